Context: an optimization exercise on an open-source flow, tuned for a short achievable clock period and few clock cycles. The choices shown serve that exercise and are no tape-out recipe.
Function was checked by simulation only, so behaviour that the tests miss may differ from the original.
Runs are listed by start time; runs that overlapped did not see each other's results, and the first one shown may already differ from the original design.
Some runs may be left out. An edit can pass the tests and still lose a function that they never use.
No activity file was given, so power comes from the tool's default toggle rates.

$ cat design/flow/config.mk
export PLATFORM = sky130hd
export DESIGN_NAME = cpu_top
export DESIGN_NICKNAME = cpu_top
export VERILOG_FILES = /design/flow/design.v
export SDC_FILE = /design/flow/constraint.sdc
export NUM_CORES = 4
export LEC_CHECK = 0
export CAP_MARGIN = 20
export CORE_MARGIN = 2
export CORE_UTILIZATION = 30
export PLACE_DENSITY = 0.45
export SLEW_MARGIN = 20
$ cat design/flow/constraint.sdc
create_clock -name core_clock -period 11.0 [get_ports {clk}]
set_input_delay 2.2000 -clock core_clock [delete_from_list [all_inputs] [get_ports {clk}]]
set_output_delay 2.2000 -clock core_clock [all_outputs]
set_load 0.01 [all_outputs]
$ cat design/flow/design.v
module cpu_top #(
  parameter logic [31:0] RESET_PC = 32'h0000_0000
) (
  input  logic        clk,
  input  logic        rst_n,
  output logic [31:0] i_mem_addr,
  input  logic [31:0] i_mem_rdata,
  output logic [31:0] d_mem_addr,
  output logic [31:0] d_mem_wdata,
  output logic [3:0]  d_mem_wen,
  input  logic [31:0] d_mem_rdata
);
  localparam logic [31:0] NOP        = 32'h0000_0013;
  localparam logic [6:0]  OPC_LUI    = 7'b0110111;
  localparam logic [6:0]  OPC_AUIPC  = 7'b0010111;
  localparam logic [6:0]  OPC_JAL    = 7'b1101111;
  localparam logic [6:0]  OPC_JALR   = 7'b1100111;
  localparam logic [6:0]  OPC_BRANCH = 7'b1100011;
  localparam logic [6:0]  OPC_LOAD   = 7'b0000011;
  localparam logic [6:0]  OPC_STORE  = 7'b0100011;
  localparam logic [6:0]  OPC_OPIMM  = 7'b0010011;
  localparam logic [6:0]  OPC_OP     = 7'b0110011;
  logic [31:0] pc_q, pc_d;
  logic [31:0] ifex_instr_q, ifex_instr_d;
  logic [31:0] ifex_pc_q, ifex_pc_d;
  logic [31:0] regs_q [32];
  logic [6:0]  opcode;
  logic [4:0]  rd, rs1, rs2;
  logic [2:0]  funct3;
  logic        alt_bit;
  logic [31:0] imm_i, imm_s, imm_b, imm_u, imm_j;
  logic [31:0] rs1_val, rs2_val;
  logic [31:0] alu_b, alu_res;
  logic [4:0]  shamt;
  logic        ex_is_jal, ex_is_jalr, ex_is_branch, branch_cond, branch_taken;
  logic [31:0] branch_target_addr, link_addr;
  logic        load_ok;
  logic [31:0] load_data;
  logic        wb_en;
  logic [31:0] wb_data;
  assign i_mem_addr = pc_q;
  always_comb begin
    opcode  = ifex_instr_q[6:0];
    rd      = ifex_instr_q[11:7];
    funct3  = ifex_instr_q[14:12];
    rs1     = ifex_instr_q[19:15];
    rs2     = ifex_instr_q[24:20];
    alt_bit = ifex_instr_q[30];
    imm_i   = {{20{ifex_instr_q[31]}}, ifex_instr_q[31:20]};
    imm_s   = {{20{ifex_instr_q[31]}}, ifex_instr_q[31:25], ifex_instr_q[11:7]};
    imm_b   = {{19{ifex_instr_q[31]}}, ifex_instr_q[31], ifex_instr_q[7],
               ifex_instr_q[30:25], ifex_instr_q[11:8], 1'b0};
    imm_u   = {ifex_instr_q[31:12], 12'd0};
    imm_j   = {{11{ifex_instr_q[31]}}, ifex_instr_q[31], ifex_instr_q[19:12],
               ifex_instr_q[20], ifex_instr_q[30:21], 1'b0};
  end
  assign rs1_val = (rs1 == 5'd0) ? 32'd0 : regs_q[rs1];
  assign rs2_val = (rs2 == 5'd0) ? 32'd0 : regs_q[rs2];
  always_comb begin
    alu_b   = (opcode == OPC_OP) ? rs2_val : imm_i;
    shamt   = alu_b[4:0];
    alu_res = 32'd0;
    case (funct3)
      3'b000: alu_res = (opcode == OPC_OP && alt_bit) ? (rs1_val - alu_b) : (rs1_val + alu_b);
      3'b001: alu_res = rs1_val << shamt;
      3'b010: alu_res = {31'd0, ($signed(rs1_val) < $signed(alu_b))};
      3'b011: alu_res = {31'd0, (rs1_val < alu_b)};
      3'b100: alu_res = rs1_val ^ alu_b;
      3'b101: alu_res = alt_bit ? $unsigned($signed(rs1_val) >>> shamt) : (rs1_val >> shamt);
      3'b110: alu_res = rs1_val | alu_b;
      3'b111: alu_res = rs1_val & alu_b;
      default: alu_res = 32'd0;
    endcase
  end
  always_comb begin
    ex_is_jal    = (opcode == OPC_JAL);
    ex_is_jalr   = (opcode == OPC_JALR) && (funct3 == 3'b000);
    ex_is_branch = (opcode == OPC_BRANCH);
    case (funct3)
      3'b000:  branch_cond = (rs1_val == rs2_val);
      3'b001:  branch_cond = (rs1_val != rs2_val);
      3'b100:  branch_cond = ($signed(rs1_val) <  $signed(rs2_val));
      3'b101:  branch_cond = ($signed(rs1_val) >= $signed(rs2_val));
      3'b110:  branch_cond = (rs1_val <  rs2_val);
      3'b111:  branch_cond = (rs1_val >= rs2_val);
      default: branch_cond = 1'b0;
    endcase
    branch_taken = ex_is_jal | ex_is_jalr | (ex_is_branch & branch_cond);
    link_addr    = ifex_pc_q + 32'd4;
    if (ex_is_jalr) begin
      branch_target_addr = (rs1_val + imm_i) & ~32'd1;
    end else begin
      branch_target_addr = ifex_pc_q + (ex_is_jal ? imm_j : imm_b);
    end
  end
  always_comb begin
    logic [31:0] lane_shift;
    logic [15:0] half_sel;
    d_mem_addr  = rs1_val + ((opcode == OPC_STORE) ? imm_s : imm_i);
    d_mem_wdata = rs2_val;
    d_mem_wen   = 4'b0000;
    load_ok     = 1'b0;
    load_data   = d_mem_rdata;
    lane_shift  = d_mem_rdata >> {d_mem_addr[1:0], 3'b000};
    half_sel    = d_mem_addr[1] ? d_mem_rdata[31:16] : d_mem_rdata[15:0];
    if (opcode == OPC_STORE) begin
      case (funct3)
        3'b010: d_mem_wen = 4'b1111;
        3'b000: begin
          d_mem_wen   = 4'b0001 << d_mem_addr[1:0];
          d_mem_wdata = {4{rs2_val[7:0]}};
        end
        3'b001: begin
          d_mem_wen   = 4'b0011 << {d_mem_addr[1], 1'b0};
          d_mem_wdata = {2{rs2_val[15:0]}};
        end
        default: d_mem_wen = 4'b0000;
      endcase
    end
    if (opcode == OPC_LOAD) begin
      case (funct3)
        3'b010: load_ok = 1'b1;
        3'b000: begin load_ok = 1'b1; load_data = {{24{lane_shift[7]}}, lane_shift[7:0]}; end
        3'b100: begin load_ok = 1'b1; load_data = {24'd0, lane_shift[7:0]}; end
        3'b001: begin load_ok = 1'b1; load_data = {{16{half_sel[15]}}, half_sel}; end
        3'b101: begin load_ok = 1'b1; load_data = {16'd0, half_sel}; end
        default: load_ok = 1'b0;
      endcase
    end
  end
  always_comb begin
    wb_en   = 1'b0;
    wb_data = alu_res;
    case (opcode)
      OPC_LUI:   begin wb_en = 1'b1;       wb_data = imm_u;             end
      OPC_AUIPC: begin wb_en = 1'b1;       wb_data = ifex_pc_q + imm_u; end
      OPC_JAL:   begin wb_en = 1'b1;       wb_data = link_addr;         end
      OPC_JALR:  begin wb_en = ex_is_jalr; wb_data = link_addr;         end
      OPC_LOAD:  begin wb_en = load_ok;    wb_data = load_data;         end
      OPC_OPIMM: wb_en = 1'b1;
      OPC_OP:    wb_en = 1'b1;
      default:   wb_en = 1'b0;
    endcase
  end
  always_comb begin
    pc_d         = branch_taken ? branch_target_addr : (pc_q + 32'd4);
    ifex_instr_d = branch_taken ? NOP : i_mem_rdata;
    ifex_pc_d    = pc_q;
  end
  always_ff @(posedge clk or negedge rst_n) begin
    if (!rst_n) begin
      pc_q         <= RESET_PC;
      ifex_instr_q <= NOP;
      ifex_pc_q    <= RESET_PC;
    end else begin
      pc_q         <= pc_d;
      ifex_instr_q <= ifex_instr_d;
      ifex_pc_q    <= ifex_pc_d;
    end
  end
  always_ff @(posedge clk or negedge rst_n) begin
    if (!rst_n) begin
      for (int i = 0; i < 32; i++) regs_q[i] <= 32'd0;
    end else if (wb_en && (rd != 5'd0)) begin
      regs_q[rd] <= wb_data;
    end
  end
endmodule
$ cat design/flow/run.sh
#!/bin/bash
# synth_recipe.tcl (not shown) runs the flow's synth.tcl, then flattens the netlist and writes it again
# the make line also repeats each setting of config.mk as NAME=value (left out here)
make -C /OpenROAD-flow-scripts/flow DESIGN_CONFIG=/design/flow/config.mk WORK_HOME=/design/flow/orfs CLKGATE_MAP_FILE= SYNTH_SCRIPT=/design/flow/synth_recipe.tcl finish
==> summary.txt, run 1 <==
Timing
  – Final hold slack: 421.5 ps
  – Final period util: 0.9263
  – Slew Viols, Final: 0
  – Unrepaired setup endpoints after global routing: no
  – Post-layout min period: 10,190 ps
  – Clk_skew: 62.37 ps
  – Relative slew slack: 0.1532
  – Fin worst setup slack: 810.7 ps
  – Final setup viols: 0
  – Final hold vios: 0
  – Setup TNS: 0 ps
  – FMAX: 0.09814 GHz
  – Slew @ Worst Pin: 1270 ps

Yosys
  – Synth Flop Type: dfrtp_1
  – Register area share after synthesis: 0.3702
  – Yosys top cell by area: dfrtp_1
  – Yosys top cell area share: 0.3692
  – Top cells by area, synth: dfrtp_1 (37%), mux2_2 (8.0%), a22oi_1 (4.8%), nand2_1 (4.3%), ha_1 (3.7%)
  – Number of flops mapped to enable cells by yosys: 0
  – Fraction of registers with async set/reset: 1.000
  – Synth cell types: 118
  – Syn Std Cell Area: 0.07355 mm2
  – Synthesized area per cell: 8.864 um2
  – Gate Count Post-Synth: 8,297
  – Synthesis Warnings: 2
  – Synthesis-stage register bit count: 1,088

Setup path
  – Worst R2R Path Depth: 23
  – Crit path buf inv count: 5
  – Most used cell, CP: a21oi_1
  – Crit path capture type: primary output
  – Reg-to-Reg Start: ifex_instr_q[17]
  – Crit-path max cell delay: 740 ps
  – WP data required: 8800 ps
  – Crit Path Category: reg2out
  – Crit-path cells: buf_4, or2_1, nor2_2, buf_4, a22oi_1, nand4_1, or4_1, nand2_1, inv_1, ha_1, a21o_1, a21oi_1, o21bai_1, a21oi_1, inv_1, a21o_1, a21oi_1, o21bai_1, a21oi_1, xnor2_1, clkdlybuf4s50_1
  – RR Endpoint: regs_q[31][0]
  – Crit-path max FO: 30
  – Startpoint Class: flop
  – CP max stage cell: or2_1
  – Worst R2R Setup Slack: 1370 ps
  – Critical Path Stages: 21
  – CP delay by family, top: compound AO/OA/AOI/OAI gates
  – Arrival time worst endpoint: 7990 ps

Detailed routing
  – Starting DRT DRC Count: 13.40k
  – TritonRoute pass-1 iters: 10
  – Vias: 77.93k
  – DRC viols: 0
  – DRT Wirelength: 492,200 um
  – Post-DR vias/cell: 6.736
  – Avg WL per Cell: 42.55 um
  – Post-route ant nets: 0

Clock tree
  – CTS clk-pin slew, worst paths: 60 ps
  – Post-CTS Hold Fix Bufs: 0
  – CTS H-Tree Depth: 4
  – Clock Root Buffer: clkbuf_16
  – Post-CTS Setup Inserts: 0
  – Clk sink count: 1,088
  – Worst-skew pair later-pin latency: 860 ps
  – Post-cts resize count: 0
  – Clock tree buffer depth: 3
  – TritonCTS clock tree: done
  – TritonCTS Buffers: 138

Min path
  – Min-Delay Endpoint: ifex_pc_q[0]
  – Hold path depth: 0
  – Hold Crit Class: reg2reg
  – HP Start: pc_q[0]

Flow run
  – MaxCap Viol Count: 0

Layout
  – Utilization after layout: 0.3482
  – Most frequent cells in the layout: dfrtp_1 (1,072), nand2_1 (839), mux2_2 (521)
  – Final non-filler cell total: 11.57k
  – Commonest non-fill, non-tap cell in the layout: dfrtp_1
  – Layout cell share with drive strength beyond 1: 0.1742
  – Layout area overhead: 15.25%
  – NumNets Final: 8,519

Floorplan
  – Initial Util: 0.3021
  – Die X: 499.1 um
  – Row count: 181
  – Core Area: 0.2435 mm2
  – Ports: 166
  – Die height: 499.1 um
  – DIE AREA: 0.2491 mm2

Power and ir drop
  – Max rail drop VDD: 0.1708 mV
  – PwrDens: 156.7 mW/mm2
  – Leak pwr: 0.03665 uW

Outcome
  – Status: timing/DRC/antenna clean

Global route
  – First-pass GRT wire length: 658,000 um
  – Total track usage: 0.3814
  – Initial antenna violation count: 44
  – Largest net degree at the start of global routing: 157
  – Congestion Overflow GR: 0
  – Vias in the first global route: 73.16k

Placed design
  – IO buf count: 165
  – Post-DP HPWL: 341,900 um
  – Worst slack, placed: 1816 ps
  – Placer Congestion: 1.013
  – Dpl cells: 11.29k
-- layout make-up --
| type | instances | area (um2) |
|---|---|---|
| Fill cell | 24980 | 158700 |
| Multi-Input combinational cell | 6290 | 43440 |
| Sequential cell | 1088 | 27260 |
| Timing Repair Buffer | 549 | 4752 |
| Tap cell | 3202 | 4006 |
| Clock buffer | 192 | 3969 |
| Clock inverter | 59 | 661.9 |
| Inverter | 165 | 619.3 |
| Antenna cell | 24 | 60.06 |
-- worst max-delay path by stage --
stage	startpoint	slack [ps]	end
after floorplan	ifex_instr_q[15]	4320	d_mem_addr[16]
after global placement	ifex_instr_q[19]	1910	d_mem_addr[30]
after detailed placement	ifex_instr_q[19]	1820	d_mem_addr[30]
after CTS	ifex_instr_q[19]	930	d_mem_addr[30]
after global routing	ifex_instr_q[18]	520	d_mem_addr[28]
final	ifex_instr_q[19]	810	d_mem_addr[28]
-- power breakdown --
part	internal, uW	leakage [uW]	switching [uW]
sequential	4290	0.0128	571
clock	2650	0.00227	2060
combinational	1240	0.0216	2460
-- layer usage --
layer  track usage  up-vias  wire length (um)
met4        0.2237       20             34840
met3        0.1221     1434             59850
li1              -    30930                 -
met1        0.5165    39480            201800
met2        0.5260     6075            195600
met5             0        -               142
-- cells by family (layout without fill, tap and decap cells) --
logic type / after synthesis / in the layout / synth area share
AOI/OAI and AO/OA: 2511 / 2511 / 0.2281
xor gates and xnor gates: 169 / 169 / 0.02013
adders and majority gates: 221 / 221 / 0.03821
buffers and inverters: 919 / 965 / 0.05376
DFF: 1088 / 1088 / 0.3702
muxes: 700 / 700 / 0.1063
other: 0 / 24 / 0
and+or+nand+nor: 2689 / 2689 / 0.1833
-- stage by stage --
step	area (um2)	power, uW
after floorplan	73550	6616
after global placement	79930	8462
after detailed placement	79970	8467
after CTS	84600	13170
after global routing	84730	13660
final	84770	13280
-- cell usage after synthesis (149+ instances only) --
cell type,n
mux2_2,521
nor2_1,363
o21ai_1,206
clkbuf_1,517
inv_1,157
and3_1,335
a22oi_1,474
dfrtp_1,1085
nand2_1,843
ha_1,215
o21ai_0,463
nand4_1,157
mux2i_1,149
a21oi_1,443
nand3_1,409
-- registers in the layout, indices dropped and copies added, names as in the netlist --
register and flops:
regs_q 992, ifex_pc_q 32, pc_q 32, ifex_instr_q 32
-- worst register-to-register path, delay by kind of cell (launching register included) --
kind | cells | cell delay [ps]
compound gates | 11 | 3970
buf+inv | 6 | 2620
simple gates | 5 | 1670
flops | 1 | 890
fa+ha+maj | 1 | 330
Testbench counts, summed over its fixed seeds: cycles 108,088.
==> run 2, diff against run 1 <==
==> design/flow/design.v (replaced) <==
module cpu_top #(
  parameter logic [31:0] RESET_PC = 32'h0000_0000
) (
  input  logic        clk,
  input  logic        rst_n,
  output logic [31:0] i_mem_addr,
  input  logic [31:0] i_mem_rdata,
  output logic [31:0] d_mem_addr,
  output logic [31:0] d_mem_wdata,
  output logic [3:0]  d_mem_wen,
  input  logic [31:0] d_mem_rdata
);
  localparam logic [6:0]  OPC_LUI    = 7'b0110111;
  localparam logic [6:0]  OPC_AUIPC  = 7'b0010111;
  localparam logic [6:0]  OPC_JAL    = 7'b1101111;
  localparam logic [6:0]  OPC_JALR   = 7'b1100111;
  localparam logic [6:0]  OPC_BRANCH = 7'b1100011;
  localparam logic [6:0]  OPC_LOAD   = 7'b0000011;
  localparam logic [6:0]  OPC_STORE  = 7'b0100011;
  localparam logic [6:0]  OPC_OPIMM  = 7'b0010011;
  localparam logic [6:0]  OPC_OP     = 7'b0110011;
  localparam int BTB_BITS = 4;
  localparam int BTB_N    = 1 << BTB_BITS;
  localparam int TAG_W    = 32 - BTB_BITS - 2 + 1;    
  logic [31:0] pc_q;
  logic [31:0] regs_q [32];
  logic             btb_v_q   [BTB_N];
  logic [TAG_W-1:0] btb_tag_q [BTB_N];
  logic [31:1]      btb_tgt_q [BTB_N];
  logic        x_valid_q;
  logic [31:0] x_pc_q, x_link_q, x_imm_q, x_rv1_q, x_rv2_q;
  logic [4:0]  x_rd_q;
  logic        x_wb_q;                      
  logic        x_load_q, x_store_q, x_branch_q, x_jal_q, x_jalr_q, x_link_sel_q;
  logic [2:0]  x_f3_q;
  logic        x_sub_q, x_sra_q;
  logic        x_r_add_q, x_r_sll_q, x_r_slt_q, x_r_sltu_q, x_r_xor_q, x_r_srl_q, x_r_or_q, x_r_and_q;
  logic        x_a_m_q, x_a_w_q, x_a_rv_q, x_a_pc_q;    
  logic        x_b_m_q, x_b_w_q, x_b_rv_q, x_b_imm_q;   
  logic        x_s_m_q, x_s_w_q;                        
  logic        x_pred_q;
  logic [31:1] x_ptgt_q;
  logic [31:0] m_res_q, m_addr_q, m_wdata_q;
  logic [3:0]  m_wen_q;
  logic [4:0]  m_rd_q;
  logic        m_wb_q, m_load_q;
  logic [2:0]  m_f3_q;
  logic [1:0]  m_lane_q;
  logic [31:0] w_res_q;
  logic [31:0] ins;
  logic [6:0]  opcode;
  logic [4:0]  rd, rs1, rs2;
  logic [2:0]  funct3;
  logic [31:0] imm_i, imm_s, imm_b, imm_u, imm_j;
  assign i_mem_addr = pc_q;
  assign ins    = i_mem_rdata;
  assign opcode = ins[6:0];
  assign rd     = ins[11:7];
  assign funct3 = ins[14:12];
  assign rs1    = ins[19:15];
  assign rs2    = ins[24:20];
  assign imm_i  = {{20{ins[31]}}, ins[31:20]};
  assign imm_s  = {{20{ins[31]}}, ins[31:25], ins[11:7]};
  assign imm_b  = {{19{ins[31]}}, ins[31], ins[7], ins[30:25], ins[11:8], 1'b0};
  assign imm_u  = {ins[31:12], 12'd0};
  assign imm_j  = {{11{ins[31]}}, ins[31], ins[19:12], ins[20], ins[30:21], 1'b0};
  logic d_lui, d_auipc, d_jal, d_jalr, d_branch, d_load, d_store, d_opimm, d_op;
  logic d_use1, d_use2, d_wb;
  logic [31:0] d_imm;
  always_comb begin
    d_lui    = (opcode == OPC_LUI);
    d_auipc  = (opcode == OPC_AUIPC);
    d_jal    = (opcode == OPC_JAL);
    d_jalr   = (opcode == OPC_JALR) && (funct3 == 3'b000);
    d_branch = (opcode == OPC_BRANCH) && (funct3[2:1] != 2'b01);
    d_load   = (opcode == OPC_LOAD) && (funct3 == 3'b000 || funct3 == 3'b001 || funct3 == 3'b010 ||
                                        funct3 == 3'b100 || funct3 == 3'b101);
    d_store  = (opcode == OPC_STORE) && (funct3 == 3'b000 || funct3 == 3'b001 || funct3 == 3'b010);
    d_opimm  = (opcode == OPC_OPIMM);
    d_op     = (opcode == OPC_OP);
    d_use1   = d_jalr | d_branch | d_load | d_store | d_opimm | d_op;
    d_use2   = d_branch | d_store | d_op;
    d_wb     = (d_lui | d_auipc | d_jal | d_jalr | d_load | d_opimm | d_op) && (rd != 5'd0);
    if (d_store)            d_imm = imm_s;
    else if (d_branch)      d_imm = imm_b;
    else if (d_jal)         d_imm = imm_j;
    else if (d_lui | d_auipc) d_imm = imm_u;
    else                    d_imm = imm_i;
  end
  logic [31:0] d_rv1, d_rv2;
  assign d_rv1 = (rs1 == 5'd0) ? 32'd0 : regs_q[rs1];
  assign d_rv2 = (rs2 == 5'd0) ? 32'd0 : regs_q[rs2];
  logic hit1_x, hit2_x, hit1_m, hit2_m, stall;
  assign hit1_x = x_valid_q && x_wb_q && (x_rd_q == rs1);
  assign hit2_x = x_valid_q && x_wb_q && (x_rd_q == rs2);
  assign hit1_m = m_wb_q && (m_rd_q == rs1);
  assign hit2_m = m_wb_q && (m_rd_q == rs2);
  assign stall  = x_load_q && ((d_use1 && hit1_x) || (d_use2 && hit2_x));
  logic [BTB_BITS-1:0] f_idx;
  logic [TAG_W-1:0]    f_tag;
  logic                f_hit;
  logic [31:1]         f_tgt;
  logic [31:0]         pc_plus4;
  assign f_idx    = pc_q[BTB_BITS+1:2];
  assign f_tag    = {pc_q[31:BTB_BITS+2], pc_q[1]};
  assign f_hit    = btb_v_q[f_idx] && (btb_tag_q[f_idx] == f_tag);
  assign f_tgt    = btb_tgt_q[f_idx];
  assign pc_plus4 = pc_q + 32'd4;
  logic [31:0] a, b, sdata, sum, sh_l, sh_r, alu, x_tgt_b;
  logic        lt, ltu, eq, cond, taken, jalr_ok, redirect;
  logic [31:0] redirect_pc;
  always_comb begin
    a     = ({32{x_a_m_q}} & m_res_q) | ({32{x_a_w_q}} & w_res_q) |
            ({32{x_a_rv_q}} & x_rv1_q) | ({32{x_a_pc_q}} & x_pc_q);
    b     = ({32{x_b_m_q}} & m_res_q) | ({32{x_b_w_q}} & w_res_q) |
            ({32{x_b_rv_q}} & x_rv2_q) | ({32{x_b_imm_q}} & x_imm_q);
    sdata = x_s_m_q ? m_res_q : (x_s_w_q ? w_res_q : x_rv2_q);
  end
  assign sum  = x_sub_q ? (a - b) : (a + b);
  assign lt   = $signed(a) < $signed(b);
  assign ltu  = a < b;
  assign eq   = (a == b);
  assign sh_l = a << b[4:0];
  assign sh_r = $unsigned($signed({x_sra_q & a[31], a}) >>> b[4:0]);
  always_comb begin
    alu = ({32{x_r_add_q}}  & sum) |
          ({32{x_r_sll_q}}  & sh_l) |
          ({32{x_r_slt_q}}  & {31'd0, lt}) |
          ({32{x_r_sltu_q}} & {31'd0, ltu}) |
          ({32{x_r_xor_q}}  & (a ^ b)) |
          ({32{x_r_srl_q}}  & sh_r) |
          ({32{x_r_or_q}}   & (a | b)) |
          ({32{x_r_and_q}}  & (a & b)) |
          ({32{x_link_sel_q}} & x_link_q);
  end
  always_comb begin
    case (x_f3_q)
      3'b000:  cond = eq;
      3'b001:  cond = !eq;
      3'b100:  cond = lt;
      3'b101:  cond = !lt;
      3'b110:  cond = ltu;
      3'b111:  cond = !ltu;
      default: cond = 1'b0;
    endcase
  end
  logic [31:1] cs_s, cs_c;
  logic [31:1] cs_k;
  always_comb begin
    cs_s = a[31:1] ^ x_imm_q[31:1] ^ ~x_ptgt_q[31:1];
    cs_k = (a[31:1] & x_imm_q[31:1]) | (a[31:1] & ~x_ptgt_q[31:1]) | (x_imm_q[31:1] & ~x_ptgt_q[31:1]);
    cs_c = {cs_k[30:1], a[0] & x_imm_q[0]};
    jalr_ok = &(cs_s ^ cs_c);
  end
  assign x_tgt_b  = x_pc_q + x_imm_q;
  assign taken    = x_jal_q | x_jalr_q | (x_branch_q & cond);
  assign redirect = x_valid_q && (x_pred_q ? (!taken || (x_jalr_q && !jalr_ok)) : taken);
  assign redirect_pc = !taken ? x_link_q : (x_jalr_q ? {sum[31:1], 1'b0} : x_tgt_b);
  logic [3:0]  st_wen;
  logic [31:0] st_data;
  always_comb begin
    case (x_f3_q[1:0])
      2'b00: begin
        st_wen  = 4'b0001 << sum[1:0];
        st_data = {4{sdata[7:0]}};
      end
      2'b01: begin
        st_wen  = sum[1] ? 4'b1100 : 4'b0011;
        st_data = {2{sdata[15:0]}};
      end
      default: begin
        st_wen  = 4'b1111;
        st_data = sdata;
      end
    endcase
  end
  logic [31:0] ld_data, wb_data;
  logic [7:0]  ld_byte;
  logic [15:0] ld_half;
  always_comb begin
    case (m_lane_q)
      2'b00: ld_byte = d_mem_rdata[7:0];
      2'b01: ld_byte = d_mem_rdata[15:8];
      2'b10: ld_byte = d_mem_rdata[23:16];
      default: ld_byte = d_mem_rdata[31:24];
    endcase
    ld_half = m_lane_q[1] ? d_mem_rdata[31:16] : d_mem_rdata[15:0];
    case (m_f3_q)
      3'b000:  ld_data = {{24{ld_byte[7]}}, ld_byte};
      3'b100:  ld_data = {24'd0, ld_byte};
      3'b001:  ld_data = {{16{ld_half[15]}}, ld_half};
      3'b101:  ld_data = {16'd0, ld_half};
      default: ld_data = d_mem_rdata;
    endcase
    wb_data = m_load_q ? ld_data : m_res_q;
  end
  assign d_mem_addr  = m_addr_q;
  assign d_mem_wdata = m_wdata_q;
  assign d_mem_wen   = m_wen_q;
  always_ff @(posedge clk or negedge rst_n) begin
    if (!rst_n) begin
      pc_q <= RESET_PC;
    end else if (redirect) begin
      pc_q <= redirect_pc;
    end else if (!stall) begin
      pc_q <= f_hit ? {f_tgt, 1'b0} : pc_plus4;
    end
  end
  always_ff @(posedge clk or negedge rst_n) begin
    if (!rst_n) begin
      x_valid_q <= 1'b0;
    end else begin
      x_valid_q <= !redirect && !stall;
    end
  end
  always_ff @(posedge clk) begin
    x_pc_q     <= pc_q;
    x_link_q   <= pc_plus4;
    x_imm_q    <= d_imm;
    x_rv1_q    <= d_rv1;
    x_rv2_q    <= d_rv2;
    x_rd_q     <= rd;
    x_wb_q     <= d_wb;
    x_load_q   <= d_load;
    x_store_q  <= d_store;
    x_branch_q <= d_branch;
    x_jal_q    <= d_jal;
    x_jalr_q   <= d_jalr;
    x_link_sel_q <= d_jal | d_jalr;
    x_f3_q     <= funct3;
    x_sub_q    <= d_op && ins[30] && (funct3 == 3'b000);
    x_sra_q    <= ins[30];
    x_r_add_q  <= d_lui | d_auipc | ((d_op | d_opimm) && funct3 == 3'b000);
    x_r_sll_q  <= (d_op | d_opimm) && funct3 == 3'b001;
    x_r_slt_q  <= (d_op | d_opimm) && funct3 == 3'b010;
    x_r_sltu_q <= (d_op | d_opimm) && funct3 == 3'b011;
    x_r_xor_q  <= (d_op | d_opimm) && funct3 == 3'b100;
    x_r_srl_q  <= (d_op | d_opimm) && funct3 == 3'b101;
    x_r_or_q   <= (d_op | d_opimm) && funct3 == 3'b110;
    x_r_and_q  <= (d_op | d_opimm) && funct3 == 3'b111;
    x_a_m_q    <= !(d_lui | d_auipc) && rs1 != 5'd0 && hit1_x;
    x_a_w_q    <= !(d_lui | d_auipc) && rs1 != 5'd0 && !hit1_x && hit1_m;
    x_a_rv_q   <= !(d_lui | d_auipc) && !hit1_x && !hit1_m;
    x_a_pc_q   <= d_auipc;
    x_b_m_q    <= (d_op | d_branch) && rs2 != 5'd0 && hit2_x;
    x_b_w_q    <= (d_op | d_branch) && rs2 != 5'd0 && !hit2_x && hit2_m;
    x_b_rv_q   <= (d_op | d_branch) && !hit2_x && !hit2_m;
    x_b_imm_q  <= !(d_op | d_branch);
    x_s_m_q    <= rs2 != 5'd0 && hit2_x;
    x_s_w_q    <= rs2 != 5'd0 && !hit2_x && hit2_m;
    x_pred_q   <= f_hit;
    x_ptgt_q   <= f_tgt;
  end
  always_ff @(posedge clk or negedge rst_n) begin
    if (!rst_n) begin
      m_wen_q  <= 4'b0000;
      m_wb_q   <= 1'b0;
      m_load_q <= 1'b0;
    end else begin
      m_wen_q  <= (x_valid_q && x_store_q) ? st_wen : 4'b0000;
      m_wb_q   <= x_valid_q && x_wb_q;
      m_load_q <= x_valid_q && x_load_q;
    end
  end
  always_ff @(posedge clk) begin
    m_res_q   <= alu;
    m_addr_q  <= sum;
    m_wdata_q <= st_data;
    m_rd_q    <= x_rd_q;
    m_f3_q    <= x_f3_q;
    m_lane_q  <= sum[1:0];
  end
  always_ff @(posedge clk) begin
    w_res_q <= wb_data;
  end
  always_ff @(posedge clk or negedge rst_n) begin
    if (!rst_n) begin
      for (int i = 0; i < 32; i++) regs_q[i] <= 32'd0;
    end else if (m_wb_q) begin
      regs_q[m_rd_q] <= wb_data;
    end
  end
  logic [BTB_BITS-1:0] u_idx;
  assign u_idx = x_pc_q[BTB_BITS+1:2];
  always_ff @(posedge clk or negedge rst_n) begin
    if (!rst_n) begin
      for (int i = 0; i < BTB_N; i++) btb_v_q[i] <= 1'b0;
    end else if (x_valid_q && taken) begin
      btb_v_q[u_idx] <= 1'b1;
    end else if (x_valid_q && x_pred_q) begin
      btb_v_q[u_idx] <= 1'b0;
    end
  end
  always_ff @(posedge clk) begin
    if (x_valid_q && taken) begin
      btb_tag_q[u_idx] <= {x_pc_q[31:BTB_BITS+2], x_pc_q[1]};
      btb_tgt_q[u_idx] <= redirect_pc[31:1];
    end
  end
endmodule
--- a/design/flow/config.mk
+++ b/design/flow/config.mk
@@ -9,4 +9,5 @@
 export CORE_MARGIN = 2
 export CORE_UTILIZATION = 30
 export PLACE_DENSITY = 0.45
+export SETUP_SLACK_MARGIN = 5
 export SLEW_MARGIN = 20
==> run 2 against run 1 <==
Still clean. Non-clock buffer count decreased by 57. Sequential power increased by 120%. Count of clock-buffer cells in the layout increased by 174. Critical path type is now in2reg. Largest power group unchanged. Highest routed layer unchanged.
==> summary.txt, run 2 <==
Global route
  – Congestion Overflow GR: 0 (unchanged)
  – Initial antenna violation count: 40 (was 44)
  – First-pass GRT wire length: 742,600 um (was 658,000 um)
  – Largest net degree at the start of global routing: 166 (was 157)
  – Grt peak-use layer: met2 (unchanged)
  – GR Util met1: 0.3924 (was 0.5165)
  – Vias in the first global route: 85.40k (was 73.16k)
  – Global-route met3 utilization: 0.07960 (was 0.1221)
  – GRT met2 Usage: 0.4309 (was 0.5260)
  – Total track usage: 0.2934 (was 0.3814)

Outcome
  – Status: timing/DRC/antenna clean (unchanged)

Setup path
  – Critical Path Stages: 8 (was 21)
  – Arrival time worst endpoint: 6980 ps (was 7990 ps)
  – Crit-path cells: clkdlybuf4s50_1, nand2b_1, nor2_4, buf_4, a22oi_1, nand4_1, nor3_1, a21oi_1 (was buf_4, or2_1, nor2_2, buf_4, a22oi_1, nand4_1, or4_1, nand2_1, inv_1, ha_1, a21o_1, a21oi_1, o21bai_1, a21oi_1, inv_1, a21o_1, a21oi_1, o21bai_1, a21oi_1, xnor2_1, clkdlybuf4s50_1)
  – Crit path capture type: flop (was primary output)
  – CP delay by family, top: simple AND/OR/NAND/NOR gates (was compound AO/OA/AOI/OAI gates)
  – Reg-to-Reg Start: x_b_rv_q (was ifex_instr_q[17])
  – Crit path buf inv count: 2 (was 5)
  – Worst R2R Setup Slack: 5000 ps (was 1370 ps)
  – Startpoint Class: input pin (was flop)
  – Crit. Startpoint: i_mem_rdata[23] (was ifex_instr_q[19])
  – Worst Setup EP: x_rv2_q[18] (was d_mem_addr[28])
  – WP data required: 11,650 ps (was 8800 ps)
  – CP max stage cell: a21oi_1 (was or2_1)
  – Crit-path max FO: 22 (was 30)
  – RR Endpoint: pc_q[21] (was regs_q[31][0])
  – Worst R2R Path Depth: 15 (was 23)
  – Crit-path max cell delay: 1000 ps (was 740 ps)
  – Crit Path Category: in2reg (was reg2out)

Timing
  – Final setup viols: 0 (unchanged)
  – Slew @ Worst Pin: 1388 ps (was 1270 ps)
  – Fin worst setup slack: 4672 ps (was 810.7 ps)
  – FMAX: 0.1580 GHz (was 0.09814 GHz)
  – Relative slew slack: 0.06765 (was 0.1532)
  – Slew Viols, Final: 0 (unchanged)
  – Unrepaired setup endpoints after global routing: no (unchanged)
  – Final hold vios: 0 (unchanged)
  – Setup TNS: 0 ps (unchanged)
  – Clk_skew: 107.4 ps (was 62.37 ps)
  – Post-layout min period: 6328 ps (was 10,190 ps)
  – Final period util: 0.5753 (was 0.9263)

Layout
  – NumNets Final: 9,850 (was 8,519)
  – Layout cell share with drive strength beyond 1: 0.1332 (was 0.1742)
  – Most frequent cells in the layout: nand2_1 (1,428), o21ai_0 (1,159), dfrtp_1 (1,042) (was dfrtp_1 (1,072), nand2_1 (839), mux2_2 (521))
  – Max reg flops: 992 (unchanged)
  – Final non-filler cell total: 14.64k (was 11.57k)
  – Fill count: 35.52k (was 24.98k)
  – Largest Register: regs_q (unchanged)
  – Commonest non-fill, non-tap cell in the layout: nand2_1 (was dfrtp_1)
  – Finished Cell Area: 0.1262 mm2 (was 0.08477 mm2)
  – Largest registers: regs_q x992, btb_tgt_q x496, btb_tag_q x432
  – Layout area overhead: 16.68% (was 15.25%)
  – Utilization after layout: 0.3516 (was 0.3482)

Placed design
  – Placer Congestion: 1.023 (was 1.013)
  – Dpl cells: 14.08k (was 11.29k)
  – Post-DP HPWL: 353,400 um (was 341,900 um)
  – Worst slack, placed: 2998 ps (was 1816 ps)
  – IO buf count: 165 (unchanged)
  – Placed cell area: 0.1164 mm2 (was 0.07997 mm2)

Yosys
  – Most frequent cell after synthesis: nand2_1 (was dfrtp_1)
  – Yosys top cell by area: edfxtp_1 (was dfrtp_1)
  – Syn Std Cell Area: 0.1082 mm2 (was 0.07355 mm2)
  – Synthesized area per cell: 11.24 um2 (was 8.864 um2)
  – Top cells by area, synth: edfxtp_1 (26%), dfrtp_1 (24%), dfxtp_1 (6.7%), o21ai_0 (5.5%), mux4_2 (5.4%) (was dfrtp_1 (37%), mux2_2 (8.0%), a22oi_1 (4.8%), nand2_1 (4.3%), ha_1 (3.7%))
  – Fraction of registers with async set/reset: 0.4482 (was 1.000)
  – Synthesis-stage register bit count: 2,336 (was 1,088)
  – Synthesis Warnings: 3 (was 2)
  – Gate Count Post-Synth: 9,628 (was 8,297)
  – Yosys top cell area share: 0.2576 (was 0.3692)
  – Synth cell types: 92 (was 118)
  – Register area share after synthesis: 0.5666 (was 0.3702)
  – Number of flops mapped to enable cells by yosys: 928 (was 0)
  – Synth Flop Type: dfrtp_1 (unchanged)
  – Most frequent cells after synthesis: nand2_1 (1,450), o21ai_0 (1,190), dfrtp_1 (1,047) (was dfrtp_1 (1,085), nand2_1 (843), mux2_2 (521))

Clock tree
  – CTS H-Tree Depth: 5 (was 4)
  – Clock tree buffer depth: 4 (was 3)
  – CTS clk-pin slew, worst paths: 60 ps (about the same)
  – Clock Root Buffer: clkbuf_16 (unchanged)
  – Worst-skew pair later-pin latency: 930 ps (was 860 ps)
  – TritonCTS clock tree: done (unchanged)
  – Clk sink count: 2,336 (was 1,088)
  – TritonCTS Buffers: 272 (was 138)

Detailed routing
  – Avg WL per Cell: 37.71 um (was 42.55 um)
  – DRC viols: 0 (unchanged)
  – TritonRoute pass-1 iters: 12 (was 10)
  – DRT Wirelength: 552,200 um (was 492,200 um)
  – Starting DRT DRC Count: 14.20k (was 13.40k)
  – Post-DR vias/cell: 6.105 (was 6.736)
  – Post-route ant nets: 0 (unchanged)
  – Vias: 89.40k (was 77.93k)

Power and ir drop
  – PwrDens: 212.4 mW/mm2 (was 156.7 mW/mm2)
  – Max rail drop VDD: 0.1593 mV (was 0.1708 mV)
  – Leak pwr: 0.05009 uW (was 0.03665 uW)

Floorplan
  – Die X: 604.5 um (was 499.1 um)
  – Die height: 604.5 um (was 499.1 um)
  – Initial Util: 0.3014 (was 0.3021)
  – Ports: 166 (unchanged)
  – DIE AREA: 0.3654 mm2 (was 0.2491 mm2)
  – Row count: 220 (was 181)
  – Core Area: 0.3589 mm2 (was 0.2435 mm2)

Min path
  – Hold Crit Class: reg2reg (unchanged)
  – Hold path depth: 0 (unchanged)

Flow run
  – MaxCap Viol Count: 0 (unchanged)
[run 2: how the worst min path moves through the flow]
stage	slack [ps]	start	to
global route	410	x_rd_q[1]	m_rd_q[1]
floorplan	330	x_f3_q[0]	m_f3_q[0]
CTS	400	x_f3_q[2]	m_f3_q[2]
detailed placement	380	x_f3_q[2]	m_f3_q[2]
finish	400	x_rd_q[3]	m_rd_q[3]
global placement	380	x_f3_q[2]	m_f3_q[2]
[run 2: repair_timing]
item	4_1_cts	5_1_grt
hold endpoints to repair	0	0
cloned	7	0
setup endpoints to repair	1475	839
hold buffers	0	0
pin swaps	15	1
setup buffers	20	5
resized for setup	62	27
[run 2: report_power, final]
part	total (uW)	leakage, uW	internal, uW	switching [uW]
clock	9350	0.00442	5470	3880
combinational	6840	0.0240	2400	4440
sequential	10600	0.0216	9770	849
total	26800	0.0501	17600	9170
[run 2: kinds of logic (layout without fill, tap and decap cells)]
group,count (synthesis),count (layout),share of synthesized area
AO/OA/AOI/OAI,3040,3040,0.1844
AND/OR/NAND/NOR,2359,2366,0.09455
flip-flops,2336,2336,0.5666
buffers and inverters,997,1196,0.03632
multiplexers,583,583,0.08487
adder cells (fa/ha/maj),164,164,0.02119
XOR/XNOR,149,149,0.01206
other,0,37,0
[run 2: through the flow]
step	hold slack, ps	total power (uW)
final	399.7	26810
after global routing	407.7	27570
after CTS	398.5	26750
after detailed placement	380.9	17410
after global placement	376.4	17400
after floorplan	329.0	13990
[run 2: cell type report]
| cell class | count | area (um2) | share of cell area |
|---|---|---|---|
| clock inverter | 122 | 1378 | 0.01091 |
| inverter | 216 | 817.0 | 0.006473 |
| sequential | 2336 | 61330 | 0.4859 |
| multi-input combinational | 6302 | 44440 | 0.3521 |
| timing repair buffer | 492 | 4548 | 0.03603 |
| antenna | 37 | 92.59 | 0.0007335 |
| tap | 4773 | 5972 | 0.04731 |
| clock buffer | 366 | 7649 | 0.06060 |
[run 2: layer usage]
layer / wire length (um) / up-vias
met3: 60350 / 1515
met2: 232700 / 6082
met4: 35990 / 14
met5: 100 / -
li1: - / 36210
met1: 223000 / 45580
Testbench counts for the RTL of run 2, summed over its fixed seeds: cycles 98,073.
==> run 3, diff against run 2 <==
--- a/design/flow/design.v
+++ b/design/flow/design.v
@@ -155,7 +155,7 @@
   assign x_tgt_b  = x_pc_q + x_imm_q;
   assign taken    = x_jal_q | x_jalr_q | (x_branch_q & cond);
   assign redirect = x_valid_q && (x_pred_q ? (!taken || (x_jalr_q && !jalr_ok)) : taken);
-  assign redirect_pc = !taken ? x_link_q : (x_jalr_q ? {sum[31:1], 1'b0} : x_tgt_b);
+  assign redirect_pc = x_jalr_q ? {sum[31:1], 1'b0} : (x_pred_q ? x_link_q : x_tgt_b);
   logic [3:0]  st_wen;
   logic [31:0] st_data;
   always_comb begin
@@ -280,21 +280,37 @@
       regs_q[m_rd_q] <= wb_data;
     end
   end
-  logic [BTB_BITS-1:0] u_idx;
-  assign u_idx = x_pc_q[BTB_BITS+1:2];
+  logic                u_set_q, u_clr_q;
+  logic [BTB_BITS-1:0] u_idx_q;
+  logic [TAG_W-1:0]    u_tag_q;
+  logic [31:1]         u_tgt_q;
+  always_ff @(posedge clk or negedge rst_n) begin
+    if (!rst_n) begin
+      u_set_q <= 1'b0;
+      u_clr_q <= 1'b0;
+    end else begin
+      u_set_q <= x_valid_q && taken;
+      u_clr_q <= x_valid_q && x_pred_q && !taken;
+    end
+  end
+  always_ff @(posedge clk) begin
+    u_idx_q <= x_pc_q[BTB_BITS+1:2];
+    u_tag_q <= {x_pc_q[31:BTB_BITS+2], x_pc_q[1]};
+    u_tgt_q <= x_jalr_q ? sum[31:1] : x_tgt_b[31:1];
+  end
   always_ff @(posedge clk or negedge rst_n) begin
     if (!rst_n) begin
       for (int i = 0; i < BTB_N; i++) btb_v_q[i] <= 1'b0;
-    end else if (x_valid_q && taken) begin
-      btb_v_q[u_idx] <= 1'b1;
-    end else if (x_valid_q && x_pred_q) begin
-      btb_v_q[u_idx] <= 1'b0;
+    end else if (u_set_q) begin
+      btb_v_q[u_idx_q] <= 1'b1;
+    end else if (u_clr_q) begin
+      btb_v_q[u_idx_q] <= 1'b0;
     end
   end
   always_ff @(posedge clk) begin
-    if (x_valid_q && taken) begin
-      btb_tag_q[u_idx] <= {x_pc_q[31:BTB_BITS+2], x_pc_q[1]};
-      btb_tgt_q[u_idx] <= redirect_pc[31:1];
+    if (u_set_q) begin
+      btb_tag_q[u_idx_q] <= u_tag_q;
+      btb_tgt_q[u_idx_q] <= u_tgt_q;
     end
   end
 endmodule
==> design/flow/flow/run.sh (new file) <==
#!/bin/bash
# Standard synthesis, then the standard layout with a larger setup-repair margin so that the
# resizer keeps working on paths well below the design's clock period. Each step logs to its own file.
set -euo pipefail
MARGIN=${MARGIN:-6.5}
bash standard.sh synth > synth.log 2>&1
bash standard.sh SETUP_SLACK_MARGIN=$MARGIN REMOVE_ABC_BUFFERS=1 floorplan > floorplan.log 2>&1
bash standard.sh SETUP_SLACK_MARGIN=$MARGIN place > place.log 2>&1
bash standard.sh SETUP_SLACK_MARGIN=$MARGIN cts > cts.log 2>&1
bash standard.sh SETUP_SLACK_MARGIN=$MARGIN route > route.log 2>&1
bash standard.sh SETUP_SLACK_MARGIN=$MARGIN finish > finish.log 2>&1
==> design/flow/standard.sh (new file) <==
#!/bin/bash
# synth_recipe.tcl (not shown) runs the flow's synth.tcl, then flattens the netlist and writes it again
# the make line also repeats each setting of config.mk as NAME=value (left out here)
make -C /OpenROAD-flow-scripts/flow DESIGN_CONFIG=/design/flow/config.mk WORK_HOME=/design/flow/orfs CLKGATE_MAP_FILE= SYNTH_SCRIPT=/design/flow/synth_recipe.tcl "${@:-finish}"
--- a/design/flow/config.mk
+++ b/design/flow/config.mk
@@ -9,5 +9,4 @@
 export CORE_MARGIN = 2
 export CORE_UTILIZATION = 30
 export PLACE_DENSITY = 0.45
-export SETUP_SLACK_MARGIN = 5
 export SLEW_MARGIN = 20
removed: design/flow/run.sh
==> run 3 against run 2 <==
First-iteration DRC count up 4.8%. Non-clock buffer count up 5. Critical path depth up 1. Cell count up 0.84%. Flip-flop and latch count up 64. Via count up 1.2%. Sequential power up 15%. Synthesized cell count up 0.87%. Clock power up 4.4%. Global-route usage down 0.68 points. Setup slack better by 1600 ps.
==> summary.txt, run 3 <==
Power and ir drop
  – Max rail drop VDD: 0.1434 mV (was 0.1593 mV)
  – PwrDens: 226.9 mW/mm2 (was 212.4 mW/mm2)
  – Leak pwr: 0.05027 uW (was 0.05009 uW)

Detailed routing
  – M1 wire length: 222,800 um (was 223,000 um)
  – Post-route ant nets: 0 (unchanged)
  – TritonRoute pass-1 iters: 14 (was 12)
  – DRC viols: 0 (unchanged)
  – Vias: 90.51k (was 89.40k)
  – DRT Wirelength: 542,700 um (was 552,200 um)
  – Met2 WL: 222,700 um (was 232,700 um)
  – Avg WL per Cell: 36.75 um (was 37.71 um)
  – Starting DRT DRC Count: 14.88k (was 14.20k)
  – Met3 WL: 59,420 um (was 60,350 um)
  – Top sig layer: met5 (unchanged)
  – Post-DR vias/cell: 6.129 (was 6.105)

Yosys
  – Fraction of registers with async set/reset: 0.4371 (was 0.4482)
  – Most frequent cell after synthesis: nand2_1 (unchanged)
  – Compound-gate portion of the synthesized area: 0.1862 (was 0.1844)
  – Syn Std Cell Area: 0.1089 mm2 (was 0.1082 mm2)
  – Gate Count Post-Synth: 9,712 (was 9,628)
  – Synthesis Warnings: 3 (unchanged)
  – Simple-Gate Fraction of Synth Area: 0.09304 (was 0.09455)
  – Synthesis-stage register bit count: 2,400 (was 2,336)
  – Multiplexer share of the synthesized area: 0.07685 (was 0.08487)
  – Largest family of logic cells by synthesized area: compound AO/OA/AOI/OAI gates (unchanged)
  – Yosys top cell area share: 0.2560 (was 0.2576)
  – Top cells by area, synth: edfxtp_1 (26%), dfrtp_1 (24%), dfxtp_1 (7.8%), o21ai_0 (5.8%), mux4_2 (5.4%) (was edfxtp_1 (26%), dfrtp_1 (24%), dfxtp_1 (6.7%), o21ai_0 (5.5%), mux4_2 (5.4%))
  – Yosys top cell by area: edfxtp_1 (unchanged)
  – Most frequent cells after synthesis: nand2_1 (1,457), o21ai_0 (1,263), dfrtp_1 (1,049) (was nand2_1 (1,450), o21ai_0 (1,190), dfrtp_1 (1,047))
  – Synthesized area per cell: 11.21 um2 (was 11.24 um2)
  – Register area share after synthesis: 0.5749 (was 0.5666)
  – Synth cell types: 80 (was 92)
  – Number of flops mapped to enable cells by yosys: 928 (unchanged)
  – Post-synthesis adder-cell area fraction: 0.02106 (was 0.02119)
  – Xor-xnor portion of the synthesized cell area: 0.01271 (was 0.01206)
  – Synth Flop Type: dfrtp_1 (unchanged)

Clock tree
  – TritonCTS clock tree: done (unchanged)
  – Clk sink count: 2,400 (was 2,336)
  – CTS H-Tree Depth: 5 (unchanged)
  – Clock Root Buffer: clkbuf_16 (unchanged)
  – Post-CTS Hold Fix Bufs: 0 (unchanged)
  – Clock tree buffer depth: 4 (unchanged)
  – TritonCTS Buffers: 282 (was 272)
  – CTS clk-pin slew, worst paths: 60 ps (about the same)
  – Worst-skew pair later-pin latency: 950 ps (was 930 ps)

Global route
  – Total track usage: 0.2866 (was 0.2934)
  – Congestion Overflow GR: 0 (unchanged)
  – Initial antenna violation count: 54 (was 40)
  – Largest net degree at the start of global routing: 174 (was 166)
  – Vias in the first global route: 85.88k (was 85.40k)
  – First-pass GRT wire length: 733,500 um (was 742,600 um)

Placed design
  – Worst slack, placed: 4637 ps (was 2998 ps)
  – Post-DP HPWL: 333,100 um (was 353,400 um)
  – IO buf count: 165 (unchanged)
  – Placer Congestion: 0.9725 (was 1.023)
  – Placed cell area: 0.1165 mm2 (was 0.1164 mm2)

Layout
  – Largest registers: regs_q x992, btb_tgt_q x496, btb_tag_q x432 (unchanged)
  – NumNets Final: 9,937 (was 9,850)
  – Layout area overhead: 18.21% (was 16.68%)
  – Largest Register: regs_q (unchanged)
  – Layout cell share with drive strength beyond 1: 0.1415 (was 0.1332)
  – Multi-input logic area: 0.04441 mm2 (was 0.04444 mm2)
  – FF/Latch Area: 0.06266 mm2 (was 0.06133 mm2)
  – Most frequent cells in the layout: nand2_1 (1,421), o21ai_0 (1,226), dfrtp_1 (1,033) (was nand2_1 (1,428), o21ai_0 (1,159), dfrtp_1 (1,042))
  – Finished Cell Area: 0.1287 mm2 (was 0.1262 mm2)
  – Commonest non-fill, non-tap cell in the layout: nand2_1 (unchanged)
  – Fill count: 35.61k (was 35.52k)
  – Max reg flops: 992 (unchanged)

Floorplan
  – DIE AREA: 0.3677 mm2 (was 0.3654 mm2)
  – Core Area: 0.3617 mm2 (was 0.3589 mm2)
  – Initial Util: 0.3010 (was 0.3014)
  – Die X: 606.4 um (was 604.5 um)
  – Row count: 221 (was 220)
  – Die height: 606.4 um (was 604.5 um)
  – Ports: 166 (unchanged)

Timing
  – Unrepaired setup endpoints after global routing: yes (was no)
  – Relative slew slack: 0.1477 (was 0.06765)
  – Post-layout min period: 4693 ps (was 6328 ps)
  – Fin worst setup slack: 6307 ps (was 4672 ps)
  – Slew Viols, Final: 0 (unchanged)
  – Clk_skew: 56.30 ps (was 107.4 ps)
  – Final hold vios: 0 (unchanged)
  – FMAX: 0.2131 GHz (was 0.1580 GHz)
  – Final setup viols: 0 (unchanged)
  – Slew @ Worst Pin: 1273 ps (was 1388 ps)
  – Final period util: 0.4267 (was 0.5753)

Setup path
  – Worst R2R Path Depth: 14 (was 15)
  – Reg-to-Reg Start: x_rv2_q[6] (was x_b_rv_q)
  – Startpoint Class: input pin (unchanged)
  – Crit-path max FO: 25 (was 22)
  – Arrival time worst endpoint: 5460 ps (was 6980 ps)
  – Crit path capture type: flop (unchanged)
  – WP data required: 11,760 ps (was 11,650 ps)
  – Crit. Startpoint: i_mem_rdata[20] (was i_mem_rdata[23])
  – Crit Path Category: in2reg (unchanged)

Flow run
  – MaxCap Viol Count: 0 (unchanged)

Min path
  – HP Start: x_rd_q[3] (unchanged)
  – Hold Crit Class: reg2reg (unchanged)
  – Hold path depth: 0 (unchanged)

Outcome
  – Status: timing/DRC/antenna clean (unchanged)
run 3: cell types whose count changed in the layout (fill, tap and decap cells not counted), sizes merged, moves of 18 or more:
cell / delta
o21ai: +77
dfxtp: +62
mux2: -54
clkbuf: +39
a21oi: +28
mux2i: -27
inv: -24
a211oi: +21
a21o: +18
o22ai: +18
run 3: cells by family after synthesis:
logic type / Yosys count
AO/OA/AOI/OAI: 3129
XOR/XNOR: 158
adder cells (fa/ha/maj): 164
buffers and inverters: 993
flip-flops: 2400
multiplexers: 505
AND/OR/NAND/NOR: 2363
run 3: layout make-up:
| cell class | count | share of cell area |
|---|---|---|
| Multi-Input combinational cell | 6323 | 0.3451 |
| Tap cell | 4794 | 0.04661 |
| Clock inverter | 121 | 0.01104 |
| Clock buffer | 395 | 0.06278 |
| Inverter | 203 | 0.006135 |
| Timing Repair Buffer | 497 | 0.04077 |
| Sequential cell | 2400 | 0.4869 |
| Antenna cell | 34 | 0.0006611 |
run 3: what timing repair did:
action	CTS	global route
endpoints found under the hold margin	0	0
resized for setup	233	125
setup buffers	47	16
pin swaps	36	32
cloned	13	11
setup endpoints to repair	309	122
run 3: power by group:
| part | switching (uW) | internal (uW) | leakage (uW) |
|---|---|---|---|
| Clock | 4030 | 5730 | 0.00467 |
| Sequential | 1570 | 10600 | 0.0216 |
| Combinational | 4380 | 2890 | 0.0240 |
| Total | 9970 | 19200 | 0.0503 |
run 3: per-layer routing:
metal	GRT usage	vias up
met4	0.1625	30
met1	0.3873	45860
met2	0.4082	6403
met5	0.002613	-
met3	0.08284	1747
li1	-	36470
run 3: worst paths after layout:
check	endpoint	slack (ps)
min	m_rd_q[3]	400
max reg2reg	m_res_q[22]	6480
max	x_rv2_q[3]	6310
max in group asynchronous	regs_q[11][30]	7340
min reg2reg	m_rd_q[3]	400
min in group asynchronous	regs_q[25][14]	1280
run 3: per-stage QoR:
step / setup TNS, ps / util / hold slack (ps) / power (uW) / cells
after floorplan: -76300 / - / 354.8 / 15900 / 8922
after global placement: 0 / 0.3218 / 390.6 / 18970 / 14130
after detailed placement: 0 / 0.3220 / 384.5 / 19020 / 14130
after CTS: 0 / 0.3528 / 395.5 / 29070 / 14710
after global routing: 0 / 0.3556 / 401.7 / 30160 / 14740
final: 0 / 0.3558 / 396.3 / 29190 / 14770
run 3: critical path, stage by stage:
cell	delay (ps)
buf_2	80
buf_4	380
nand3b_1	460
nor2_4	600
buf_4	790
a22oi_1	150
nand3_1	140
nor3_1	80
a21oi_2	430
Testbench counts for the RTL of run 3, summed over its fixed seeds: cycles 98,035.
==> run 4, diff against run 3 <==
--- a/design/flow/design.v
+++ b/design/flow/design.v
@@ -19,9 +19,9 @@
   localparam logic [6:0]  OPC_STORE  = 7'b0100011;
   localparam logic [6:0]  OPC_OPIMM  = 7'b0010011;
   localparam logic [6:0]  OPC_OP     = 7'b0110011;
-  localparam int BTB_BITS = 4;
+  localparam int BTB_BITS = 3;
   localparam int BTB_N    = 1 << BTB_BITS;
-  localparam int TAG_W    = 32 - BTB_BITS - 2 + 1;    
+  localparam int TAG_W    = 14 - BTB_BITS - 2 + 1;    
   logic [31:0] pc_q;
   logic [31:0] regs_q [32];
   logic             btb_v_q   [BTB_N];
@@ -38,8 +38,12 @@
   logic        x_a_m_q, x_a_w_q, x_a_rv_q, x_a_pc_q;    
   logic        x_b_m_q, x_b_w_q, x_b_rv_q, x_b_imm_q;   
   logic        x_s_m_q, x_s_w_q;                        
+  logic        x_bhit_q;                                
+  logic        x_nobtb_q;                               
+  logic        x_ldep_q;                                
   logic        x_pred_q;
   logic [31:1] x_ptgt_q;
+  logic [31:1] ras_q;
   logic [31:0] m_res_q, m_addr_q, m_wdata_q;
   logic [3:0]  m_wen_q;
   logic [4:0]  m_rd_q;
@@ -90,22 +94,46 @@
   logic [31:0] d_rv1, d_rv2;
   assign d_rv1 = (rs1 == 5'd0) ? 32'd0 : regs_q[rs1];
   assign d_rv2 = (rs2 == 5'd0) ? 32'd0 : regs_q[rs2];
-  logic hit1_x, hit2_x, hit1_m, hit2_m, stall;
+  logic hit1_x, hit2_x, hit1_m, hit2_m, d_ldep;
   assign hit1_x = x_valid_q && x_wb_q && (x_rd_q == rs1);
   assign hit2_x = x_valid_q && x_wb_q && (x_rd_q == rs2);
   assign hit1_m = m_wb_q && (m_rd_q == rs1);
   assign hit2_m = m_wb_q && (m_rd_q == rs2);
-  assign stall  = x_load_q && ((d_use1 && hit1_x) || (d_use2 && hit2_x));
-  logic [BTB_BITS-1:0] f_idx;
+  assign d_ldep = x_load_q && ((d_use1 && hit1_x) || (d_use2 && hit2_x));
   logic [TAG_W-1:0]    f_tag;
+  logic [BTB_N-1:0]    f_way;
   logic                f_hit;
   logic [31:1]         f_tgt;
   logic [31:0]         pc_plus4;
-  assign f_idx    = pc_q[BTB_BITS+1:2];
-  assign f_tag    = {pc_q[31:BTB_BITS+2], pc_q[1]};
-  assign f_hit    = btb_v_q[f_idx] && (btb_tag_q[f_idx] == f_tag);
-  assign f_tgt    = btb_tgt_q[f_idx];
+  assign f_tag    = {pc_q[13:BTB_BITS+2], pc_q[1]};
+  always_comb begin
+    f_tgt = '0;
+    for (int i = 0; i < BTB_N; i++) begin
+      f_way[i] = btb_v_q[i] && (pc_q[BTB_BITS+1:2] == i[BTB_BITS-1:0]) && (btb_tag_q[i] == f_tag);
+      f_tgt    = f_tgt | ({31{f_way[i]}} & btb_tgt_q[i]);
+    end
+  end
+  assign f_hit    = |f_way;
   assign pc_plus4 = pc_q + 32'd4;
+  logic        d_ret, d_static, d_pred;
+  logic [31:0] st_tgt, pred_pc;
+  logic [13:0] st_j, st_b;
+  assign d_ret    = d_jalr && (rs1 == 5'd1);
+  assign d_static = d_jal || (d_branch && ins[31]);
+  assign st_j     = pc_q[13:0] + imm_j[13:0];
+  assign st_b     = pc_q[13:0] + imm_b[13:0];
+  assign d_pred   = d_ret || f_hit || d_static;
+  logic sel_ret, sel_hit, sel_j, sel_b, sel_p4;
+  assign sel_ret = d_ret;
+  assign sel_hit = f_hit && !d_ret;
+  assign sel_j   = d_jal && !f_hit;
+  assign sel_b   = d_static && !d_jal && !f_hit;
+  assign sel_p4  = !d_pred;
+  assign st_tgt  = {pc_q[31:14], ({14{sel_j}} & st_j) | ({14{sel_b}} & st_b)};
+  assign pred_pc = ({32{sel_ret}} & {ras_q, 1'b0}) |
+                   ({32{sel_hit}} & {f_tgt, 1'b0}) |
+                   ({32{sel_j | sel_b}} & st_tgt) |
+                   ({32{sel_p4}} & pc_plus4);
   logic [31:0] a, b, sdata, sum, sh_l, sh_r, alu, x_tgt_b;
   logic        lt, ltu, eq, cond, taken, jalr_ok, redirect;
   logic [31:0] redirect_pc;
@@ -152,10 +180,24 @@
     cs_c = {cs_k[30:1], a[0] & x_imm_q[0]};
     jalr_ok = &(cs_s ^ cs_c);
   end
+  logic [31:1] cb_s, cb_c, cb_k;
+  logic        br_ok, tgt_ok;
+  always_comb begin
+    cb_s  = x_pc_q[31:1] ^ x_imm_q[31:1] ^ ~x_ptgt_q[31:1];
+    cb_k  = (x_pc_q[31:1] & x_imm_q[31:1]) | (x_pc_q[31:1] & ~x_ptgt_q[31:1]) |
+            (x_imm_q[31:1] & ~x_ptgt_q[31:1]);
+    cb_c  = {cb_k[30:1], x_pc_q[0] & x_imm_q[0]};
+    br_ok = &(cb_s ^ cb_c);
+  end
+  assign tgt_ok = x_jalr_q ? jalr_ok : br_ok;
+  logic x_go;
+  assign x_go     = x_valid_q && !x_ldep_q;
   assign x_tgt_b  = x_pc_q + x_imm_q;
   assign taken    = x_jal_q | x_jalr_q | (x_branch_q & cond);
-  assign redirect = x_valid_q && (x_pred_q ? (!taken || (x_jalr_q && !jalr_ok)) : taken);
-  assign redirect_pc = x_jalr_q ? {sum[31:1], 1'b0} : (x_pred_q ? x_link_q : x_tgt_b);
+  assign redirect = x_valid_q && (x_ldep_q || (x_pred_q ? (!taken || !tgt_ok) : taken));
+  assign redirect_pc = x_ldep_q ? x_pc_q :
+                       x_jalr_q ? {sum[31:1], 1'b0} :
+                       ((x_jal_q || (x_branch_q && cond)) ? x_tgt_b : x_link_q);
   logic [3:0]  st_wen;
   logic [31:0] st_data;
   always_comb begin
@@ -202,15 +244,15 @@
       pc_q <= RESET_PC;
     end else if (redirect) begin
       pc_q <= redirect_pc;
-    end else if (!stall) begin
-      pc_q <= f_hit ? {f_tgt, 1'b0} : pc_plus4;
+    end else begin
+      pc_q <= pred_pc;
     end
   end
   always_ff @(posedge clk or negedge rst_n) begin
     if (!rst_n) begin
       x_valid_q <= 1'b0;
     end else begin
-      x_valid_q <= !redirect && !stall;
+      x_valid_q <= !redirect;
     end
   end
   always_ff @(posedge clk) begin
@@ -248,8 +290,11 @@
     x_b_imm_q  <= !(d_op | d_branch);
     x_s_m_q    <= rs2 != 5'd0 && hit2_x;
     x_s_w_q    <= rs2 != 5'd0 && !hit2_x && hit2_m;
-    x_pred_q   <= f_hit;
-    x_ptgt_q   <= f_tgt;
+    x_ldep_q   <= d_ldep;
+    x_pred_q   <= d_pred;
+    x_bhit_q   <= f_hit && !d_ret;
+    x_nobtb_q  <= d_ret || d_static;
+    x_ptgt_q   <= pred_pc[31:1];
   end
   always_ff @(posedge clk or negedge rst_n) begin
     if (!rst_n) begin
@@ -257,9 +302,9 @@
       m_wb_q   <= 1'b0;
       m_load_q <= 1'b0;
     end else begin
-      m_wen_q  <= (x_valid_q && x_store_q) ? st_wen : 4'b0000;
-      m_wb_q   <= x_valid_q && x_wb_q;
-      m_load_q <= x_valid_q && x_load_q;
+      m_wen_q  <= (x_go && x_store_q) ? st_wen : 4'b0000;
+      m_wb_q   <= x_go && x_wb_q;
+      m_load_q <= x_go && x_load_q;
     end
   end
   always_ff @(posedge clk) begin
@@ -270,6 +315,13 @@
     m_f3_q    <= x_f3_q;
     m_lane_q  <= sum[1:0];
   end
+  always_ff @(posedge clk or negedge rst_n) begin
+    if (!rst_n) begin
+      ras_q <= '0;
+    end else if (x_go && x_link_sel_q && x_rd_q == 5'd1) begin
+      ras_q <= x_link_q[31:1];
+    end
+  end
   always_ff @(posedge clk) begin
     w_res_q <= wb_data;
   end
@@ -289,13 +341,13 @@
       u_set_q <= 1'b0;
       u_clr_q <= 1'b0;
     end else begin
-      u_set_q <= x_valid_q && taken;
-      u_clr_q <= x_valid_q && x_pred_q && !taken;
+      u_set_q <= x_go && taken && !x_nobtb_q;
+      u_clr_q <= x_go && x_bhit_q && !taken;
     end
   end
   always_ff @(posedge clk) begin
     u_idx_q <= x_pc_q[BTB_BITS+1:2];
-    u_tag_q <= {x_pc_q[31:BTB_BITS+2], x_pc_q[1]};
+    u_tag_q <= {x_pc_q[13:BTB_BITS+2], x_pc_q[1]};
     u_tgt_q <= x_jalr_q ? sum[31:1] : x_tgt_b[31:1];
   end
   always_ff @(posedge clk or negedge rst_n) begin
==> design/flow/flow/run.sh (replaced) <==
#!/bin/bash
# Standard synthesis, then the standard layout with a larger setup-repair margin so that the
# resizer keeps working on paths well below the design's clock period. Each step logs to its own file.
# Port buffers are plain buf_4 cells (the default pick is a slow delay buffer).
set -euo pipefail
MARGIN=${MARGIN:-7.2}
bash standard.sh synth > synth.log 2>&1
bash standard.sh SETUP_SLACK_MARGIN=$MARGIN REMOVE_ABC_BUFFERS=1 floorplan > floorplan.log 2>&1
bash standard.sh SETUP_SLACK_MARGIN=$MARGIN "BUFFER_PORTS_ARGS=-buffer_cell sky130_fd_sc_hd__buf_4" place > place.log 2>&1
bash standard.sh SETUP_SLACK_MARGIN=$MARGIN cts > cts.log 2>&1
bash standard.sh SETUP_SLACK_MARGIN=$MARGIN route > route.log 2>&1
bash standard.sh SETUP_SLACK_MARGIN=$MARGIN finish > finish.log 2>&1
==> run 4 against run 3 <==
Via count fell by 8.7%. Fmax is 2.8% higher. Non-clock buffer count grew 267. Setup slack gained 130 ps. Die area decreased by 19%. Flip-flop and latch count shrank 592. Critical endpoint is now m_res_q[0]. Largest cell class unchanged.
==> summary.txt, run 4 <==
Clock tree
  – TritonCTS clock tree: done (unchanged)
  – Post-CTS Hold Fix Bufs: 0 (unchanged)
  – CTS H-Tree Depth: 4 (was 5)
  – Clk sink count: 1,808 (was 2,400)
  – TritonCTS Buffers: 214 (was 282)
  – Clock tree buffer depth: 4 (unchanged)
  – CTS clk-pin slew, worst paths: 60 ps (about the same)
  – Clock Root Buffer: clkbuf_16 (unchanged)
  – Worst-skew pair later-pin latency: 940 ps (was 950 ps)

Yosys
  – Number of flops mapped to enable cells by yosys: 328 (was 928)
  – Yosys top cell by area: dfrtp_1 (was edfxtp_1)
  – Compound-gate portion of the synthesized area: 0.2432 (was 0.1862)
  – Top cells by area, synth: dfrtp_1 (30%), edfxtp_1 (11%), dfxtp_1 (9.3%), o21ai_0 (6.8%), nand2_1 (6.4%) (was edfxtp_1 (26%), dfrtp_1 (24%), dfxtp_1 (7.8%), o21ai_0 (5.8%), mux4_2 (5.4%))
  – Xor-xnor portion of the synthesized cell area: 0.02609 (was 0.01271)
  – Synthesized area per cell: 9.612 um2 (was 11.21 um2)
  – Synth Flop Type: dfrtp_1 (unchanged)
  – Largest family of logic cells by synthesized area: compound AO/OA/AOI/OAI gates (unchanged)
  – Syn Std Cell Area: 0.08830 mm2 (was 0.1089 mm2)
  – Register area share after synthesis: 0.5079 (was 0.5749)
  – Fraction of registers with async set/reset: 0.5929 (was 0.4371)
  – Multiplexer share of the synthesized area: 0.02296 (was 0.07685)
  – Most frequent cell after synthesis: nand2_1 (unchanged)
  – Post-synthesis adder-cell area fraction: 0.03605 (was 0.02106)
  – Most frequent cells after synthesis: nand2_1 (1,498), o21ai_0 (1,202), dfrtp_1 (1,072) (was nand2_1 (1,457), o21ai_0 (1,263), dfrtp_1 (1,049))
  – Synthesis-stage register bit count: 1,808 (was 2,400)
  – Synthesis Warnings: 3 (unchanged)
  – Gate Count Post-Synth: 9,186 (was 9,712)
  – Yosys top cell area share: 0.3038 (was 0.2560)
  – Simple-Gate Fraction of Synth Area: 0.1213 (was 0.09304)
  – Synth cell types: 90 (was 80)

Placed design
  – Worst slack, placed: 4792 ps (was 4637 ps)
  – Placer Congestion: 0.9975 (was 0.9725)
  – IO buf count: 165 (unchanged)
  – Post-DP HPWL: 315,100 um (was 333,100 um)

Timing
  – Final hold slack: 437.1 ps (was 396.3 ps)
  – Unrepaired setup endpoints after global routing: yes (unchanged)
  – Final setup viols: 0 (unchanged)
  – Final hold vios: 0 (unchanged)
  – Final period util: 0.4151 (was 0.4267)
  – Fin worst setup slack: 6434 ps (was 6307 ps)
  – Slew @ Worst Pin: 1275 ps (was 1273 ps)
  – Slew Viols, Final: 0 (unchanged)
  – Clk_skew: 93.23 ps (was 56.30 ps)
  – Post-layout min period: 4566 ps (was 4693 ps)
  – Setup TNS: 0 ps (unchanged)
  – Relative slew slack: 0.1498 (was 0.1477)
  – FMAX: 0.2190 GHz (was 0.2131 GHz)

Detailed routing
  – DRC viols: 0 (unchanged)
  – Vias: 82.61k (was 90.51k)
  – TritonRoute pass-1 iters: 11 (was 14)
  – Post-DR vias/cell: 6.110 (was 6.129)
  – Starting DRT DRC Count: 11.82k (was 14.88k)
  – Avg WL per Cell: 36.69 um (was 36.75 um)
  – Post-route ant nets: 0 (unchanged)
  – DRT Wirelength: 496,100 um (was 542,700 um)

Floorplan
  – Ports: 166 (unchanged)
  – Row count: 199 (was 221)
  – Initial Util: 0.3010 (about the same)
  – Die X: 546.5 um (was 606.4 um)
  – DIE AREA: 0.2987 mm2 (was 0.3677 mm2)
  – Core Area: 0.2933 mm2 (was 0.3617 mm2)
  – Die height: 546.5 um (was 606.4 um)

Setup path
  – Crit Path Category: reg2reg (was in2reg)
  – Arrival time worst endpoint: 5300 ps (was 5460 ps)
  – WP data required: 11,740 ps (was 11,760 ps)
  – Crit-path max FO: 8 (was 25)
  – Startpoint Class: flop (was input pin)
  – Crit path capture type: flop (unchanged)

Layout
  – Largest registers: regs_q x992, btb_tgt_q x248, btb_tag_q x80 (was regs_q x992, btb_tgt_q x496, btb_tag_q x432)
  – Most frequent cells in the layout: nand2_1 (1,432), o21ai_0 (1,148), dfrtp_1 (1,055) (was nand2_1 (1,421), o21ai_0 (1,226), dfrtp_1 (1,033))
  – Fill count: 29.40k (was 35.61k)
  – Largest Register: regs_q (unchanged)
  – Layout cell share with drive strength beyond 1: 0.1799 (was 0.1415)
  – Commonest non-fill, non-tap cell in the layout: nand2_1 (unchanged)
  – Layout area overhead: 23.57% (was 18.21%)
  – Max reg flops: 992 (unchanged)
  – NumNets Final: 9,698 (was 9,937)

Global route
  – Total track usage: 0.3199 (was 0.2866)
  – Initial antenna violation count: 24 (was 54)
  – Largest net degree at the start of global routing: 152 (was 174)
  – First-pass GRT wire length: 673,100 um (was 733,500 um)
  – Congestion Overflow GR: 0 (unchanged)
  – Vias in the first global route: 79.58k (was 85.88k)

Power and ir drop
  – Max rail drop VDD: 0.1299 mV (was 0.1434 mV)
  – Total power: 22,420 uW (was 29,190 uW)
  – Leak pwr: 0.04547 uW (was 0.05027 uW)
  – PwrDens: 205.4 mW/mm2 (was 226.9 mW/mm2)

Min path
  – Hold Crit Class: reg2reg (unchanged)

Flow run
  – MaxCap Viol Count: 0 (unchanged)

Outcome
  – Status: timing/DRC/antenna clean (unchanged)
## run 4: cells by family (layout without fill, tap and decap cells)
| group | Yosys count | count (layout) |
|---|---|---|
| AO/OA/AOI/OAI | 3244 | 3246 |
| AND/OR/NAND/NOR | 2470 | 2472 |
| flip-flops | 1808 | 1808 |
| buffers and inverters | 989 | 1392 |
| XOR/XNOR | 263 | 263 |
| adder cells (fa/ha/maj) | 216 | 216 |
| multiplexers | 196 | 196 |
| other | 0 | 9 |
## run 4: where the power goes
part	internal (uW)	total, uW	leakage (uW)	switching, uW
sequential	7710	8860	0.0164	1150
clock	4270	7320	0.00345	3060
combinational	2470	6230	0.0256	3760
## run 4: worst max-delay path, stage by stage, from the launching register on
cell and delay (ps):
dfxtp_4 390, buf_12 160, a22o_1 210, a221o_2 380, buf_6 140, buf_6 110, buf_6 110, inv_4 50
ha_4 130, inv_2 50, ha_4 170, nor4b_4 280, a211oi_4 150, nor4_4 190, buf_6 170, nor3_4 60
buf_4 140, nor2_2 560, xnor2_1 500, a221o_1 460
## run 4: final timing paths
| kind | slack, ps | cells past startpoint | to | start |
|---|---|---|---|---|
| max in group asynchronous | 7540 | 3 | pc_q[2] | rst_n |
| min in group asynchronous | 1300 | 1 | regs_q[4][28] | rst_n |
| min reg2reg | 440 | 1 | u_set_q | x_nobtb_q |
| max reg2reg | 6430 | 19 | m_res_q[0] | x_a_rv_q |
| min | 440 | 1 | u_set_q | x_nobtb_q |
| max | 6430 | 19 | m_res_q[0] | x_a_rv_q |
## run 4: repair_timing
item / in CTS / in global routing
resized for setup: 637 / 283
gates cloned: 20 / 4
setup buffers: 215 / 88
pin swaps: 118 / 105
endpoints found under the hold margin: 0 / 0
setup endpoints to repair: 237 / 210
## run 4: per-layer routing
layer	wire length, um	vias to the layer above	global-route usage
li1	-	34270	-
met1	188900	41230	0.3935
met2	219300	5346	0.4966
met3	47370	1746	0.08022
met4	40420	20	0.2102
met5	161	-	0.0003166
## run 4: cell type report
type | instances | area [um2] | area share
Antenna cell | 9 | 22.52 | 0.0002064
Clock buffer | 318 | 6192 | 0.05675
Clock inverter | 75 | 904.6 | 0.008291
Inverter | 235 | 910.9 | 0.008348
Multi-Input combinational cell | 6393 | 43630 | 0.3998
Sequential cell | 1808 | 44910 | 0.4116
Tap cell | 3919 | 4903 | 0.04494
Timing Repair Buffer | 764 | 7640 | 0.07002
## run 4: per-stage QoR
step	utilization	instances	cell area, um2
floorplan	-	8432	85420
global placement	0.3229	12790	94700
detailed placement	0.3231	12790	94760
CTS	0.3650	13420	107000
global route	0.3719	13510	109100
finish	0.3720	13520	109100
Testbench counts for the RTL of run 4, summed over its fixed seeds: cycles 95,019.
==> run 5, diff against run 4 <==
--- a/design/flow/design.v
+++ b/design/flow/design.v
@@ -40,7 +40,8 @@
   logic        x_s_m_q, x_s_w_q;                        
   logic        x_bhit_q;                                
   logic        x_nobtb_q;                               
-  logic        x_ldep_q;                                
+  logic        x_ldep_q;
+  logic        x_s_eq_q, x_s_lt_q, x_s_ltu_q, x_inv_q;      
   logic        x_pred_q;
   logic [31:1] x_ptgt_q;
   logic [31:1] ras_q;
@@ -51,6 +52,8 @@
   logic [2:0]  m_f3_q;
   logic [1:0]  m_lane_q;
   logic [31:0] w_res_q;
+  logic        redirect;
+  logic [31:0] redirect_pc;
   logic [31:0] ins;
   logic [6:0]  opcode;
   logic [4:0]  rd, rs1, rs2;
@@ -85,15 +88,15 @@
     d_use1   = d_jalr | d_branch | d_load | d_store | d_opimm | d_op;
     d_use2   = d_branch | d_store | d_op;
     d_wb     = (d_lui | d_auipc | d_jal | d_jalr | d_load | d_opimm | d_op) && (rd != 5'd0);
-    if (d_store)            d_imm = imm_s;
-    else if (d_branch)      d_imm = imm_b;
-    else if (d_jal)         d_imm = imm_j;
-    else if (d_lui | d_auipc) d_imm = imm_u;
-    else                    d_imm = imm_i;
+    if (ins[3])                         d_imm = imm_j;
+    else if (ins[4] & ins[2])           d_imm = imm_u;
+    else if (ins[6] & !ins[2])          d_imm = imm_b;
+    else if (!ins[6] & ins[5] & !ins[4]) d_imm = imm_s;
+    else                                d_imm = imm_i;
   end
   logic [31:0] d_rv1, d_rv2;
-  assign d_rv1 = (rs1 == 5'd0) ? 32'd0 : regs_q[rs1];
-  assign d_rv2 = (rs2 == 5'd0) ? 32'd0 : regs_q[rs2];
+  assign d_rv1 = regs_q[rs1];
+  assign d_rv2 = regs_q[rs2];
   logic hit1_x, hit2_x, hit1_m, hit2_m, d_ldep;
   assign hit1_x = x_valid_q && x_wb_q && (x_rd_q == rs1);
   assign hit2_x = x_valid_q && x_wb_q && (x_rd_q == rs2);
@@ -114,29 +117,43 @@
     end
   end
   assign f_hit    = |f_way;
-  assign pc_plus4 = pc_q + 32'd4;
+  ks_add #(.W(30), .L(5)) u_pc4 (.a(pc_q[31:2]), .b(30'd1), .cin(1'b0), .s(pc_plus4[31:2]), .cout());
+  assign pc_plus4[1:0] = pc_q[1:0];
   logic        d_ret, d_static, d_pred;
-  logic [31:0] st_tgt, pred_pc;
+  logic [31:0] pred_pc;
   logic [13:0] st_j, st_b;
-  assign d_ret    = d_jalr && (rs1 == 5'd1);
-  assign d_static = d_jal || (d_branch && ins[31]);
-  assign st_j     = pc_q[13:0] + imm_j[13:0];
-  assign st_b     = pc_q[13:0] + imm_b[13:0];
+  logic g_jal, g_jalr, g_br;
+  assign g_jal    = ins[6] & ins[5] & !ins[4] &  ins[3] &  ins[2];
+  assign g_jalr   = ins[6] & ins[5] & !ins[4] & !ins[3] &  ins[2];
+  assign g_br     = ins[6] & ins[5] & !ins[4] & !ins[3] & !ins[2];
+  assign d_ret    = g_jalr && (rs1 == 5'd1);
+  assign d_static = g_jal || (g_br && ins[31]);
+  ks_add #(.W(14), .L(4)) u_stj (.a(pc_q[13:0]), .b(imm_j[13:0]), .cin(1'b0), .s(st_j), .cout());
+  ks_add #(.W(14), .L(4)) u_stb (.a(pc_q[13:0]), .b(imm_b[13:0]), .cin(1'b0), .s(st_b), .cout());
   assign d_pred   = d_ret || f_hit || d_static;
   logic sel_ret, sel_hit, sel_j, sel_b, sel_p4;
   assign sel_ret = d_ret;
   assign sel_hit = f_hit && !d_ret;
-  assign sel_j   = d_jal && !f_hit;
-  assign sel_b   = d_static && !d_jal && !f_hit;
+  assign sel_j   = g_jal && !f_hit;
+  assign sel_b   = g_br && ins[31] && !f_hit;
   assign sel_p4  = !d_pred;
-  assign st_tgt  = {pc_q[31:14], ({14{sel_j}} & st_j) | ({14{sel_b}} & st_b)};
-  assign pred_pc = ({32{sel_ret}} & {ras_q, 1'b0}) |
-                   ({32{sel_hit}} & {f_tgt, 1'b0}) |
-                   ({32{sel_j | sel_b}} & st_tgt) |
-                   ({32{sel_p4}} & pc_plus4);
+  logic [31:0] early_pc, pc_d;
+  logic        k_j, k_b, k_e;
+  assign pred_pc  = ({32{sel_ret}} & {ras_q, 1'b0}) |
+                    ({32{sel_hit}} & {f_tgt, 1'b0}) |
+                    ({32{sel_j}} & {pc_q[31:14], st_j}) |
+                    ({32{sel_b}} & {pc_q[31:14], st_b}) |
+                    ({32{sel_p4}} & pc_plus4);
+  assign early_pc = redirect ? redirect_pc :
+                    (({32{sel_ret}} & {ras_q, 1'b0}) | ({32{sel_hit}} & {f_tgt, 1'b0}) |
+                     ({32{sel_p4}} & pc_plus4) | ({32{sel_j | sel_b}} & pc_q));
+  assign k_j      = sel_j && !redirect;
+  assign k_b      = sel_b && !redirect;
+  assign k_e      = !(k_j || k_b);
+  assign pc_d     = {early_pc[31:14],
+                     ({14{k_j}} & st_j) | ({14{k_b}} & st_b) | ({14{k_e}} & early_pc[13:0])};
   logic [31:0] a, b, sdata, sum, sh_l, sh_r, alu, x_tgt_b;
-  logic        lt, ltu, eq, cond, taken, jalr_ok, redirect;
-  logic [31:0] redirect_pc;
+  logic        lt, ltu, eq, cond, taken, jalr_ok;
   always_comb begin
     a     = ({32{x_a_m_q}} & m_res_q) | ({32{x_a_w_q}} & w_res_q) |
             ({32{x_a_rv_q}} & x_rv1_q) | ({32{x_a_pc_q}} & x_pc_q);
@@ -144,9 +161,11 @@
             ({32{x_b_rv_q}} & x_rv2_q) | ({32{x_b_imm_q}} & x_imm_q);
     sdata = x_s_m_q ? m_res_q : (x_s_w_q ? w_res_q : x_rv2_q);
   end
-  assign sum  = x_sub_q ? (a - b) : (a + b);
-  assign lt   = $signed(a) < $signed(b);
-  assign ltu  = a < b;
+  logic cmp_co;
+  ks_add #(.W(32), .L(5)) u_alu (.a(a), .b(b ^ {32{x_sub_q}}), .cin(x_sub_q), .s(sum), .cout());
+  ks_add #(.W(32), .L(5)) u_cmp (.a(a), .b(~b), .cin(1'b1), .s(), .cout(cmp_co));
+  assign ltu  = !cmp_co;
+  assign lt   = (a[31] ^ b[31]) ? a[31] : !cmp_co;
   assign eq   = (a == b);
   assign sh_l = a << b[4:0];
   assign sh_r = $unsigned($signed({x_sra_q & a[31], a}) >>> b[4:0]);
@@ -161,17 +180,9 @@
           ({32{x_r_and_q}}  & (a & b)) |
           ({32{x_link_sel_q}} & x_link_q);
   end
-  always_comb begin
-    case (x_f3_q)
-      3'b000:  cond = eq;
-      3'b001:  cond = !eq;
-      3'b100:  cond = lt;
-      3'b101:  cond = !lt;
-      3'b110:  cond = ltu;
-      3'b111:  cond = !ltu;
-      default: cond = 1'b0;
-    endcase
-  end
+  logic r_s;
+  assign r_s  = (x_s_eq_q & eq) | (x_s_lt_q & lt) | (x_s_ltu_q & ltu);
+  assign cond = r_s ^ x_inv_q;
   logic [31:1] cs_s, cs_c;
   logic [31:1] cs_k;
   always_comb begin
@@ -192,9 +203,15 @@
   assign tgt_ok = x_jalr_q ? jalr_ok : br_ok;
   logic x_go;
   assign x_go     = x_valid_q && !x_ldep_q;
-  assign x_tgt_b  = x_pc_q + x_imm_q;
+  ks_add #(.W(32), .L(5)) u_tgt (.a(x_pc_q), .b(x_imm_q), .cin(1'b0), .s(x_tgt_b), .cout());
   assign taken    = x_jal_q | x_jalr_q | (x_branch_q & cond);
-  assign redirect = x_valid_q && (x_ldep_q || (x_pred_q ? (!taken || !tgt_ok) : taken));
+  logic jump, br_v, rd_e, h1, h0;
+  assign jump   = x_jal_q | x_jalr_q;
+  assign br_v   = x_valid_q && !x_ldep_q && x_branch_q;
+  assign rd_e   = x_valid_q && (x_ldep_q || (!x_branch_q && (x_pred_q ? (!jump || !tgt_ok) : jump)));
+  assign h1     = rd_e || (br_v && (x_inv_q ? x_pred_q : (!x_pred_q || !br_ok)));
+  assign h0     = rd_e || (br_v && (x_inv_q ? (!x_pred_q || !br_ok) : x_pred_q));
+  assign redirect = r_s ? h1 : h0;
   assign redirect_pc = x_ldep_q ? x_pc_q :
                        x_jalr_q ? {sum[31:1], 1'b0} :
                        ((x_jal_q || (x_branch_q && cond)) ? x_tgt_b : x_link_q);
@@ -242,10 +259,8 @@
   always_ff @(posedge clk or negedge rst_n) begin
     if (!rst_n) begin
       pc_q <= RESET_PC;
-    end else if (redirect) begin
-      pc_q <= redirect_pc;
     end else begin
-      pc_q <= pred_pc;
+      pc_q <= pc_d;
     end
   end
   always_ff @(posedge clk or negedge rst_n) begin
@@ -291,6 +306,10 @@
     x_s_m_q    <= rs2 != 5'd0 && hit2_x;
     x_s_w_q    <= rs2 != 5'd0 && !hit2_x && hit2_m;
     x_ldep_q   <= d_ldep;
+    x_s_eq_q   <= funct3[2:1] == 2'b00;
+    x_s_lt_q   <= funct3[2:1] == 2'b10;
+    x_s_ltu_q  <= funct3[2:1] == 2'b11;
+    x_inv_q    <= funct3[0];
     x_pred_q   <= d_pred;
     x_bhit_q   <= f_hit && !d_ret;
     x_nobtb_q  <= d_ret || d_static;
@@ -366,3 +385,33 @@
     end
   end
 endmodule
+module ks_add #(
+  parameter int W = 32,
+  parameter int L = 5           
+) (
+  input  logic [W-1:0] a,
+  input  logic [W-1:0] b,
+  input  logic         cin,
+  output logic [W-1:0] s,
+  output logic         cout
+);
+  logic [W-1:0] g [L+1];
+  logic [W-1:0] p [L+1];
+  logic [W-1:0] hp;
+  assign hp   = a ^ b;
+  assign g[0] = (a & b) | {{(W-1){1'b0}}, hp[0] & cin};
+  assign p[0] = hp;
+  for (genvar l = 0; l < L; l++) begin : g_lvl
+    for (genvar i = 0; i < W; i++) begin : g_bit
+      if (i >= (1 << l)) begin : g_merge
+        assign g[l+1][i] = g[l][i] | (p[l][i] & g[l][i - (1 << l)]);
+        assign p[l+1][i] = p[l][i] & p[l][i - (1 << l)];
+      end else begin : g_pass
+        assign g[l+1][i] = g[l][i];
+        assign p[l+1][i] = p[l][i];
+      end
+    end
+  end
+  assign s    = hp ^ {g[L][W-2:0], cin};
+  assign cout = g[L][W-1];
+endmodule
==> run 5 against run 4 <==
Count of clock-buffer cells in the layout is 10 lower. Cell count is 0.91% lower. Global-route usage hardly changed. Clock power is 0.5% higher. Clock skew is 8.2 ps lower. Final area is 0.56% lower. First-iteration DRC count is 6.1% higher. Critical endpoint is now pc_q[27]. Via count is 0.51% higher. Wire length is 1.4% higher. Combinational power is 12% lower.
==> summary.txt, run 5 <==
Layout
  – Layout area overhead: 20.99% (was 23.57%)
  – Fill count: 29.74k (was 29.40k)
  – Most frequent cells in the layout: nand2_1 (1,366), o21ai_0 (1,181), dfrtp_1 (1,088) (was nand2_1 (1,432), o21ai_0 (1,148), dfrtp_1 (1,055))
  – Layout cell share with drive strength beyond 1: 0.1715 (was 0.1799)
  – Largest registers: regs_q x1024, btb_tgt_q x248, btb_tag_q x80 (was regs_q x992, btb_tgt_q x248, btb_tag_q x80)
  – Max reg flops: 1,024 (was 992)
  – NumNets Final: 9,574 (was 9,698)
  – Commonest non-fill, non-tap cell in the layout: nand2_1 (unchanged)
  – Largest Register: regs_q (unchanged)
  – Final non-filler cell total: 13.40k (was 13.52k)

Yosys
  – Simple-Gate Fraction of Synth Area: 0.1113 (was 0.1213)
  – Register area share after synthesis: 0.5096 (was 0.5079)
  – Xor-xnor portion of the synthesized cell area: 0.02842 (was 0.02609)
  – Synthesis Warnings: 12 (was 3)
  – Compound-gate portion of the synthesized area: 0.2448 (was 0.2432)
  – Top cells by area, synth: dfrtp_1 (31%), edfxtp_1 (11%), dfxtp_1 (9.2%), o21ai_0 (6.8%), nand2_1 (6.1%) (was dfrtp_1 (30%), edfxtp_1 (11%), dfxtp_1 (9.3%), o21ai_0 (6.8%), nand2_1 (6.4%))
  – Number of flops mapped to enable cells by yosys: 328 (unchanged)
  – Multiplexer share of the synthesized area: 0.02506 (was 0.02296)
  – Synthesis-stage register bit count: 1,843 (was 1,808)
  – Largest family of logic cells by synthesized area: compound AO/OA/AOI/OAI gates (unchanged)
  – Post-synthesis adder-cell area fraction: 0.03968 (was 0.03605)
  – Yosys top cell by area: dfrtp_1 (unchanged)
  – Yosys top cell area share: 0.3081 (was 0.3038)
  – Synth Flop Type: dfrtp_1 (unchanged)
  – Most frequent cell after synthesis: nand2_1 (unchanged)
  – Most frequent cells after synthesis: nand2_1 (1,457), o21ai_0 (1,225), dfrtp_1 (1,104) (was nand2_1 (1,498), o21ai_0 (1,202), dfrtp_1 (1,072))
  – Fraction of registers with async set/reset: 0.5990 (was 0.5929)
  – Gate Count Post-Synth: 9,099 (was 9,186)
  – Syn Std Cell Area: 0.08968 mm2 (was 0.08830 mm2)
  – Synth cell types: 97 (was 90)
  – Synthesized area per cell: 9.856 um2 (was 9.612 um2)

Global route
  – Total track usage: 0.3201 (was 0.3199)
  – Initial antenna violation count: 31 (was 24)
  – Largest net degree at the start of global routing: 156 (was 152)
  – Vias in the first global route: 78.64k (was 79.58k)
  – Congestion Overflow GR: 0 (unchanged)
  – First-pass GRT wire length: 676,300 um (was 673,100 um)

Timing
  – Final hold vios: 0 (unchanged)
  – FMAX: 0.2364 GHz (was 0.2190 GHz)
  – Slew @ Worst Pin: 1243 ps (was 1275 ps)
  – Final setup viols: 0 (unchanged)
  – Clk_skew: 84.98 ps (was 93.23 ps)
  – Slew Viols, Final: 0 (unchanged)
  – Unrepaired setup endpoints after global routing: yes (unchanged)
  – Setup TNS: 0 ps (unchanged)
  – Relative slew slack: 0.1713 (was 0.1498)
  – Final period util: 0.3845 (was 0.4151)
  – Post-layout min period: 4230 ps (was 4566 ps)

Setup path
  – Crit-path cells: clkbuf_16, a22oi_2, nand2_2, ha_4, or4_4, nor4_4, buf_4, a32o_2, mux2i_2, o31a_4, a21oi_4, o31ai_4, buf_12, inv_8, buf_12, a221o_1 (was buf_12, a22o_1, a221o_2, buf_6, buf_6, buf_6, inv_4, ha_4, inv_2, ha_4, nor4b_4, a211oi_4, nor4_4, buf_6, nor3_4, buf_4, nor2_2, xnor2_1, a221o_1)
  – Startpoint Class: flop (unchanged)
  – Crit-path max FO: 8 (unchanged)
  – RR Endpoint: pc_q[27] (was m_res_q[0])
  – Crit path capture type: flop (unchanged)
  – CP max stage cell: or4_4 (was nor2_2)
  – WP data required: 11,750 ps (was 11,740 ps)
  – Arrival time worst endpoint: 4980 ps (was 5300 ps)
  – Most used cell, CP: buf_12 (was buf_6)
  – Crit-path max cell delay: 530 ps (was 560 ps)
  – Worst R2R Path Depth: 16 (was 19)
  – Crit Path Category: reg2reg (unchanged)
  – Reg-to-Reg Start: x_b_m_q (was x_a_rv_q)
  – Worst R2R Setup Slack: 6770 ps (was 6430 ps)

Floorplan
  – Row count: 200 (was 199)
  – Core Area: 0.2970 mm2 (was 0.2933 mm2)
  – Die height: 550.7 um (was 546.5 um)
  – Die X: 550.7 um (was 546.5 um)
  – DIE AREA: 0.3033 mm2 (was 0.2987 mm2)
  – Initial Util: 0.3019 (was 0.3010)
  – Ports: 166 (unchanged)

Detailed routing
  – Avg WL per Cell: 37.57 um (was 36.69 um)
  – DRC viols: 0 (unchanged)
  – Post-route ant nets: 0 (unchanged)
  – Starting DRT DRC Count: 12.54k (was 11.82k)
  – TritonRoute pass-1 iters: 11 (unchanged)
  – Vias: 83.03k (was 82.61k)
  – DRT Wirelength: 503,300 um (was 496,100 um)
  – Post-DR vias/cell: 6.197 (was 6.110)

Clock tree
  – Post-CTS Hold Fix Bufs: 0 (unchanged)
  – CTS H-Tree Depth: 4 (unchanged)
  – Clk sink count: 1,843 (was 1,808)
  – TritonCTS Buffers: 214 (unchanged)
  – Clock Root Buffer: clkbuf_16 (unchanged)
  – Clock tree buffer depth: 4 (unchanged)
  – CTS clk-pin slew, worst paths: 60 ps (about the same)
  – TritonCTS clock tree: done (unchanged)
  – Worst-skew pair later-pin latency: 910 ps (was 940 ps)

Placed design
  – Placer Congestion: 0.9662 (was 0.9975)
  – IO buf count: 165 (unchanged)
  – Post-DP HPWL: 309,800 um (was 315,100 um)
  – Dpl cells: 12.70k (was 12.79k)

Power and ir drop
  – PwrDens: 201.7 mW/mm2 (was 205.4 mW/mm2)
  – Max rail drop VDD: 0.1331 mV (was 0.1299 mV)
  – Leak pwr: 0.04547 uW (about the same)

Min path
  – Hold Crit Class: reg2reg (unchanged)
  – HP Start: x_f3_q[2] (was x_nobtb_q)
  – Min-Delay Endpoint: m_f3_q[2] (was u_set_q)
  – Hold path depth: 0 (was 1)

Outcome
  – Status: timing/DRC/antenna clean (unchanged)

Flow run
  – MaxCap Viol Count: 0 (unchanged)
-- run 5: changes by cell type after synthesis, sizes merged, moves of 51 or more --
cell    change
o32a       +64
a21oi     -126
a222oi     -60
nor3       -67
xor2       +62
nor2       -51
a22o      +101
a221oi     +99
a22oi      -59
-- run 5: final cells by class --
cell class,instances,area [um2],share of cell area
flip-flops and latches,1843,45810,0.4222
multi-input cells,6301,43200,0.3982
inverters,217,833.3,0.007680
clock buffers,308,6245,0.05756
clock inverters,80,858.3,0.007911
repair buffers,685,6555,0.06042
diodes,25,62.56,0.0005766
well taps,3939,4928,0.04542
-- run 5: kinds of logic (layout without fill, tap and decap cells) --
family | count (synthesis) | count (layout)
compound gates | 3244 | 3246
simple gates | 2300 | 2302
flops | 1843 | 1843
buf+inv | 959 | 1290
xor+xnor | 291 | 291
fa+ha+maj | 246 | 246
mux | 216 | 216
other cells | 0 | 25
-- run 5: power breakdown --
part / leakage [uW] / internal (uW) / total [uW] / switching, uW
sequential: 0.0167 / 7830 / 9010 / 1190
combinational: 0.0253 / 2170 / 5510 / 3340
clock: 0.00349 / 4280 / 7360 / 3080
-- run 5: worst max-delay path by stage --
stage          slack (ps)  cells after the start       end             from
3_5_place_dp         5310                     14   pc_q[1]         x_a_rv_q
6_report             6770                     16  pc_q[27]          x_b_m_q
5_1_grt              6720                     18  pc_q[28]         x_a_rv_q
3_3_place_gp         5160                     14   pc_q[1]         x_a_rv_q
4_1_cts              6830                     17  pc_q[27]          x_b_m_q
2_1_floorplan        5360                      7  pc_q[12]  i_mem_rdata[16]
-- run 5: timing repair --
action,CTS,global route
cloned,8,14
setup endpoints to repair,398,198
pin swaps,95,108
setup buffers,162,96
gates resized for setup,431,220
-- run 5: critical path: cells and delay by family, from the launching register on --
family | cells | cell delay [ps]
muxes | 1 | 240
and+or+nand+nor | 3 | 940
AOI/OAI and AO/OA | 6 | 1480
adders and majority gates | 1 | 270
DFF | 1 | 410
buffers and inverters | 5 | 770
-- run 5: stage by stage --
| step | instance area (um2) | utilization | hold slack, ps | setup slack [ps] | power, uW |
|---|---|---|---|---|---|
| after global placement | 95890 | 0.3228 | 318.1 | 5160 | 13700 |
| after global routing | 108500 | 0.3652 | 354.8 | 6724 | 22610 |
| after CTS | 106400 | 0.3582 | 333.5 | 6829 | 21540 |
| after floorplan | 86810 | - | 309.6 | 5355 | 11150 |
| after detailed placement | 95940 | 0.3230 | 317.8 | 5307 | 13710 |
| final | 108500 | 0.3653 | 335.3 | 6770 | 21890 |
-- run 5: layer usage --
layer  GRT usage  part of all wire  vias to the layer above
met2      0.4917              0.44                     5794
met1      0.3982              0.38                    41330
met5    0.002345           0.00057                        -
li1            -                 -                    34000
met4      0.2045             0.080                       22
met3     0.08421              0.10                     1889
Testbench counts for the RTL of run 5, summed over its fixed seeds: cycles 95,187.
==> run 6, diff against run 5 <==
--- a/design/flow/design.v
+++ b/design/flow/design.v
@@ -40,8 +40,8 @@
   logic        x_s_m_q, x_s_w_q;                        
   logic        x_bhit_q;                                
   logic        x_nobtb_q;                               
-  logic        x_ldep_q;
-  logic        x_s_eq_q, x_s_lt_q, x_s_ltu_q, x_inv_q;      
+  logic        x_ldep_q;                                
+  logic        x_s_eq_q, x_s_lt_q, x_s_ltu_q, x_inv_q;  
   logic        x_pred_q;
   logic [31:1] x_ptgt_q;
   logic [31:1] ras_q;
@@ -53,7 +53,6 @@
   logic [1:0]  m_lane_q;
   logic [31:0] w_res_q;
   logic        redirect;
-  logic [31:0] redirect_pc;
   logic [31:0] ins;
   logic [6:0]  opcode;
   logic [4:0]  rd, rs1, rs2;
@@ -137,22 +136,12 @@
   assign sel_j   = g_jal && !f_hit;
   assign sel_b   = g_br && ins[31] && !f_hit;
   assign sel_p4  = !d_pred;
-  logic [31:0] early_pc, pc_d;
-  logic        k_j, k_b, k_e;
   assign pred_pc  = ({32{sel_ret}} & {ras_q, 1'b0}) |
                     ({32{sel_hit}} & {f_tgt, 1'b0}) |
                     ({32{sel_j}} & {pc_q[31:14], st_j}) |
                     ({32{sel_b}} & {pc_q[31:14], st_b}) |
                     ({32{sel_p4}} & pc_plus4);
-  assign early_pc = redirect ? redirect_pc :
-                    (({32{sel_ret}} & {ras_q, 1'b0}) | ({32{sel_hit}} & {f_tgt, 1'b0}) |
-                     ({32{sel_p4}} & pc_plus4) | ({32{sel_j | sel_b}} & pc_q));
-  assign k_j      = sel_j && !redirect;
-  assign k_b      = sel_b && !redirect;
-  assign k_e      = !(k_j || k_b);
-  assign pc_d     = {early_pc[31:14],
-                     ({14{k_j}} & st_j) | ({14{k_b}} & st_b) | ({14{k_e}} & early_pc[13:0])};
-  logic [31:0] a, b, sdata, sum, sh_l, sh_r, alu, x_tgt_b;
+  logic [31:0] a, b, sdata, sum, addr, sh_l, sh_r, alu, x_tgt_b;
   logic        lt, ltu, eq, cond, taken, jalr_ok;
   always_comb begin
     a     = ({32{x_a_m_q}} & m_res_q) | ({32{x_a_w_q}} & w_res_q) |
@@ -161,16 +150,26 @@
             ({32{x_b_rv_q}} & x_rv2_q) | ({32{x_b_imm_q}} & x_imm_q);
     sdata = x_s_m_q ? m_res_q : (x_s_w_q ? w_res_q : x_rv2_q);
   end
-  logic cmp_co;
-  ks_add #(.W(32), .L(5)) u_alu (.a(a), .b(b ^ {32{x_sub_q}}), .cin(x_sub_q), .s(sum), .cout());
-  ks_add #(.W(32), .L(5)) u_cmp (.a(a), .b(~b), .cin(1'b1), .s(), .cout(cmp_co));
+  logic        cmp_co;
+  logic [31:0] diff;
+  ks_add #(.W(32), .L(5)) u_alu (.a(a), .b(b), .cin(1'b0), .s(sum), .cout());
+  ks_add #(.W(32), .L(5)) u_adr (.a(a), .b(x_imm_q), .cin(1'b0), .s(addr), .cout());
+  ks_add #(.W(32), .L(5)) u_cmp (.a(a), .b(~b), .cin(1'b1), .s(diff), .cout(cmp_co));
   assign ltu  = !cmp_co;
   assign lt   = (a[31] ^ b[31]) ? a[31] : !cmp_co;
-  assign eq   = (a == b);
+  assign eq   = (x_a_m_q  & x_b_m_q) | (x_a_w_q & x_b_w_q) |
+                (x_a_m_q  & x_b_w_q  & (m_res_q == w_res_q)) |
+                (x_a_m_q  & x_b_rv_q & (m_res_q == x_rv2_q)) |
+                (x_a_w_q  & x_b_m_q  & (w_res_q == m_res_q)) |
+                (x_a_w_q  & x_b_rv_q & (w_res_q == x_rv2_q)) |
+                (x_a_rv_q & x_b_m_q  & (x_rv1_q == m_res_q)) |
+                (x_a_rv_q & x_b_w_q  & (x_rv1_q == w_res_q)) |
+                (x_a_rv_q & x_b_rv_q & (x_rv1_q == x_rv2_q));
   assign sh_l = a << b[4:0];
   assign sh_r = $unsigned($signed({x_sra_q & a[31], a}) >>> b[4:0]);
   always_comb begin
     alu = ({32{x_r_add_q}}  & sum) |
+          ({32{x_sub_q}}    & diff) |
           ({32{x_r_sll_q}}  & sh_l) |
           ({32{x_r_slt_q}}  & {31'd0, lt}) |
           ({32{x_r_sltu_q}} & {31'd0, ltu}) |
@@ -183,23 +182,19 @@
   logic r_s;
   assign r_s  = (x_s_eq_q & eq) | (x_s_lt_q & lt) | (x_s_ltu_q & ltu);
   assign cond = r_s ^ x_inv_q;
-  logic [31:1] cs_s, cs_c;
-  logic [31:1] cs_k;
-  always_comb begin
-    cs_s = a[31:1] ^ x_imm_q[31:1] ^ ~x_ptgt_q[31:1];
-    cs_k = (a[31:1] & x_imm_q[31:1]) | (a[31:1] & ~x_ptgt_q[31:1]) | (x_imm_q[31:1] & ~x_ptgt_q[31:1]);
-    cs_c = {cs_k[30:1], a[0] & x_imm_q[0]};
-    jalr_ok = &(cs_s ^ cs_c);
-  end
-  logic [31:1] cb_s, cb_c, cb_k;
-  logic        br_ok, tgt_ok;
-  always_comb begin
-    cb_s  = x_pc_q[31:1] ^ x_imm_q[31:1] ^ ~x_ptgt_q[31:1];
-    cb_k  = (x_pc_q[31:1] & x_imm_q[31:1]) | (x_pc_q[31:1] & ~x_ptgt_q[31:1]) |
-            (x_imm_q[31:1] & ~x_ptgt_q[31:1]);
-    cb_c  = {cb_k[30:1], x_pc_q[0] & x_imm_q[0]};
-    br_ok = &(cb_s ^ cb_c);
-  end
+  function automatic logic tgt_match(input logic [31:0] v, input logic [31:0] imm,
+                                     input logic [31:1] ptgt);
+    logic [31:1] cs_s, cs_k, cs_c;
+    cs_s = v[31:1] ^ imm[31:1] ^ ~ptgt;
+    cs_k = (v[31:1] & imm[31:1]) | (v[31:1] & ~ptgt) | (imm[31:1] & ~ptgt);
+    cs_c = {cs_k[30:1], v[0] & imm[0]};
+    tgt_match = &(cs_s ^ cs_c);
+  endfunction
+  assign jalr_ok = (x_a_m_q  & tgt_match(m_res_q, x_imm_q, x_ptgt_q)) |
+                   (x_a_w_q  & tgt_match(w_res_q, x_imm_q, x_ptgt_q)) |
+                   (x_a_rv_q & tgt_match(x_rv1_q, x_imm_q, x_ptgt_q));
+  logic br_ok, tgt_ok;
+  assign br_ok = tgt_match(x_pc_q, x_imm_q, x_ptgt_q);
   assign tgt_ok = x_jalr_q ? jalr_ok : br_ok;
   logic x_go;
   assign x_go     = x_valid_q && !x_ldep_q;
@@ -212,19 +207,24 @@
   assign h1     = rd_e || (br_v && (x_inv_q ? x_pred_q : (!x_pred_q || !br_ok)));
   assign h0     = rd_e || (br_v && (x_inv_q ? (!x_pred_q || !br_ok) : x_pred_q));
   assign redirect = r_s ? h1 : h0;
-  assign redirect_pc = x_ldep_q ? x_pc_q :
-                       x_jalr_q ? {sum[31:1], 1'b0} :
-                       ((x_jal_q || (x_branch_q && cond)) ? x_tgt_b : x_link_q);
+  logic [31:0] rpc1, rpc0, pc_d;
+  assign rpc1 = x_ldep_q ? x_pc_q :
+                x_jalr_q ? {addr[31:1], 1'b0} :
+                ((x_jal_q || (x_branch_q && !x_inv_q)) ? x_tgt_b : x_link_q);
+  assign rpc0 = x_ldep_q ? x_pc_q :
+                x_jalr_q ? {addr[31:1], 1'b0} :
+                ((x_jal_q || (x_branch_q && x_inv_q)) ? x_tgt_b : x_link_q);
+  assign pc_d = r_s ? (h1 ? rpc1 : pred_pc) : (h0 ? rpc0 : pred_pc);
   logic [3:0]  st_wen;
   logic [31:0] st_data;
   always_comb begin
     case (x_f3_q[1:0])
       2'b00: begin
-        st_wen  = 4'b0001 << sum[1:0];
+        st_wen  = 4'b0001 << addr[1:0];
         st_data = {4{sdata[7:0]}};
       end
       2'b01: begin
-        st_wen  = sum[1] ? 4'b1100 : 4'b0011;
+        st_wen  = addr[1] ? 4'b1100 : 4'b0011;
         st_data = {2{sdata[15:0]}};
       end
       default: begin
@@ -287,7 +287,7 @@
     x_f3_q     <= funct3;
     x_sub_q    <= d_op && ins[30] && (funct3 == 3'b000);
     x_sra_q    <= ins[30];
-    x_r_add_q  <= d_lui | d_auipc | ((d_op | d_opimm) && funct3 == 3'b000);
+    x_r_add_q  <= d_lui | d_auipc | ((d_op | d_opimm) && funct3 == 3'b000 && !(d_op && ins[30]));
     x_r_sll_q  <= (d_op | d_opimm) && funct3 == 3'b001;
     x_r_slt_q  <= (d_op | d_opimm) && funct3 == 3'b010;
     x_r_sltu_q <= (d_op | d_opimm) && funct3 == 3'b011;
@@ -328,11 +328,11 @@
   end
   always_ff @(posedge clk) begin
     m_res_q   <= alu;
-    m_addr_q  <= sum;
+    m_addr_q  <= addr;
     m_wdata_q <= st_data;
     m_rd_q    <= x_rd_q;
     m_f3_q    <= x_f3_q;
-    m_lane_q  <= sum[1:0];
+    m_lane_q  <= addr[1:0];
   end
   always_ff @(posedge clk or negedge rst_n) begin
     if (!rst_n) begin
@@ -355,6 +355,7 @@
   logic [BTB_BITS-1:0] u_idx_q;
   logic [TAG_W-1:0]    u_tag_q;
   logic [31:1]         u_tgt_q;
+  logic                u_jalr_q;                        
   always_ff @(posedge clk or negedge rst_n) begin
     if (!rst_n) begin
       u_set_q <= 1'b0;
@@ -367,7 +368,8 @@
   always_ff @(posedge clk) begin
     u_idx_q <= x_pc_q[BTB_BITS+1:2];
     u_tag_q <= {x_pc_q[13:BTB_BITS+2], x_pc_q[1]};
-    u_tgt_q <= x_jalr_q ? sum[31:1] : x_tgt_b[31:1];
+    u_jalr_q <= x_jalr_q;
+    u_tgt_q <= x_tgt_b[31:1];
   end
   always_ff @(posedge clk or negedge rst_n) begin
     if (!rst_n) begin
@@ -381,7 +383,7 @@
   always_ff @(posedge clk) begin
     if (u_set_q) begin
       btb_tag_q[u_idx_q] <= u_tag_q;
-      btb_tgt_q[u_idx_q] <= u_tgt_q;
+      btb_tgt_q[u_idx_q] <= u_jalr_q ? m_addr_q[31:1] : u_tgt_q;
     end
   end
 endmodule
==> run 6 against run 5 <==
Still clean on timing, DRC and antenna. Setup slack better by 66 ps. First-iteration DRC count is 26% higher. Global-route usage is 2.8 points higher. Cell count is 12% higher. Combinational power is 58% higher. Non-clock buffer count is 154 higher. Via count is 15% higher. Clock skew is 35 ps higher. Largest cell class is now multi-input gates. Largest power group unchanged.
==> summary.txt, run 6 <==
Outcome
  – Status: timing/DRC/antenna clean (unchanged)

Layout
  – FF/Latch Area: 0.04602 mm2 (was 0.04581 mm2)
  – Max reg flops: 1,024 (unchanged)
  – Layout cell share with drive strength beyond 1: 0.1869 (was 0.1715)
  – Most frequent cells in the layout: nand2_1 (1,478), o21ai_0 (1,233), dfrtp_1 (1,078) (was nand2_1 (1,366), o21ai_0 (1,181), dfrtp_1 (1,088))
  – NumNets Final: 10.89k (was 9,574)
  – Commonest non-fill, non-tap cell in the layout: nand2_1 (unchanged)
  – Largest registers: regs_q x1024, btb_tgt_q x248, btb_tag_q x80 (unchanged)
  – Layout area overhead: 21.96% (was 20.99%)
  – Fill count: 32.43k (was 29.74k)
  – Multi-input logic area: 0.05140 mm2 (was 0.04320 mm2)
  – Largest Register: regs_q (unchanged)

Yosys
  – Yosys top cell area share: 0.2820 (was 0.3081)
  – Post-synthesis adder-cell area fraction: 0.04976 (was 0.03968)
  – Number of flops mapped to enable cells by yosys: 328 (unchanged)
  – Synthesis-stage register bit count: 1,844 (was 1,843)
  – Top cells by area, synth: dfrtp_1 (28%), edfxtp_1 (10%), dfxtp_1 (8.4%), o21ai_0 (6.6%), nand2_1 (5.9%) (was dfrtp_1 (31%), edfxtp_1 (11%), dfxtp_1 (9.2%), o21ai_0 (6.8%), nand2_1 (6.1%))
  – Compound-gate portion of the synthesized area: 0.2411 (was 0.2448)
  – Multiplexer share of the synthesized area: 0.02742 (was 0.02506)
  – Yosys top cell by area: dfrtp_1 (unchanged)
  – Gate Count Post-Synth: 10.33k (was 9,099)
  – Synthesis Warnings: 12 (unchanged)
  – Simple-Gate Fraction of Synth Area: 0.1247 (was 0.1113)
  – Synth Flop Type: dfrtp_1 (unchanged)
  – Synth cell types: 102 (was 97)
  – Fraction of registers with async set/reset: 0.5987 (was 0.5990)
  – Synthesized area per cell: 9.485 um2 (was 9.856 um2)
  – Most frequent cells after synthesis: nand2_1 (1,546), o21ai_0 (1,300), dfrtp_1 (1,104) (was nand2_1 (1,457), o21ai_0 (1,225), dfrtp_1 (1,104))
  – Syn Std Cell Area: 0.09797 mm2 (was 0.08968 mm2)
  – Most frequent cell after synthesis: nand2_1 (unchanged)
  – Xor-xnor portion of the synthesized cell area: 0.04567 (was 0.02842)
  – Register area share after synthesis: 0.4667 (was 0.5096)
  – Largest family of logic cells by synthesized area: compound AO/OA/AOI/OAI gates (unchanged)

Power and ir drop
  – PwrDens: 216.7 mW/mm2 (was 201.7 mW/mm2)
  – Max rail drop VDD: 0.1322 mV (was 0.1331 mV)
  – Total power: 25,890 uW (was 21,890 uW)
  – Leak pwr: 0.04937 uW (was 0.04547 uW)

Global route
  – Initial antenna violation count: 52 (was 31)
  – Congestion Overflow GR: 0 (unchanged)
  – Vias in the first global route: 90.52k (was 78.64k)
  – First-pass GRT wire length: 798,700 um (was 676,300 um)
  – Total track usage: 0.3480 (was 0.3201)
  – Largest net degree at the start of global routing: 149 (was 156)

Timing
  – Slew @ Worst Pin: 1262 ps (was 1243 ps)
  – Final setup viols: 0 (unchanged)
  – FMAX: 0.2402 GHz (was 0.2364 GHz)
  – Setup TNS: 0 ps (unchanged)
  – Post-layout min period: 4163 ps (was 4230 ps)
  – Final hold slack: 400.8 ps (was 335.3 ps)
  – Unrepaired setup endpoints after global routing: yes (unchanged)
  – Final period util: 0.3785 (was 0.3845)
  – Clk_skew: 119.6 ps (was 84.98 ps)
  – Final hold vios: 0 (unchanged)
  – Slew Viols, Final: 0 (unchanged)
  – Relative slew slack: 0.1590 (was 0.1713)

Placed design
  – IO buf count: 165 (unchanged)
  – Post-DP HPWL: 372,200 um (was 309,800 um)
  – Placer Congestion: 0.9933 (was 0.9662)

Floorplan
  – Core Area: 0.3245 mm2 (was 0.2970 mm2)
  – Die height: 575.5 um (was 550.7 um)
  – Die X: 575.5 um (was 550.7 um)
  – Initial Util: 0.3019 (about the same)
  – DIE AREA: 0.3311 mm2 (was 0.3033 mm2)
  – Ports: 166 (unchanged)
  – Row count: 209 (was 200)

Setup path
  – Crit Path Category: reg2reg (unchanged)
  – Most used cell, CP: buf_12 (unchanged)
  – Startpoint Class: flop (unchanged)
  – Crit-path max FO: 13 (was 8)
  – WP data required: 11,780 ps (was 11,750 ps)
  – Crit-path max cell delay: 500 ps (was 530 ps)
  – Arrival time worst endpoint: 4950 ps (was 4980 ps)
  – Crit-path cells: buf_12, buf_4, a22oi_1, nand2_1, ha_4, nor3_1, o21ai_1, o311ai_4, a221oi_2, buf_4, a21oi_4, nor4bb_4, nor4_4, buf_12, buf_6, buf_12, buf_12, buf_16, a31o_4 (was clkbuf_16, a22oi_2, nand2_2, ha_4, or4_4, nor4_4, buf_4, a32o_2, mux2i_2, o31a_4, a21oi_4, o31ai_4, buf_12, inv_8, buf_12, a221o_1)
  – Crit path buf inv count: 8 (was 5)
  – CP max stage cell: ha_4 (was or4_4)
  – Crit path capture type: flop (unchanged)
  – CP delay by family, top: buffers and inverters (was compound AO/OA/AOI/OAI gates)

Detailed routing
  – Post-DR vias/cell: 6.356 (was 6.197)
  – Avg WL per Cell: 39.74 um (was 37.57 um)
  – DRC viols: 0 (unchanged)
  – Starting DRT DRC Count: 15.77k (was 12.54k)
  – Post-route ant nets: 0 (unchanged)
  – Vias: 95.65k (was 83.03k)
  – TritonRoute pass-1 iters: 11 (unchanged)
  – DRT Wirelength: 598,000 um (was 503,300 um)

Clock tree
  – CTS clk-pin slew, worst paths: 60 ps (about the same)
  – Clk sink count: 1,844 (was 1,843)
  – TritonCTS Buffers: 216 (was 214)
  – Clock tree buffer depth: 4 (unchanged)
  – Clock Root Buffer: clkbuf_16 (unchanged)
  – TritonCTS clock tree: done (unchanged)
  – CTS H-Tree Depth: 4 (unchanged)
  – Worst-skew pair later-pin latency: 970 ps (was 910 ps)

Min path
  – Hold Crit Class: reg2reg (unchanged)

Flow run
  – MaxCap Viol Count: 0 (unchanged)
[run 6: cell count changes after synthesis, moves of 41 or more]
cell	delta
xnor2_1	+48
fa_1	+62
nand2_1	+89
a22oi_1	+201
nor4_1	+107
a21oi_1	+41
nor2_1	+117
a221oi_1	-125
o21ai_0	+75
nand4_1	+56
nor3_1	+49
clkbuf_1	+100
a22o_1	-129
xor2_1	+170
[run 6: final cells by class]
cell class | instances | area share
sequential | 1844 | 0.3852
inverter | 256 | 0.008755
antenna | 26 | 0.0005445
tap | 4325 | 0.04529
clock buffer | 301 | 0.05096
multi-input combinational | 7357 | 0.4302
clock inverter | 99 | 0.009351
timing repair buffer | 839 | 0.06972
[run 6: path summary, 6_finish.rpt]
| kind | slack (ps) | from | depth (start not counted) | endpoint |
|---|---|---|---|---|
| max reg2reg | 6840 | x_b_rv_q | 19 | pc_q[0] |
| min in group asynchronous | 1320 | rst_n | 1 | regs_q[14][12] |
| max in group asynchronous | 7450 | rst_n | 3 | regs_q[7][7] |
| max | 6840 | x_b_rv_q | 19 | pc_q[0] |
| min reg2reg | 400 | x_f3_q[2] | 0 | m_f3_q[2] |
| min | 400 | x_f3_q[2] | 0 | m_f3_q[2] |
[run 6: logic make-up after synthesis]
family | after synthesis
DFF | 1844
xor gates and xnor gates | 510
adders and majority gates | 314
AOI/OAI and AO/OA | 3521
muxes | 257
and+or+nand+nor | 2750
buffers and inverters | 1133
[run 6: metrics by stage]
step / utilization / area, um2 / std cells / setup WS (ps)
finish: 0.3682 / 119500 / 15050 / 6837
global route: 0.3680 / 119400 / 15030 / 6769
CTS: 0.3626 / 117700 / 14950 / 6839
detailed placement: 0.3224 / 104600 / 14240 / 4965
global placement: 0.3222 / 104600 / 14240 / 4898
floorplan: - / 94560 / 9452 / 4295
[run 6: power by group]
part	internal [uW]	switching, uW	total, uW
Combinational	3220	5490	8710
Clock	4280	3230	7500
Sequential	7940	1730	9670
Total	15400	10400	25900
[run 6: routing by layer]
| layer | wire length [um] | vias up | part of all wire | GRT usage |
|---|---|---|---|---|
| li1 | - | 38380 | - | - |
| met1 | 222900 | 47570 | 0.37 | 0.4202 |
| met2 | 254800 | 7202 | 0.43 | 0.5252 |
| met3 | 63990 | 2465 | 0.11 | 0.1008 |
| met4 | 56040 | 28 | 0.094 | 0.2597 |
| met5 | 283 | - | 0.00047 | 0.003013 |
[run 6: timing repair]
item                                    CTS  global route
setup buffers                           278            66
resized for setup                       735           228
endpoints found under the setup margin  257           805
endpoints found under the hold margin     0             0
cloned                                   30             4
hold buffers                              0             0
pin swaps                               158            89
Testbench counts for the RTL of run 6, summed over its fixed seeds: cycles 95,187.
==> run 7, diff against run 6 <==
--- a/design/flow/design.v
+++ b/design/flow/design.v
@@ -150,26 +150,17 @@
             ({32{x_b_rv_q}} & x_rv2_q) | ({32{x_b_imm_q}} & x_imm_q);
     sdata = x_s_m_q ? m_res_q : (x_s_w_q ? w_res_q : x_rv2_q);
   end
-  logic        cmp_co;
-  logic [31:0] diff;
-  ks_add #(.W(32), .L(5)) u_alu (.a(a), .b(b), .cin(1'b0), .s(sum), .cout());
+  logic cmp_co;
+  ks_add #(.W(32), .L(5)) u_alu (.a(a), .b(b ^ {32{x_sub_q}}), .cin(x_sub_q), .s(sum), .cout());
   ks_add #(.W(32), .L(5)) u_adr (.a(a), .b(x_imm_q), .cin(1'b0), .s(addr), .cout());
-  ks_add #(.W(32), .L(5)) u_cmp (.a(a), .b(~b), .cin(1'b1), .s(diff), .cout(cmp_co));
+  ks_add #(.W(32), .L(5)) u_cmp (.a(a), .b(~b), .cin(1'b1), .s(), .cout(cmp_co));
   assign ltu  = !cmp_co;
   assign lt   = (a[31] ^ b[31]) ? a[31] : !cmp_co;
-  assign eq   = (x_a_m_q  & x_b_m_q) | (x_a_w_q & x_b_w_q) |
-                (x_a_m_q  & x_b_w_q  & (m_res_q == w_res_q)) |
-                (x_a_m_q  & x_b_rv_q & (m_res_q == x_rv2_q)) |
-                (x_a_w_q  & x_b_m_q  & (w_res_q == m_res_q)) |
-                (x_a_w_q  & x_b_rv_q & (w_res_q == x_rv2_q)) |
-                (x_a_rv_q & x_b_m_q  & (x_rv1_q == m_res_q)) |
-                (x_a_rv_q & x_b_w_q  & (x_rv1_q == w_res_q)) |
-                (x_a_rv_q & x_b_rv_q & (x_rv1_q == x_rv2_q));
+  assign eq   = (a == b);
   assign sh_l = a << b[4:0];
   assign sh_r = $unsigned($signed({x_sra_q & a[31], a}) >>> b[4:0]);
   always_comb begin
     alu = ({32{x_r_add_q}}  & sum) |
-          ({32{x_sub_q}}    & diff) |
           ({32{x_r_sll_q}}  & sh_l) |
           ({32{x_r_slt_q}}  & {31'd0, lt}) |
           ({32{x_r_sltu_q}} & {31'd0, ltu}) |
@@ -182,19 +173,23 @@
   logic r_s;
   assign r_s  = (x_s_eq_q & eq) | (x_s_lt_q & lt) | (x_s_ltu_q & ltu);
   assign cond = r_s ^ x_inv_q;
-  function automatic logic tgt_match(input logic [31:0] v, input logic [31:0] imm,
-                                     input logic [31:1] ptgt);
-    logic [31:1] cs_s, cs_k, cs_c;
-    cs_s = v[31:1] ^ imm[31:1] ^ ~ptgt;
-    cs_k = (v[31:1] & imm[31:1]) | (v[31:1] & ~ptgt) | (imm[31:1] & ~ptgt);
-    cs_c = {cs_k[30:1], v[0] & imm[0]};
-    tgt_match = &(cs_s ^ cs_c);
-  endfunction
-  assign jalr_ok = (x_a_m_q  & tgt_match(m_res_q, x_imm_q, x_ptgt_q)) |
-                   (x_a_w_q  & tgt_match(w_res_q, x_imm_q, x_ptgt_q)) |
-                   (x_a_rv_q & tgt_match(x_rv1_q, x_imm_q, x_ptgt_q));
-  logic br_ok, tgt_ok;
-  assign br_ok = tgt_match(x_pc_q, x_imm_q, x_ptgt_q);
+  logic [31:1] cs_s, cs_c;
+  logic [31:1] cs_k;
+  always_comb begin
+    cs_s = a[31:1] ^ x_imm_q[31:1] ^ ~x_ptgt_q[31:1];
+    cs_k = (a[31:1] & x_imm_q[31:1]) | (a[31:1] & ~x_ptgt_q[31:1]) | (x_imm_q[31:1] & ~x_ptgt_q[31:1]);
+    cs_c = {cs_k[30:1], a[0] & x_imm_q[0]};
+    jalr_ok = &(cs_s ^ cs_c);
+  end
+  logic [31:1] cb_s, cb_c, cb_k;
+  logic        br_ok, tgt_ok;
+  always_comb begin
+    cb_s  = x_pc_q[31:1] ^ x_imm_q[31:1] ^ ~x_ptgt_q[31:1];
+    cb_k  = (x_pc_q[31:1] & x_imm_q[31:1]) | (x_pc_q[31:1] & ~x_ptgt_q[31:1]) |
+            (x_imm_q[31:1] & ~x_ptgt_q[31:1]);
+    cb_c  = {cb_k[30:1], x_pc_q[0] & x_imm_q[0]};
+    br_ok = &(cb_s ^ cb_c);
+  end
   assign tgt_ok = x_jalr_q ? jalr_ok : br_ok;
   logic x_go;
   assign x_go     = x_valid_q && !x_ldep_q;
@@ -287,7 +282,7 @@
     x_f3_q     <= funct3;
     x_sub_q    <= d_op && ins[30] && (funct3 == 3'b000);
     x_sra_q    <= ins[30];
-    x_r_add_q  <= d_lui | d_auipc | ((d_op | d_opimm) && funct3 == 3'b000 && !(d_op && ins[30]));
+    x_r_add_q  <= d_lui | d_auipc | ((d_op | d_opimm) && funct3 == 3'b000);
     x_r_sll_q  <= (d_op | d_opimm) && funct3 == 3'b001;
     x_r_slt_q  <= (d_op | d_opimm) && funct3 == 3'b010;
     x_r_sltu_q <= (d_op | d_opimm) && funct3 == 3'b011;
@@ -355,7 +350,6 @@
   logic [BTB_BITS-1:0] u_idx_q;
   logic [TAG_W-1:0]    u_tag_q;
   logic [31:1]         u_tgt_q;
-  logic                u_jalr_q;                        
   always_ff @(posedge clk or negedge rst_n) begin
     if (!rst_n) begin
       u_set_q <= 1'b0;
@@ -368,8 +362,7 @@
   always_ff @(posedge clk) begin
     u_idx_q <= x_pc_q[BTB_BITS+1:2];
     u_tag_q <= {x_pc_q[13:BTB_BITS+2], x_pc_q[1]};
-    u_jalr_q <= x_jalr_q;
-    u_tgt_q <= x_tgt_b[31:1];
+    u_tgt_q <= x_jalr_q ? addr[31:1] : x_tgt_b[31:1];
   end
   always_ff @(posedge clk or negedge rst_n) begin
     if (!rst_n) begin
@@ -383,7 +376,7 @@
   always_ff @(posedge clk) begin
     if (u_set_q) begin
       btb_tag_q[u_idx_q] <= u_tag_q;
-      btb_tgt_q[u_idx_q] <= u_jalr_q ? m_addr_q[31:1] : u_tgt_q;
+      btb_tgt_q[u_idx_q] <= u_tgt_q;
     end
   end
 endmodule
==> run 7 against run 6 <==
Still clean on timing, DRC and antenna. Clock power shrank 2%. Sequential share of layout area is 2.4 points higher. First-iteration DRC count down 22%. Combinational power decreased by 26%. Critical path type is now in2reg. Critical endpoint is now pc_q[13]. Largest cell class is now sequential cells.
==> summary.txt, run 7 <==
Yosys
  – Yosys top cell by area: dfrtp_1 (unchanged)
  – Syn Std Cell Area: 0.09163 mm2 (was 0.09797 mm2)
  – Yosys top cell area share: 0.3015 (was 0.2820)
  – Most frequent cells after synthesis: nand2_1 (1,539), o21ai_0 (1,291), dfrtp_1 (1,104) (was nand2_1 (1,546), o21ai_0 (1,300), dfrtp_1 (1,104))
  – Synthesis-stage register bit count: 1,843 (was 1,844)
  – Fraction of registers with async set/reset: 0.5990 (was 0.5987)
  – Synthesis Warnings: 12 (unchanged)
  – Gate Count Post-Synth: 9,516 (was 10.33k)
  – Synthesized area per cell: 9.629 um2 (was 9.485 um2)
  – Number of flops mapped to enable cells by yosys: 328 (unchanged)
  – Top cells by area, synth: dfrtp_1 (30%), edfxtp_1 (11%), dfxtp_1 (9.0%), o21ai_0 (7.1%), nand2_1 (6.3%) (was dfrtp_1 (28%), edfxtp_1 (10%), dfxtp_1 (8.4%), o21ai_0 (6.6%), nand2_1 (5.9%))
  – Synth cell types: 94 (was 102)
  – Most frequent cell after synthesis: nand2_1 (unchanged)
  – Synth Flop Type: dfrtp_1 (unchanged)
  – Register area share after synthesis: 0.4988 (was 0.4667)

Floorplan
  – Initial Util: 0.3021 (was 0.3019)
  – Core Area: 0.3033 mm2 (was 0.3245 mm2)
  – DIE AREA: 0.3099 mm2 (was 0.3311 mm2)
  – Ports: 166 (unchanged)
  – Die X: 556.7 um (was 575.5 um)
  – Die height: 556.7 um (was 575.5 um)
  – Row count: 202 (was 209)

Global route
  – Initial antenna violation count: 23 (was 52)
  – Total track usage: 0.3232 (was 0.3480)
  – First-pass GRT wire length: 699,100 um (was 798,700 um)
  – Congestion Overflow GR: 0 (unchanged)
  – Largest net degree at the start of global routing: 158 (was 149)
  – Vias in the first global route: 82.01k (was 90.52k)

Clock tree
  – Clock tree buffer depth: 4 (unchanged)
  – TritonCTS clock tree: done (unchanged)
  – Worst-skew pair later-pin latency: 980 ps (was 970 ps)
  – Post-CTS Hold Fix Bufs: 0 (unchanged)
  – Clock Root Buffer: clkbuf_16 (unchanged)
  – Clk sink count: 1,843 (was 1,844)
  – TritonCTS Buffers: 211 (was 216)
  – CTS clk-pin slew, worst paths: 70 ps (was 60 ps)
  – CTS H-Tree Depth: 4 (unchanged)

Layout
  – Utilization after layout: 0.3688 (was 0.3682)
  – Multi-input logic area: 0.04567 mm2 (was 0.05140 mm2)
  – Largest Register: regs_q (unchanged)
  – NumNets Final: 10.11k (was 10.89k)
  – Final non-filler cell total: 13.94k (was 15.05k)
  – FF/Latch Area: 0.04580 mm2 (was 0.04602 mm2)
  – Largest registers: regs_q x1024, btb_tgt_q x248, btb_tag_q x80 (unchanged)
  – Max reg flops: 1,024 (unchanged)
  – Fill count: 30.41k (was 32.43k)
  – Layout area overhead: 22.07% (was 21.96%)
  – Most frequent cells in the layout: nand2_1 (1,454), o21ai_0 (1,231), dfrtp_1 (1,086) (was nand2_1 (1,478), o21ai_0 (1,233), dfrtp_1 (1,078))
  – Layout cell share with drive strength beyond 1: 0.1795 (was 0.1869)
  – Commonest non-fill, non-tap cell in the layout: nand2_1 (unchanged)

Detailed routing
  – TritonRoute pass-1 iters: 10 (was 11)
  – DRT Wirelength: 520,500 um (was 598,000 um)
  – DRC viols: 0 (unchanged)
  – Vias: 85.84k (was 95.65k)
  – Avg WL per Cell: 37.34 um (was 39.74 um)
  – Post-route ant nets: 0 (unchanged)
  – Starting DRT DRC Count: 12.26k (was 15.77k)
  – Post-DR vias/cell: 6.159 (was 6.356)

Setup path
  – CP delay by family, top: compound AO/OA/AOI/OAI gates (was buffers and inverters)
  – CP max stage cell: or4_1 (was ha_4)
  – WP data required: 11,750 ps (was 11,780 ps)
  – RR Endpoint: pc_q[26] (was pc_q[0])
  – Worst R2R Setup Slack: 6940 ps (was 6840 ps)
  – Crit path capture type: flop (unchanged)
  – Worst R2R Path Depth: 19 (unchanged)
  – Crit-path max cell delay: 470 ps (was 500 ps)
  – Most used cell, CP: nand4_1 (was buf_12)
  – Reg-to-Reg Start: x_a_m_q (was x_b_rv_q)
  – Crit-path max FO: 5 (was 13)
  – Crit Path Category: in2reg (was reg2reg)
  – Startpoint Class: input pin (was flop)
  – Arrival time worst endpoint: 4850 ps (was 4950 ps)
  – Crit path buf inv count: 2 (was 8)
  – Crit-path cells: buf_16, ha_4, fa_2, a21o_1, a21oi_4, o21ai_4, a2111oi_4, nor3_2, or4_1, nand4_1, nand4_1, buf_6, o21ai_2, o311ai_1 (was buf_12, buf_4, a22oi_1, nand2_1, ha_4, nor3_1, o21ai_1, o311ai_4, a221oi_2, buf_4, a21oi_4, nor4bb_4, nor4_4, buf_12, buf_6, buf_12, buf_12, buf_16, a31o_4)

Timing
  – FMAX: 0.2440 GHz (was 0.2402 GHz)
  – Post-layout min period: 4099 ps (was 4163 ps)
  – Unrepaired setup endpoints after global routing: yes (unchanged)
  – Slew Viols, Final: 0 (unchanged)
  – Final period util: 0.3726 (was 0.3785)
  – Relative slew slack: 0.1817 (was 0.1590)
  – Clk_skew: 117.9 ps (was 119.6 ps)
  – Setup TNS: 0 ps (unchanged)
  – Final hold vios: 0 (unchanged)
  – Slew @ Worst Pin: 1228 ps (was 1262 ps)
  – Final setup viols: 0 (unchanged)

Power and ir drop
  – PwrDens: 205.9 mW/mm2 (was 216.7 mW/mm2)
  – Leak pwr: 0.04674 uW (was 0.04937 uW)
  – Max rail drop VDD: 0.1455 mV (was 0.1322 mV)

Placed design
  – Placer Congestion: 0.9808 (was 0.9933)
  – Post-DP HPWL: 329,800 um (was 372,200 um)
  – Dpl cells: 13.18k (was 14.24k)
  – IO buf count: 165 (unchanged)

Min path
  – Min-Delay Endpoint: m_f3_q[2] (unchanged)
  – Hold path depth: 0 (unchanged)
  – HP Start: x_f3_q[2] (unchanged)
  – Hold Crit Class: reg2reg (unchanged)

Outcome
  – Status: timing/DRC/antenna clean (unchanged)

Flow run
  – MaxCap Viol Count: 0 (unchanged)
[run 7: cell count changes after synthesis, moves of 37 or more]
| cell | change |
|---|---|
| nand3_1 | +40 |
| o211ai_1 | -37 |
| nor4_1 | -86 |
| nor2_1 | -79 |
| xnor2_1 | -57 |
| clkbuf_1 | -93 |
| nor3_1 | -39 |
| xor2_1 | -135 |
| fa_1 | -61 |
[run 7: kinds of logic after synthesis]
| logic type | after synthesis | share of synthesized area |
|---|---|---|
| mux | 242 | 0.02727 |
| buf+inv | 972 | 0.04060 |
| flops | 1843 | 0.4988 |
| simple gates | 2538 | 0.1210 |
| compound gates | 3327 | 0.2389 |
| fa+ha+maj | 277 | 0.04315 |
| xor+xnor | 317 | 0.03030 |
[run 7: layout make-up]
class,instances,area share
Antenna cell,18,0.0004027
Tap cell,3978,0.04450
Sequential cell,1843,0.4095
Clock buffer,309,0.05438
Timing Repair inverter,2,0.0001790
Timing Repair Buffer,771,0.06587
Clock inverter,83,0.008881
Inverter,226,0.007975
Multi-Input combinational cell,6707,0.4083
[run 7: how the worst max path moves through the flow]
stage	start	end	slack, ps	cells after the start
global placement	x_a_w_q	pc_q[15]	4890	15
CTS	x_a_m_q	pc_q[28]	6940	18
global route	i_mem_rdata[21]	pc_q[13]	6820	14
detailed placement	x_a_w_q	pc_q[15]	5070	15
finish	i_mem_rdata[21]	pc_q[13]	6900	14
floorplan	x_b_rv_q	pc_q[29]	4130	15
[run 7: layer usage]
layer | share of wire | routed length [um] | global-route usage | vias up
met4 | 0.085 | 44080 | 0.2195 | 18
met5 | 0.00072 | 374 | 0.002344 | -
met1 | 0.38 | 195900 | 0.3942 | 42610
met2 | 0.44 | 230000 | 0.5022 | 5831
li1 | - | - | - | 35460
met3 | 0.096 | 50140 | 0.08044 | 1924
[run 7: worst register-to-register path: stages, from the launching register on]
cell and delay, ps:
dfxtp_4 360, buf_12 150, clkbuf_16 180, a22oi_1 280
nand2_2 210, inv_2 140, fa_1 460, xor2_2 300
nand4_1 170, nor4_2 170, nand4_1 150, nand3_2 150
buf_6 110, a22oi_2 80, buf_4 180, a32oi_2 190
buf_6 180, buf_6 120, o2bb2ai_2 60, a221o_1 350
[run 7: where the power goes]
group          total, uW  switching, uW  internal (uW)
clock               7380           3140           4240
combinational       6480           3980           2500
sequential          9170           1290           7880
[run 7: timing repair]
action / in CTS / in global routing
setup buffers: 151 / 173
pin swaps: 78 / 158
hold endpoints to repair: 0 / 0
setup endpoints to repair: 821 / 626
cloned: 12 / 12
gates resized for setup: 480 / 364
[run 7: per-stage QoR]
step	setup WS [ps]	hold slack (ps)	power (uW)	cell area [um2]
floorplan	4132	309.6	11610	88760
global placement	4895	316.4	14600	98090
detailed placement	5070	318.6	14600	98090
CTS	6944	335.0	22560	108600
global route	6822	342.7	23780	111800
finish	6901	331.1	23030	111900
Testbench counts for the RTL of run 7, summed over its fixed seeds: cycles 95,187.

==> port drivers added, routing unchanged <==
The flow's constraints put no driver on any port. The routed layouts listed below were extracted and timed again, unchanged, in two steps.
Step 1: set_driving_cell puts a clkbuf_16 on clk and a buf_2 on each other input, an assumption about the parent block.
Step 2 moves the port delays by t, midway between the first and last clock arrival at a register: inputs arrive t later, outputs are due t later. That takes back most of the time a late clock gives input paths.
a / b / c = no drivers / after step 1 / after step 2; a / b = the first two.
run	t (ns)	setup slack, ns	hold WS [ns]	clock arrival spread, ns	pins driven straight from the clock port
run 1	0.927	0.811 / 0.710 / 1.373	0.421 / 0.421 / 0.421	0.062 / 0.063	1
run 2	0.983	4.672 / 4.742 / 3.759	0.400 / 0.400 / 0.400	0.116 / 0.116	1
run 3	1.038	6.307 / 6.376 / 5.337	0.396 / 0.396 / 0.396	0.076 / 0.077	1
run 4	1.002	6.434 / 6.434 / 5.925	0.437 / 0.437 / 0.437	0.103 / 0.103	1
run 5	0.979	6.770 / 6.770 / 6.156	0.335 / 0.335 / 0.335	0.087 / 0.087	1
run 6	1.030	6.837 / 6.837 / 5.901	0.401 / 0.401 / 0.401	0.120 / 0.120	1
run 7	1.022	6.901 / 6.910 / 5.888	0.331 / 0.331 / 0.331	0.120 / 0.120	1
After both steps setup and hold are still met in every run listed. The setup slack of run 7, which loses most, moves by +0.009 ns with the drivers and by -1.013 ns with both steps.
